Source: an optimization exercise on an open RTL-to-GDS flow (aim: small area and a short achievable clock period). Production flows keep margins and buffers that such runs may drop.
RTL that was checked went through simulation tests only; none was proved equivalent to the original.
Order is by start time. A run may have started before the one above it ended, and the first run may already hold edits.
The series may have gaps, and a smaller design here may also do less where the tests do not look.
For run 3, only the layout was checked, not whether the RTL still works.

## flow/run.sh

```bash
#!/bin/bash
# synth_recipe.tcl (not shown) runs the flow's synth.tcl, then flattens the netlist and writes it again
# the make line also repeats each setting of config.mk as NAME=value (left out here)
make -C /OpenROAD-flow-scripts/flow DESIGN_CONFIG=/design/flow/config.mk WORK_HOME=/design/flow/orfs CLKGATE_MAP_FILE= SYNTH_SCRIPT=/design/flow/synth_recipe.tcl finish
```

## flow/config.mk

```make
export PLATFORM = sky130hd
export DESIGN_NAME = datapath
export DESIGN_NICKNAME = datapath
export VERILOG_FILES = /design/flow/design.v
export SDC_FILE = /design/flow/constraint.sdc
export NUM_CORES = 4
export LEC_CHECK = 0
export CAP_MARGIN = 20
export CORE_MARGIN = 2
export CORE_UTILIZATION = 30
export SETUP_SLACK_MARGIN = 0.3
export SLEW_MARGIN = 20
```

## flow/constraint.sdc

```tcl
create_clock -name core_clock -period 13.5 [get_ports {CLK}]
set_input_delay 2.7000 -clock core_clock [delete_from_list [all_inputs] [get_ports {CLK}]]
set_output_delay 2.7000 -clock core_clock [all_outputs]
set_load 0.01 [all_outputs]
```

## flow/design.v

```verilog
package cpu_types_pkg;
  typedef logic [32-1:0] word_t;
  typedef logic [4:0] regbits_t;
  typedef enum logic [5:0] {
    RTYPE = 6'b000000,
    J     = 6'b000010,
    JAL   = 6'b000011,
    BEQ   = 6'b000100,
    BNE   = 6'b000101,
    ADDI  = 6'b001000,
    ADDIU = 6'b001001,
    SLTI  = 6'b001010,
    SLTIU = 6'b001011,
    ANDI  = 6'b001100,
    ORI   = 6'b001101,
    XORI  = 6'b001110,
    LUI   = 6'b001111,
    LW    = 6'b100011,
    SW    = 6'b101011,
    HALT  = 6'b111111
  } opcode_t;
  typedef enum logic [5:0] {
    SLL  = 6'b000000,
    SRL  = 6'b000010,
    JR   = 6'b001000,
    ADD  = 6'b100000,
    ADDU = 6'b100001,
    SUB  = 6'b100010,
    SUBU = 6'b100011,
    AND  = 6'b100100,
    OR   = 6'b100101,
    XOR  = 6'b100110,
    NOR  = 6'b100111,
    SLT  = 6'b101010,
    SLTU = 6'b101011
  } funct_t;
  typedef enum logic [3:0] {
    ALU_SLL  = 4'b0000,
    ALU_SRL  = 4'b0001,
    ALU_ADD  = 4'b0010,
    ALU_SUB  = 4'b0011,
    ALU_AND  = 4'b0100,
    ALU_OR   = 4'b0101,
    ALU_XOR  = 4'b0110,
    ALU_NOR  = 4'b0111,
    ALU_SLT  = 4'b1010,
    ALU_SLTU = 4'b1011
  } aluop_t;
endpackage
package dp_types_pkg;
  typedef enum logic [2:0] {
    PCSRC_NPC = 3'd0,
    PCSRC_REG = 3'd1,
    PCSRC_JMP = 3'd2,
    PCSRC_BR  = 3'd3
  } pcsrc_t;
  typedef enum logic [1:0] {
    REGDST_RD = 2'd0,
    REGDST_RT = 2'd1,
    REGDST_RA = 2'd2
  } regdst_t;
  typedef enum logic [1:0] {
    REGSRC_ALU = 2'd0,
    REGSRC_MEM = 2'd1,
    REGSRC_LUI = 2'd2,
    REGSRC_PC4 = 2'd3
  } regsrc_t;
  typedef enum logic {ALUSRC_REG = 1'b0, ALUSRC_IMM = 1'b1} alusrc_t;
endpackage
`timescale 1ns/1ps
import cpu_types_pkg::*;
import dp_types_pkg::*;
module register_file (
  input  logic     CLK,
  input  logic     nRST,
  input  logic     WEN,
  input  cpu_types_pkg::regbits_t wsel,
  input  cpu_types_pkg::regbits_t rsel1,
  input  cpu_types_pkg::regbits_t rsel2,
  input  cpu_types_pkg::word_t    wdat,
  output cpu_types_pkg::word_t    rdat1,
  output cpu_types_pkg::word_t    rdat2
);
  logic [32-1:0] regs [0:32-1];
  always_ff @(posedge CLK, negedge nRST) begin
    if (!nRST) begin
      for (int i = 0; i < 32; i++) begin
        regs[i] <= '0;
      end
    end else if (WEN && (wsel != '0)) begin
      regs[wsel] <= wdat;
    end
  end
  assign rdat1 = regs[rsel1];
  assign rdat2 = regs[rsel2];
endmodule
`timescale 1ns/1ps
import cpu_types_pkg::*;
import dp_types_pkg::*;
module alu (
  input  cpu_types_pkg::word_t  port_a,
  input  cpu_types_pkg::word_t  port_b,
  input  cpu_types_pkg::aluop_t aluop,
  output cpu_types_pkg::word_t  port_o,
  output logic   zero,
  output logic   negative,
  output logic   overflow
);
  localparam int MSB = 32 - 1;
  logic [4:0] shamt;
  assign shamt = port_b[4:0];
  always_comb begin
    port_o   = '0;
    overflow = 1'b0;
    case (aluop)
      ALU_SLL:  port_o = port_a << shamt;
      ALU_SRL:  port_o = port_a >> shamt;
      ALU_ADD: begin
        port_o   = port_a + port_b;
        overflow = (port_a[MSB] == port_b[MSB]) && (port_o[MSB] != port_a[MSB]);
      end
      ALU_SUB: begin
        port_o   = port_a - port_b;
        overflow = (port_a[MSB] != port_b[MSB]) && (port_o[MSB] != port_a[MSB]);
      end
      ALU_AND:  port_o = port_a & port_b;
      ALU_OR:   port_o = port_a | port_b;
      ALU_XOR:  port_o = port_a ^ port_b;
      ALU_NOR:  port_o = ~(port_a | port_b);
      ALU_SLT:  port_o = {31'd0, $signed(port_a) < $signed(port_b)};
      ALU_SLTU: port_o = {31'd0, port_a < port_b};
      default:  port_o = '0;
    endcase
  end
  assign zero     = (port_o == '0);
  assign negative = port_o[MSB];
endmodule
`timescale 1ns/1ps
import cpu_types_pkg::*;
import dp_types_pkg::*;
module control_unit (
  input  cpu_types_pkg::opcode_t opcode,
  input  cpu_types_pkg::funct_t  funct,
  input  logic    zero,
  output cpu_types_pkg::aluop_t  aluop,
  output dp_types_pkg::alusrc_t alusrc,
  output dp_types_pkg::regdst_t regdst,
  output dp_types_pkg::regsrc_t regsrc,
  output dp_types_pkg::pcsrc_t  pcsrc,
  output logic    extsel,
  output logic    regWEN,
  output logic    dREN,
  output logic    dWEN,
  output logic    halt_req
);
  always_comb begin
    aluop    = ALU_ADD;
    alusrc   = ALUSRC_REG;
    regdst   = REGDST_RD;
    regsrc   = REGSRC_ALU;
    pcsrc    = PCSRC_NPC;
    extsel   = 1'b0;
    regWEN   = 1'b0;
    dREN     = 1'b0;
    dWEN     = 1'b0;
    halt_req = 1'b0;
    case (opcode)
      RTYPE: begin
        regdst = REGDST_RD;
        regWEN = 1'b1;
        case (funct)
          SLL:       aluop = ALU_SLL;
          SRL:       aluop = ALU_SRL;
          ADD, ADDU: aluop = ALU_ADD;
          SUB, SUBU: aluop = ALU_SUB;
          AND:       aluop = ALU_AND;
          OR:        aluop = ALU_OR;
          XOR:       aluop = ALU_XOR;
          NOR:       aluop = ALU_NOR;
          SLT:       aluop = ALU_SLT;
          SLTU:      aluop = ALU_SLTU;
          JR: begin
            pcsrc  = PCSRC_REG;
            regWEN = 1'b0;
          end
          default:   regWEN = 1'b0;
        endcase
      end
      J: pcsrc = PCSRC_JMP;
      JAL: begin
        pcsrc  = PCSRC_JMP;
        regdst = REGDST_RA;
        regsrc = REGSRC_PC4;
        regWEN = 1'b1;
      end
      BEQ, BNE: begin
        aluop  = ALU_SUB;
        extsel = 1'b1;
        if ((opcode == BEQ) == zero) begin
          pcsrc = PCSRC_BR;
        end
      end
      ADDI, ADDIU, SLTI, SLTIU: begin
        aluop  = (opcode == SLTI)  ? ALU_SLT :
                 (opcode == SLTIU) ? ALU_SLTU : ALU_ADD;
        alusrc = ALUSRC_IMM;
        extsel = 1'b1;
        regdst = REGDST_RT;
        regWEN = 1'b1;
      end
      ANDI, ORI, XORI: begin
        aluop  = (opcode == ANDI) ? ALU_AND :
                 (opcode == ORI)  ? ALU_OR  : ALU_XOR;
        alusrc = ALUSRC_IMM;
        regdst = REGDST_RT;
        regWEN = 1'b1;
      end
      LUI: begin
        regdst = REGDST_RT;
        regsrc = REGSRC_LUI;
        regWEN = 1'b1;
      end
      LW: begin
        alusrc = ALUSRC_IMM;
        extsel = 1'b1;
        regdst = REGDST_RT;
        regsrc = REGSRC_MEM;
        regWEN = 1'b1;
        dREN   = 1'b1;
      end
      SW: begin
        alusrc = ALUSRC_IMM;
        extsel = 1'b1;
        dWEN   = 1'b1;
      end
      HALT: halt_req = 1'b1;
      default: begin
        regWEN = 1'b0;
      end
    endcase
  end
endmodule
`timescale 1ns/1ps
import cpu_types_pkg::*;
import dp_types_pkg::*;
module request_unit (
  input  logic CLK,
  input  logic nRST,
  input  logic ihit,
  input  logic dhit,
  input  logic dREN,
  input  logic dWEN,
  output logic dmemREN,
  output logic dmemWEN
);
  always_ff @(posedge CLK, negedge nRST) begin
    if (!nRST) begin
      dmemREN <= 1'b0;
      dmemWEN <= 1'b0;
    end else if (dhit) begin
      dmemREN <= 1'b0;
      dmemWEN <= 1'b0;
    end else if (ihit) begin
      if (dREN) begin
        dmemREN <= 1'b1;
      end
      if (dWEN) begin
        dmemWEN <= 1'b1;
      end
    end
  end
endmodule
`timescale 1ns/1ps
import cpu_types_pkg::*;
import dp_types_pkg::*;
module datapath (
  input  logic  CLK,
  input  logic  nRST,
  output logic  imemREN,
  output cpu_types_pkg::word_t imemaddr,
  input  cpu_types_pkg::word_t imemload,
  input  logic  ihit,
  output logic  dmemREN,
  output logic  dmemWEN,
  output cpu_types_pkg::word_t dmemaddr,
  output cpu_types_pkg::word_t dmemstore,
  input  cpu_types_pkg::word_t dmemload,
  input  logic  dhit,
  output logic  halt
);
  cpu_types_pkg::aluop_t   aluop;
  dp_types_pkg::alusrc_t  alusrc;
  dp_types_pkg::regdst_t  regdst;
  dp_types_pkg::regsrc_t  regsrc;
  dp_types_pkg::pcsrc_t   pcsrc;
  logic     extsel;
  logic     regWEN;
  logic     dREN;
  logic     dWEN;
  logic     halt_req;
  cpu_types_pkg::word_t    rdat1;
  cpu_types_pkg::word_t    rdat2;
  cpu_types_pkg::word_t    wdat;
  cpu_types_pkg::regbits_t wsel;
  cpu_types_pkg::word_t    imm32;
  cpu_types_pkg::word_t    alu_b;
  cpu_types_pkg::word_t    alu_o;
  logic     zero;
  cpu_types_pkg::word_t    cpc;
  cpu_types_pkg::word_t    npc;
  cpu_types_pkg::word_t    pc4;
  cpu_types_pkg::word_t    jaddr;
  cpu_types_pkg::word_t    baddr;
  logic     ihit_live;
  logic     complete;
  assign ihit_live = ihit & ~halt;
  assign complete  = (dREN | dWEN) ? (dhit & ~halt) : ihit_live;
  assign imm32 = extsel ? {{16{imemload[15]}}, imemload[15:0]} : {16'b0, imemload[15:0]};
  assign alu_b = (alusrc == ALUSRC_IMM) ? imm32 : rdat2;
  assign pc4   = cpc + 32'd4;
  assign jaddr = {pc4[31:28], imemload[25:0], 2'b00};
  assign baddr = pc4 + {imm32[29:0], 2'b00};
  always_comb begin
    case (pcsrc)
      PCSRC_REG: npc = rdat1;
      PCSRC_JMP: npc = jaddr;
      PCSRC_BR:  npc = baddr;
      default:   npc = pc4;
    endcase
  end
  always_ff @(posedge CLK, negedge nRST) begin
    if (!nRST) begin
      cpc <= 32'h0000_0000;
    end else if (complete) begin
      cpc <= npc;
    end
  end
  always_comb begin
    case (regdst)
      REGDST_RT: wsel = imemload[20:16];
      REGDST_RA: wsel = 5'd31;
      default:   wsel = imemload[15:11];
    endcase
  end
  always_comb begin
    case (regsrc)
      REGSRC_MEM: wdat = dmemload;
      REGSRC_LUI: wdat = {imemload[15:0], 16'b0};
      REGSRC_PC4: wdat = pc4;
      default:    wdat = alu_o;
    endcase
  end
  always_ff @(posedge CLK, negedge nRST) begin
    if (!nRST) begin
      halt <= 1'b0;
    end else if (halt_req && complete) begin
      halt <= 1'b1;
    end
  end
  assign imemREN   = ~halt;
  assign imemaddr  = cpc;
  assign dmemaddr  = alu_o;
  assign dmemstore = rdat2;
  register_file rf (
    .CLK(CLK), .nRST(nRST), .WEN(regWEN & complete), .wsel(wsel),
    .rsel1(imemload[25:21]), .rsel2(imemload[20:16]), .wdat(wdat),
    .rdat1(rdat1), .rdat2(rdat2)
  );
  alu alu0 (
    .port_a(rdat1), .port_b(alu_b), .aluop(aluop), .port_o(alu_o),
    .zero(zero), .negative(), .overflow()
  );
  control_unit cu (
    .opcode(imemload[31:26]), .funct(imemload[5:0]), .zero(zero),
    .aluop(aluop), .alusrc(alusrc), .regdst(regdst), .regsrc(regsrc), .pcsrc(pcsrc),
    .extsel(extsel), .regWEN(regWEN), .dREN(dREN), .dWEN(dWEN), .halt_req(halt_req)
  );
  request_unit ru (
    .CLK(CLK), .nRST(nRST), .ihit(ihit_live), .dhit(dhit), .dREN(dREN), .dWEN(dWEN),
    .dmemREN(dmemREN), .dmemWEN(dmemWEN)
  );
endmodule
```

==> results by group, run 1 <==
Timing
  – Slew @ Worst Pin: between 1000 and 1500 ps
  – Tmin final: 13120 ps
  – Endpoints failing setup: 0
  – RSZ-0062 raised after global routing: false
  – Setup TNS: 0 ps
  – Final Hold Viols: 0
  – Final setup skew: between 50 and 60 ps
  – Crit share post-route: 97.2%
  – Rel. slew slack: about a fifth
  – F_max: 76.2 MHz
  – Final Max Slew Viols: 0

Critical path
  – WP data arrival: 10420 ps
  – Crit path max fanout: about 110
  – CP required: between 10000 and 15000 ps
  – R2R cell count: 32
  – Worst r2r dst: cpc[29]
  – Startpoint Class: input port
  – Worst Setup Path Type: in2out
  – R2r setup slk: around 4000 ps
  – CP endpoint kind: output pin
  – Worst R2R Start: rf.regs[14][0]

Clock tree
  – CTS sink cnt: around 1.1k
  – CTS clk-pin slew, worst paths: 70 ps
  – CTS max path bufs: 3
  – H-tree Lvls: 3
  – Clock root buffer: clkbuf_16
  – CTS Buf Count: between 100 and 150
  – Worst-Skew Late Latency: between 800 and 900 ps
  – CTS tree: built
  – Cts hold-fix bufs: 0

Worst hold path
  – Hold Crit Class: reg2reg
  – Hold_sp: rf.regs[0][24]
  – Hold Path Sink: rf.regs[0][24]
  – Hold depth: 0

Synth
  – Post-synthesis mux area share: under 10%
  – Synthesized Nets: slightly below 8k
  – Post-synth EDFFs: 0
  – Asr flop ratio synth: 100%
  – Commonest register cell after synthesis: dfrtp_1
  – Post-synthesis compound-gate area fraction: between 20% and 30%
  – Synth Instances: roughly 7.6k
  – Largest family of logic cells by synthesized area: compound AO/OA/AOI/OAI gates
  – Cell Area, Synth: 63500 um^2
  – Simple-Gate Fraction of Synth Area: 20.4%
  – Post-synthesis xor/xnor area fraction: about 1.2%
  – Post-synthesis register bit count: 1059
  – Adder-Cell Fraction of Synth Area: approximately 2.7%
  – Synthesis Warnings: 6
  – Post-Syn Area per Cell: 8.38 um^2
  – Synth unique cells: just under 100
  – Sequential area share after synthesis: between 40% and 50%

Route
  – Antenna Nets Post-Route: 0
  – Metal-1 WL: between 100000 and 150000 um
  – DR iter-0 viols: 11.7k
  – Drt pass-1 iters: 10
  – Routed WL: 376000 um
  – Top layer used by detailed routing: met5
  – DR vias/cell: between 6 and 7
  – Wire length per cell: approximately 36 um
  – Via count: just under 70k
  – Drt drc: 0
  – Met3 WL post-DR: between 50000 and 60000 um
  – Met2 WL post-DR: 152000 um

Final layout
  – Nets: 7712
  – Layout Area Growth over Synthesis: 16.8%
  – Share of cells above drive strength 1: ~11%
  – Most frequent cells in the layout: 1227 x nand2_1, 1059 x dfrtp_1, 1039 x o21ai_0
  – Most common cell after layout, fill and taps aside: nand2_1

Floorplan
  – Row count: approximately 170
  – Die Y: between 400 and 500 um
  – Die width: around 460 um
  – Core ar.: 210000 um^2
  – Initial Util: about 30%
  – Die area: about 220000 um^2
  – IO Pins: 168

Global route
  – Vias in the first global route: 63.8k
  – First-pass GRT wire length: just over 500000 um
  – GRT Total Usage: between 30% and 40%
  – Total congestion overflow: 0
  – Largest net degree at the start of global routing: about 170
  – Initial antenna violation count: 28

Placement
  – # port buffers: 167
  – Final GP Congestion: 1.03
  – Post-DP HPWL: between 200000 and 300000 um

Run status
  – Status: finished clean

Flow run
  – Maxcap violations: 0
## final cells by class
class                      instances  area, um^2
fill                           21500      136000
multi-input combinational       5603       34200
sequential                      1059       26500
timing repair buffer             572        5090
tap                             2805        3510
clock buffer                     150        3250
clock inverter                    67         970
inverter                         156         586
antenna                           14        35.0
## cell usage after synthesis, types with 66 or more instances
master	count	share of area, %
nor2_1	227	1.3
a22o_1	114	1.6
nand3_1	609	4.8
inv_1	151	0.89
mux2_2	66	1.2
dfrtp_1	1059	42
and3_1	145	1.4
mux2i_1	174	2.7
o21ai_0	1053	8.3
ha_1	133	2.6
a221oi_1	117	1.6
clkbuf_1	629	3.7
nand2_1	1260	7.5
nor3_1	70	0.55
a22oi_1	439	5.2
a21oi_1	163	1.3
nand4_1	218	2.1
## stage by stage
| step | area [um^2] | util [%] | std cells | worst slack (ps) | hold WS, ps |
|---|---|---|---|---|---|
| 2_1_floorplan | 63500 | - | 7575 | 2460 | 442 |
| 3_3_place_gp | 69600 | 33.2 | 10200 | 192 | 379 |
| 3_5_place_dp | 69600 | 33.2 | 10200 | 117 | 384 |
| 4_1_cts | 73900 | 35.2 | 10400 | 442 | 402 |
| 5_1_grt | 74100 | 35.3 | 10400 | 317 | 416 |
| 6_report | 74100 | 35.3 | 10400 | 381 | 408 |
## state kept, by name (all words and copies together) (netlist names)
register / flops
rf.regs: 1024
ru.dmemWEN: 1
halt: 1
cpc: 32
ru.dmemREN: 1
## cells by family (layout without fill, tap and decap cells)
logic type	Yosys count	count (layout)
multiplexers	245	245
flip-flops	1059	1059
other	0	14
buffers and inverters	913	945
AND/OR/NAND/NOR	2772	2772
adder cells (fa/ha/maj)	136	136
XOR/XNOR	86	86
AO/OA/AOI/OAI	2364	2364
## metal layers
metal | track usage, % | up-vias
met2 | 48.1 | 5912
li1 | - | 27600
met1 | 42.1 | 33200
met5 | 0.223 | -
met3 | 11.5 | 1715
met4 | 23.5 | 28
## critical path, cell delays in order
cell             delay [ps]
clkdlybuf4s50_1         750
and2_4                  400
buf_12                  230
and3_1                  320
a2111oi_0               890
nand3_1                 180
o32a_1                  530
ha_1                    360
a2111oi_1               500
nand3_1                 250
a21oi_1                 350
nor3_1                  180
buf_4                   190
nor4b_2                 320
nor3_2                  130
nor4_1                  300
nor4_1                   80
a2111oi_0               430
xnor2_1                 160
o21ai_1                 360
clkdlybuf4s50_1         610
## worst max path at each step
stage	from	to	slack, ps	cells after the start
6_report	imemload[25]	dmemaddr[29]	380	21
5_1_grt	imemload[18]	dmemaddr[0]	320	27
4_1_cts	imemload[18]	dmemaddr[29]	440	25
3_5_place_dp	imemload[22]	dmemaddr[29]	120	22
3_3_place_gp	imemload[22]	dmemaddr[29]	190	22
2_1_floorplan	imemload[20]	dmemaddr[30]	2460	24
## timing repair
| item | in CTS | in global routing |
|---|---|---|
| resized for setup | 3 | 10 |
| endpoints found under the setup margin | 2 | 8 |
| pin swaps | 1 | 8 |
| setup buffers | 3 | 12 |
Power of run 1 is not shown: the default activity estimate is doubtful for this run.
==> run 2, diff against run 1 <==
==> flow/design.v (replaced) <==
package cpu_types_pkg;
  typedef logic [32-1:0] word_t;
  typedef logic [4:0] regbits_t;
  typedef enum logic [5:0] {
    RTYPE = 6'b000000,
    J     = 6'b000010,
    JAL   = 6'b000011,
    BEQ   = 6'b000100,
    BNE   = 6'b000101,
    ADDI  = 6'b001000,
    ADDIU = 6'b001001,
    SLTI  = 6'b001010,
    SLTIU = 6'b001011,
    ANDI  = 6'b001100,
    ORI   = 6'b001101,
    XORI  = 6'b001110,
    LUI   = 6'b001111,
    LW    = 6'b100011,
    SW    = 6'b101011,
    HALT  = 6'b111111
  } opcode_t;
  typedef enum logic [5:0] {
    SLL  = 6'b000000,
    SRL  = 6'b000010,
    JR   = 6'b001000,
    ADD  = 6'b100000,
    ADDU = 6'b100001,
    SUB  = 6'b100010,
    SUBU = 6'b100011,
    AND  = 6'b100100,
    OR   = 6'b100101,
    XOR  = 6'b100110,
    NOR  = 6'b100111,
    SLT  = 6'b101010,
    SLTU = 6'b101011
  } funct_t;
  typedef enum logic [3:0] {
    ALU_SLL  = 4'b0000,
    ALU_SRL  = 4'b0001,
    ALU_ADD  = 4'b0010,
    ALU_SUB  = 4'b0011,
    ALU_AND  = 4'b0100,
    ALU_OR   = 4'b0101,
    ALU_XOR  = 4'b0110,
    ALU_NOR  = 4'b0111,
    ALU_SLT  = 4'b1010,
    ALU_SLTU = 4'b1011
  } aluop_t;
endpackage
package dp_types_pkg;
  typedef enum logic [2:0] {
    PCSRC_NPC = 3'd0,
    PCSRC_REG = 3'd1,
    PCSRC_JMP = 3'd2,
    PCSRC_BR  = 3'd3
  } pcsrc_t;
  typedef enum logic [1:0] {
    REGDST_RD = 2'd0,
    REGDST_RT = 2'd1,
    REGDST_RA = 2'd2
  } regdst_t;
  typedef enum logic [1:0] {
    REGSRC_ALU = 2'd0,
    REGSRC_MEM = 2'd1,
    REGSRC_LUI = 2'd2,
    REGSRC_PC4 = 2'd3
  } regsrc_t;
  typedef enum logic {ALUSRC_REG = 1'b0, ALUSRC_IMM = 1'b1} alusrc_t;
endpackage
`timescale 1ns/1ps
module register_file (
  input  logic        CLK,
  input  logic        nRST,
  input  logic        WEN,
  input  logic [4:0]  wsel,
  input  logic [4:0]  rsel1,
  input  logic [4:0]  rsel2,
  input  logic [31:0] wdat,
  output logic [31:0] rdat1,
  output logic [31:0] rdat2
);
  logic [31:0] regs [1:31];
  logic [31:1] valid;
  logic        pend_v;
  logic [4:0]  pend_sel;
  logic [31:0] pend_d;
  logic [31:1] pmask;
  logic [31:1] ren;
  always_ff @(posedge CLK, negedge nRST) begin
    if (!nRST) pend_v <= 1'b0;
    else       pend_v <= WEN && (wsel != 5'd0);
  end
  always_ff @(posedge CLK) begin
    pend_sel <= wsel;
    pend_d   <= wdat;
  end
  always_comb begin
    for (int i = 1; i < 32; i++) pmask[i] = pend_v && (pend_sel == i[4:0]);
  end
  always_ff @(posedge CLK, negedge nRST) begin
    if (!nRST) valid <= '0;
    else       valid <= valid | pmask;
  end
  always_ff @(posedge CLK) begin
    for (int i = 1; i < 32; i++) begin
      if (pmask[i]) regs[i] <= pend_d;
    end
  end
  assign ren = valid & ~pmask;
  logic [31:0] arr [0:31];
  logic [31:0] en;
  always_comb begin
    arr[0] = 32'd0;
    en[0]  = 1'b0;
    for (int i = 1; i < 32; i++) begin
      arr[i] = regs[i];
      en[i]  = ren[i];
    end
  end
  assign rdat1 = (pend_v && (pend_sel == rsel1)) ? pend_d : (en[rsel1] ? arr[rsel1] : 32'd0);
  assign rdat2 = (pend_v && (pend_sel == rsel2)) ? pend_d : (en[rsel2] ? arr[rsel2] : 32'd0);
endmodule
`timescale 1ns/1ps
module alu (
  input  logic [31:0] a,
  input  logic [31:0] b,
  input  logic        sub,      
  input  logic        uns,      
  input  logic [1:0]  lop,      
  input  logic [2:0]  rsel,     
  output logic [31:0] sum,
  output logic [31:0] res
);
  logic [31:0] bx;
  logic        cout;
  logic        ltu;
  logic        lt;
  logic [31:0] lres;
  logic [31:0] sh_in, sh_out, sh_rev, a_rev;
  assign bx = b ^ {32{sub}};
  assign {cout, sum} = {1'b0, a} + {1'b0, bx} + {32'd0, sub};
  assign ltu = ~cout;
  assign lt  = ltu ^ a[31] ^ b[31];
  always_comb begin
    case (lop)
      2'd0: lres = a & b;
      2'd1: lres = a | b;
      2'd2: lres = a ^ b;
      default: lres = ~(a | b);
    endcase
  end
  always_comb begin
    for (int i = 0; i < 32; i++) a_rev[i] = a[31-i];
  end
  assign sh_in  = (rsel == 3'd3) ? a_rev : a;
  assign sh_out = sh_in >> b[4:0];
  always_comb begin
    for (int i = 0; i < 32; i++) sh_rev[i] = sh_out[31-i];
  end
  always_comb begin
    case (rsel)
      3'd0: res = sum;
      3'd1: res = lres;
      3'd2: res = {31'd0, uns ? ltu : lt};
      3'd3: res = sh_rev;
      default: res = sh_out;
    endcase
  end
endmodule
`timescale 1ns/1ps
module control_unit (
  input  logic [5:0] op,
  input  logic [5:0] fn,
  output logic       is_r,      
  output logic       zext,      
  output logic       sub,
  output logic       uns,
  output logic [1:0] lop,
  output logic [2:0] rsel,
  output logic [1:0] wsrc,      
  output logic [1:0] wdst,      
  output logic       regw,
  output logic       mem,       
  output logic       lw,
  output logic       sw,
  output logic       jr,
  output logic       jmp,
  output logic       br,        
  output logic       hlt
);
  always_comb begin
    is_r = (op == 6'h00);
    zext = op[2];
    lw   = (op == 6'h23);
    sw   = (op == 6'h2b);
    mem  = lw | sw;
    jr   = is_r && (fn == 6'h08);
    jmp  = (op[5:1] == 5'b00001);
    br   = (op[5:1] == 5'b00010);
    hlt  = (op == 6'h3f);
    sub  = is_r ? fn[1] : (op[5:1] == 5'b00101);
    uns  = is_r ? fn[0] : op[0];
    lop  = is_r ? fn[1:0] : op[1:0];
    rsel = 3'd0;
    if (is_r) begin
      if (fn[5]) begin
        case (fn[3:2])
          2'b00:   rsel = 3'd0;
          2'b01:   rsel = 3'd1;
          default: rsel = 3'd2;
        endcase
      end else begin
        rsel = fn[1] ? 3'd4 : 3'd3;
      end
    end else begin
      case (op[2:1])
        2'b00:   rsel = 3'd0;
        2'b01:   rsel = 3'd2;
        default: rsel = 3'd1;
      endcase
    end
    wsrc = 2'd0;
    wdst = 2'd1;
    regw = 1'b0;
    if (is_r) begin
      wdst = 2'd0;
      case (fn)
        6'h00, 6'h02, 6'h20, 6'h21, 6'h22, 6'h23, 6'h24, 6'h25, 6'h26, 6'h27,
        6'h2a, 6'h2b: regw = 1'b1;
        default: regw = 1'b0;
      endcase
    end else if (op == 6'h03) begin
      wdst = 2'd2;
      wsrc = 2'd3;
      regw = 1'b1;
    end else if (op[5:3] == 3'b001) begin
      wsrc = (op[2:0] == 3'b111) ? 2'd2 : 2'd0;
      regw = 1'b1;
    end else if (lw) begin
      wsrc = 2'd1;
      regw = 1'b1;
    end
  end
endmodule
`timescale 1ns/1ps
import cpu_types_pkg::*;
import dp_types_pkg::*;
module request_unit (
  input  logic CLK,
  input  logic nRST,
  input  logic ihit,
  input  logic dhit,
  input  logic dREN,
  input  logic dWEN,
  output logic dmemREN,
  output logic dmemWEN
);
  always_ff @(posedge CLK, negedge nRST) begin
    if (!nRST) begin
      dmemREN <= 1'b0;
      dmemWEN <= 1'b0;
    end else if (dhit) begin
      dmemREN <= 1'b0;
      dmemWEN <= 1'b0;
    end else if (ihit) begin
      if (dREN) begin
        dmemREN <= 1'b1;
      end
      if (dWEN) begin
        dmemWEN <= 1'b1;
      end
    end
  end
endmodule
`timescale 1ns/1ps
module datapath (
  input  logic        CLK,
  input  logic        nRST,
  output logic        imemREN,
  output logic [31:0] imemaddr,
  input  logic [31:0] imemload,
  input  logic        ihit,
  output logic        dmemREN,
  output logic        dmemWEN,
  output logic [31:0] dmemaddr,
  output logic [31:0] dmemstore,
  input  logic [31:0] dmemload,
  input  logic        dhit,
  output logic        halt
);
  logic        is_r, zext, sub, uns, regw, mem, lw, sw, jr, jmp, br, hlt;
  logic [1:0]  lop, wsrc, wdst;
  logic [2:0]  rsel;
  logic [31:0] rdat1, rdat2;
  logic [31:0] imm32, alu_b, sum, res, wdat;
  logic [4:0]  wsel;
  logic [31:0] cpc, npc, pc4, baddr;
  logic        complete, ihit_live, taken;
  control_unit cu (
    .op(imemload[31:26]), .fn(imemload[5:0]),
    .is_r(is_r), .zext(zext), .sub(sub), .uns(uns), .lop(lop), .rsel(rsel),
    .wsrc(wsrc), .wdst(wdst), .regw(regw), .mem(mem), .lw(lw), .sw(sw),
    .jr(jr), .jmp(jmp), .br(br), .hlt(hlt)
  );
  assign ihit_live = ihit & ~halt;
  assign complete  = mem ? (dhit & ~halt) : ihit_live;
  assign imm32 = {{16{imemload[15] & ~zext}}, imemload[15:0]};
  assign alu_b = is_r ? rdat2 : imm32;
  alu alu0 (
    .a(rdat1), .b(alu_b), .sub(sub), .uns(uns), .lop(lop), .rsel(rsel),
    .sum(sum), .res(res)
  );
  assign pc4   = cpc + 32'd4;
  assign baddr = pc4 + {{14{imemload[15]}}, imemload[15:0], 2'b00};
  assign taken = br && ((rdat1 == rdat2) ^ imemload[26]);
  always_comb begin
    if (jr)         npc = rdat1;
    else if (jmp)   npc = {pc4[31:28], imemload[25:0], 2'b00};
    else if (taken) npc = baddr;
    else            npc = pc4;
  end
  always_ff @(posedge CLK, negedge nRST) begin
    if (!nRST)         cpc <= 32'h0000_0000;
    else if (complete) cpc <= npc;
  end
  always_comb begin
    case (wdst)
      2'd0:    wsel = imemload[15:11];
      2'd1:    wsel = imemload[20:16];
      default: wsel = 5'd31;
    endcase
    case (wsrc)
      2'd0:    wdat = res;
      2'd1:    wdat = dmemload;
      2'd2:    wdat = {imemload[15:0], 16'd0};
      default: wdat = pc4;
    endcase
  end
  register_file rf (
    .CLK(CLK), .nRST(nRST), .WEN(regw & complete), .wsel(wsel),
    .rsel1(imemload[25:21]), .rsel2(imemload[20:16]), .wdat(wdat),
    .rdat1(rdat1), .rdat2(rdat2)
  );
  always_ff @(posedge CLK, negedge nRST) begin
    if (!nRST)                halt <= 1'b0;
    else if (hlt && complete) halt <= 1'b1;
  end
  always_ff @(posedge CLK) begin
    dmemaddr  <= sum;
    dmemstore <= rdat2;
  end
  assign imemREN  = ~halt;
  assign imemaddr = cpc;
  request_unit ru (
    .CLK(CLK), .nRST(nRST), .ihit(ihit_live), .dhit(dhit), .dREN(lw), .dWEN(sw),
    .dmemREN(dmemREN), .dmemWEN(dmemWEN)
  );
endmodule
--- a/flow/config.mk
+++ b/flow/config.mk
@@ -9,4 +9,4 @@
 export CORE_MARGIN = 2
 export CORE_UTILIZATION = 30
-export SETUP_SLACK_MARGIN = 0.3
+export SETUP_SLACK_MARGIN = 5
 export SLEW_MARGIN = 20
==> run 2 against run 1 <==
- sequential share of layout area up 9.1 points
- sequential cell count up 101
- synthesized area down 1.5%
- die area down 1.5%
- via count down 9.2%
- routed wire length down 0.45%
- cell count down 15%
- critical path type is now in2reg
- critical endpoint is now rf.pend_d[29]
==> results by group, run 2 <==
Final layout
  – Cell area after layout: 74600 um^2 (was 74100 um^2)
  – Most frequent cells in the layout: 992 x edfxtp_1, 768 x nand3_1, 461 x a22oi_1 (was 1227 x nand2_1, 1059 x dfrtp_1, 1039 x o21ai_0)
  – Register bank with the most flops: rf.regs (unchanged)
  – Share of cells above drive strength 1: 15.4% (was 11.1%)
  – Layout Area Growth over Synthesis: 19.4% (was 16.8%)
  – Filler cells: 20.2k (was 21.5k)
  – Util after Layout: 36.0% (was 35.3%)
  – Multi-input logic area: 27600 um^2 (was 34200 um^2)
  – Nets: 6150 (was 7712)
  – Most common cell after layout, fill and taps aside: edfxtp_1 (was nand2_1)
  – Layout Cells excl Fill: 8882 (was 10.4k)
  – Storage element area: 33500 um^2 (was 26500 um^2)
  – Max reg flops: 992 (was 1024)

Clock tree
  – CTS clk-pin slew, worst paths: 60 ps (was 70 ps)
  – CTS tree: built (unchanged)
  – Worst-Skew Late Latency: 840 ps (was 810 ps)
  – CTS sink cnt: 1160 (was 1059)
  – Cts hold-fix bufs: 0 (unchanged)
  – H-tree Lvls: 4 (was 3)
  – Clock root buffer: clkbuf_16 (unchanged)
  – CTS Buf Count: 131 (was 116)
  – CTS max path bufs: 3 (unchanged)

Timing
  – Slew @ Worst Pin: 1270 ps (was 1190 ps)
  – Endpoints failing setup: 0 (unchanged)
  – Final Hold Viols: 0 (unchanged)
  – Final Max Slew Viols: 0 (unchanged)
  – Tmin final: 8540 ps (was 13120 ps)
  – F_max: 117 MHz (was 76.2 MHz)
  – RSZ-0062 raised after global routing: true (was false)
  – Setup TNS: 0 ps (unchanged)
  – Crit share post-route: 63.2% (was 97.2%)
  – Final setup skew: 49.8 ps (was 57.0 ps)
  – Rel. slew slack: 14.4% (was 20.4%)

Synth
  – Asr flop ratio synth: 5.78% (was 100%)
  – Cell Area, Synth: 62500 um^2 (was 63500 um^2)
  – Leading cell types by count after synthesis: 992 x edfxtp_1, 768 x nand3_1, 476 x a22oi_1 (was 1260 x nand2_1, 1059 x dfrtp_1, 1053 x o21ai_0)
  – Area leader, netlist: edfxtp_1 (was dfrtp_1)
  – Adder-Cell Fraction of Synth Area: 2.57% (was 2.72%)
  – Post-synth EDFFs: 992 (was 0)
  – Sequential area share after synthesis: 53.6% (was 41.8%)
  – Post-Syn Area per Cell: 10.9 um^2 (was 8.38 um^2)
  – Area share of the largest cell type after synthesis: 47.7% (was 41.8%)
  – Synthesis Warnings: 7 (was 6)
  – Post-synthesis register bit count: 1160 (was 1059)
  – Simple-Gate Fraction of Synth Area: 18.7% (was 20.4%)
  – Commonest register cell after synthesis: edfxtp_1 (was dfrtp_1)
  – Synthesized Nets: 5940 (was 7779)
  – Post-synthesis xor/xnor area fraction: 2.56% (was 1.19%)
  – Top post-synthesis cells by area: edfxtp_1 48%, nand3_1 6.1%, a22oi_1 5.7%, dfxtp_1 3.2%, and3_1 3.2% (was dfrtp_1 42%, o21ai_0 8.3%, nand2_1 7.5%, a22oi_1 5.2%, nand3_1 4.8%)
  – Post-synthesis compound-gate area fraction: 15.7% (was 24.2%)
  – Largest family of logic cells by synthesized area: simple AND/OR/NAND/NOR gates (was compound AO/OA/AOI/OAI gates)
  – Post-synthesis mux area share: 2.58% (was 4.05%)
  – Synth Instances: 5745 (was 7575)
  – Count leader, synth: edfxtp_1 (was nand2_1)
  – Synth unique cells: 103 (was 99)

Route
  – Routed WL: 374000 um (was 376000 um)
  – DR iter-0 viols: 14.1k (was 11.7k)
  – Antenna Nets Post-Route: 0 (unchanged)
  – Drt pass-1 iters: 14 (was 10)
  – Wire length per cell: 42.1 um (was 36.0 um)
  – Met3 WL post-DR: 64000 um (was 50400 um)
  – Drt drc: 0 (unchanged)
  – Met2 WL post-DR: 144000 um (was 152000 um)
  – DR vias/cell: 7.00 (was 6.57)
  – Via count: 62.2k (was 68.5k)
  – Metal-1 WL: 130000 um (was 141000 um)
  – Top layer used by detailed routing: met5 (unchanged)

Placement
  – Placed cell count: 8528 (was 10.2k)
  – # port buffers: 167 (unchanged)
  – Final GP Congestion: 1.06 (was 1.03)
  – Post-DP HPWL: 237000 um (was 253000 um)
  – Placed Area: 68500 um^2 (was 69600 um^2)

Floorplan
  – IO Pins: 168 (unchanged)
  – Die area: 212000 um^2 (was 215000 um^2)
  – Initial Util: 30.2% (about the same)
  – Core ar.: 207000 um^2 (was 210000 um^2)
  – Row count: 167 (was 168)
  – Die Y: 460 um (was 464 um)
  – Die width: 460 um (was 464 um)

Global route
  – Initial antenna violation count: 33 (was 28)
  – First-pass GRT wire length: 493000 um (was 516000 um)
  – Total congestion overflow: 0 (unchanged)
  – Vias in the first global route: 56.1k (was 63.8k)
  – Largest net degree at the start of global routing: 95 (was 168)
  – GRT Total Usage: 33.8% (was 33.6%)

Critical path
  – CP required: 14100 ps (was 10800 ps)
  – CP endpoint kind: register (was output pin)
  – CP Launch Point: imemload[27] (was imemload[25])
  – R2R cell count: 26 (was 32)
  – Worst R2R Start: rf.pend_sel[1] (was rf.regs[14][0])
  – Startpoint Class: input port (unchanged)
  – Worst Setup Path Type: in2reg (was in2out)
  – Crit path max fanout: 28 (was 114)
  – Critical Path Sink: rf.pend_d[29] (was dmemaddr[29])
  – Worst r2r dst: rf.pend_d[26] (was cpc[29])
  – R2r setup slk: 5970 ps (was 4040 ps)
  – WP data arrival: 9140 ps (was 10420 ps)

Worst hold path
  – Hold Crit Class: reg2reg (unchanged)
  – Hold_sp: rf.valid[1] (was rf.regs[0][24])

Run status
  – Status: finished clean (unchanged)

Flow run
  – Maxcap violations: 0 (unchanged)
run 2: cell types whose count changed in the layout (fill, tap and decap cells not counted), moves of 42 or more:
cell      delta
a22o_1     -100
o21ai_0    -904
and3_1     +176
dfrtp_1    -992
mux2i_1     -80
edfxtp_1   +992
nor2_1      -42
a221oi_1    -83
nand2_1    -988
xor2_1      +44
xnor2_1     +44
dfxtp_1     +92
nand3_1    +159
run 2: cells by family (layout without fill, tap and decap cells):
kind of cell / count (synthesis) / count (layout)
AND/OR/NAND/NOR: 2166 / 2167
AO/OA/AOI/OAI: 1353 / 1354
flip-flops: 1160 / 1160
buffers and inverters: 617 / 931
XOR/XNOR: 181 / 181
multiplexers: 141 / 141
adder cells (fa/ha/maj): 127 / 127
other: 0 / 33
run 2: worst min-delay path by stage:
stage               cells past startpoint     endpoint  slack [ps]
floorplan                               1  rf.valid[1]         430
global placement                        1  rf.valid[1]         460
finish                                  1  rf.valid[1]         470
detailed placement                      1  rf.valid[1]         460
global route                            1  rf.valid[1]         500
CTS                                     1  rf.valid[1]         470
run 2: per-layer routing:
layer,GRT usage [%],vias to the layer above
met3,16.0,2020
li1,-,23100
met4,24.0,26
met1,41.7,29900
met2,45.9,7062
met5,0.482,-
run 2: repair_timing:
action | in CTS | in global routing
gates resized for setup | 141 | 89
pin swaps | 25 | 14
setup buffers | 40 | 36
endpoints found under the setup margin | 85 | 38
gates cloned | 3 | 2
run 2: metrics by stage:
| step | hold slack [ps] | setup slack [ps] |
|---|---|---|
| final | 473 | 4960 |
| after global routing | 503 | 4930 |
| after CTS | 471 | 5000 |
| after detailed placement | 456 | 2480 |
| after global placement | 460 | 2370 |
| after floorplan | 432 | 5010 |
run 2: layout make-up:
class                      count  share of cell area, %
antenna                       33                  0.111
clock buffer                 156                   4.77
clock inverter                83                   1.27
inverter                     141                  0.724
multi-input combinational   3970                   37.0
sequential                  1160                   44.9
tap                         2788                   4.67
timing repair buffer         551                   6.58
run 2: critical path, stage by stage:
cell and delay, ps:
clkdlybuf4s50_1 670, nor3_2 460, nand2_4 330, buf_4 360, nor3_2 140, buf_4 390, or3_2 190, buf_4 430
nand3_1 420, a32oi_1 980, mux2i_1 330, mux2i_1 270, mux2i_1 250, mux2i_2 440, o2111ai_1 180, a22oi_1 220
o211ai_1 300
Power of run 2 is not shown: the default activity estimate is doubtful for this run.
==> run 3, diff against run 2 <==
--- a/flow/design.v
+++ b/flow/design.v
@@ -74,9 +74,14 @@
   input  logic        WEN,
   input  logic [4:0]  wsel,
+  input  logic [1:0]  wkind,    
+  input  logic [31:0] wsum,
+  input  logic [31:0] woth,
+  input  logic        wcout,    
+  input  logic        wflip,    
   input  logic [4:0]  rsel1,
   input  logic [4:0]  rsel2,
-  input  logic [31:0] wdat,
   output logic [31:0] rdat1,
-  output logic [31:0] rdat2
+  output logic [31:0] rdat2,
+  output logic [31:0] psum      
 );
   logic [31:0] regs [1:31];
@@ -84,4 +89,7 @@
   logic        pend_v;
   logic [4:0]  pend_sel;
+  logic [1:0]  pend_kind;
+  logic [31:0] pend_sum, pend_oth;
+  logic        pend_cout, pend_flip;
   logic [31:0] pend_d;
   logic [31:1] pmask;
@@ -92,6 +100,18 @@
   end
   always_ff @(posedge CLK) begin
-    pend_sel <= wsel;
-    pend_d   <= wdat;
+    pend_sel  <= wsel;
+    pend_kind <= wkind;
+    pend_sum  <= wsum;
+    pend_oth  <= woth;
+    pend_cout <= wcout;
+    pend_flip <= wflip;
+  end
+  assign psum = pend_sum;
+  always_comb begin
+    case (pend_kind)
+      2'd0:    pend_d = pend_sum;
+      2'd1:    pend_d = pend_oth;
+      default: pend_d = {31'd0, ~pend_cout ^ pend_flip};
+    endcase
   end
   always_comb begin
@@ -108,16 +128,29 @@
   end
   assign ren = valid & ~pmask;
-  logic [31:0] arr [0:31];
-  logic [31:0] en;
+  logic [31:0] sel1, sel2;
+  logic [31:0] col [0:31];
   always_comb begin
-    arr[0] = 32'd0;
-    en[0]  = 1'b0;
+    sel1[0] = pend_v && (pend_sel == rsel1);
+    sel2[0] = pend_v && (pend_sel == rsel2);
     for (int i = 1; i < 32; i++) begin
-      arr[i] = regs[i];
-      en[i]  = ren[i];
+      sel1[i] = ren[i] && (rsel1 == i[4:0]);
+      sel2[i] = ren[i] && (rsel2 == i[4:0]);
     end
+    for (int b = 0; b < 32; b++) begin
+      col[b][0] = pend_d[b];
+      for (int i = 1; i < 32; i++) col[b][i] = regs[i][b];
+    end
+  end
+  for (genvar b = 0; b < 32; b++) begin : g_rd
+    rf_andor u1 (.d(col[b]), .s(sel1), .y(rdat1[b]));
+    rf_andor u2 (.d(col[b]), .s(sel2), .y(rdat2[b]));
   end
-  assign rdat1 = (pend_v && (pend_sel == rsel1)) ? pend_d : (en[rsel1] ? arr[rsel1] : 32'd0);
-  assign rdat2 = (pend_v && (pend_sel == rsel2)) ? pend_d : (en[rsel2] ? arr[rsel2] : 32'd0);
+endmodule
+module rf_andor (
+  input  logic [31:0] d,
+  input  logic [31:0] s,
+  output logic        y
+);
+  assign y = |(d & s);
 endmodule
 `timescale 1ns/1ps
@@ -128,18 +161,16 @@
   input  logic        uns,      
   input  logic [1:0]  lop,      
-  input  logic [2:0]  rsel,     
+  input  logic        left,     
   output logic [31:0] sum,
-  output logic [31:0] res
+  output logic        cout,
+  output logic        flip,     
+  output logic [31:0] lres,
+  output logic [31:0] sres
 );
   logic [31:0] bx;
-  logic        cout;
-  logic        ltu;
-  logic        lt;
-  logic [31:0] lres;
-  logic [31:0] sh_in, sh_out, sh_rev, a_rev;
+  logic [31:0] sh_in, sh_out, a_rev;
   assign bx = b ^ {32{sub}};
-  assign {cout, sum} = {1'b0, a} + {1'b0, bx} + {32'd0, sub};
-  assign ltu = ~cout;
-  assign lt  = ltu ^ a[31] ^ b[31];
+  ks_add32 add0 (.a(a), .b(bx), .cin(sub), .sum(sum), .cout(cout));
+  assign flip = ~uns & (a[31] ^ b[31]);
   always_comb begin
     case (lop)
@@ -153,17 +184,87 @@
     for (int i = 0; i < 32; i++) a_rev[i] = a[31-i];
   end
-  assign sh_in  = (rsel == 3'd3) ? a_rev : a;
+  assign sh_in  = left ? a_rev : a;
   assign sh_out = sh_in >> b[4:0];
   always_comb begin
-    for (int i = 0; i < 32; i++) sh_rev[i] = sh_out[31-i];
+    for (int i = 0; i < 32; i++) sres[i] = left ? sh_out[31-i] : sh_out[i];
+  end
+endmodule
+module ks_add32 (
+  input  logic [31:0] a,
+  input  logic [31:0] b,
+  input  logic        cin,
+  output logic [31:0] sum,
+  output logic        cout
+);
+  logic [31:0] p, g;
+  logic [31:0] g1n, p1n, g2, p2, g3n, p3n, g4, p4, g5n, p5n;
+  ks_pg pg0 (.a(a), .b(b), .cin(cin), .p(p), .g(g));
+  ks_lvl_pn #(.D(1))  l1 (.g(g),   .p(p),   .gn(g1n), .pn(p1n));
+  ks_lvl_np #(.D(2))  l2 (.gn(g1n), .pn(p1n), .g(g2),   .p(p2));
+  ks_lvl_pn #(.D(4))  l3 (.g(g2),  .p(p2),  .gn(g3n), .pn(p3n));
+  ks_lvl_np #(.D(8))  l4 (.gn(g3n), .pn(p3n), .g(g4),   .p(p4));
+  ks_lvl_pn #(.D(16)) l5 (.g(g4),  .p(p4),  .gn(g5n), .pn(p5n));
+  ks_sum s0 (.p(p), .cin(cin), .cn(g5n), .sum(sum), .cout(cout));
+endmodule
+module ks_pg (
+  input  logic [31:0] a,
+  input  logic [31:0] b,
+  input  logic        cin,
+  output logic [31:0] p,
+  output logic [31:0] g
+);
+  always_comb begin
+    p = a ^ b;
+    g = a & b;
+    g[0] = (a[0] & b[0]) | ((a[0] | b[0]) & cin);
   end
+endmodule
+module ks_lvl_pn #(parameter int D = 1) (
+  input  logic [31:0] g,
+  input  logic [31:0] p,
+  output logic [31:0] gn,
+  output logic [31:0] pn
+);
   always_comb begin
-    case (rsel)
-      3'd0: res = sum;
-      3'd1: res = lres;
-      3'd2: res = {31'd0, uns ? ltu : lt};
-      3'd3: res = sh_rev;
-      default: res = sh_out;
-    endcase
+    for (int i = 0; i < 32; i++) begin
+      if (i >= D) begin
+        gn[i] = ~(g[i] | (p[i] & g[i-D]));
+        pn[i] = ~(p[i] & p[i-D]);
+      end else begin
+        gn[i] = ~g[i];
+        pn[i] = ~p[i];
+      end
+    end
+  end
+endmodule
+module ks_lvl_np #(parameter int D = 1) (
+  input  logic [31:0] gn,
+  input  logic [31:0] pn,
+  output logic [31:0] g,
+  output logic [31:0] p
+);
+  always_comb begin
+    for (int i = 0; i < 32; i++) begin
+      if (i >= D) begin
+        g[i] = ~(gn[i] & (pn[i] | gn[i-D]));
+        p[i] = ~(pn[i] | pn[i-D]);
+      end else begin
+        g[i] = ~gn[i];
+        p[i] = ~pn[i];
+      end
+    end
+  end
+endmodule
+module ks_sum (
+  input  logic [31:0] p,
+  input  logic        cin,
+  input  logic [31:0] cn,
+  output logic [31:0] sum,
+  output logic        cout
+);
+  always_comb begin
+    sum[0] = p[0] ^ cin;
+    for (int i = 1; i < 32; i++) sum[i] = p[i] ^ ~cn[i-1];
+    cout = ~cn[31];
   end
 endmodule
@@ -177,6 +278,7 @@
   output logic       uns,
   output logic [1:0] lop,
-  output logic [2:0] rsel,
-  output logic [1:0] wsrc,      
+  output logic       left,
+  output logic [1:0] wkind,     
+  output logic [2:0] osel,      
   output logic [1:0] wdst,      
   output logic       regw,
@@ -202,27 +304,20 @@
     uns  = is_r ? fn[0] : op[0];
     lop  = is_r ? fn[1:0] : op[1:0];
-    rsel = 3'd0;
+    left = ~fn[1];
+    wkind = 2'd1;
+    osel  = 3'd0;
+    wdst  = 2'd1;
+    regw  = 1'b0;
     if (is_r) begin
+      wdst = 2'd0;
       if (fn[5]) begin
         case (fn[3:2])
-          2'b00:   rsel = 3'd0;
-          2'b01:   rsel = 3'd1;
-          default: rsel = 3'd2;
+          2'b00:   wkind = 2'd0;
+          2'b01:   wkind = 2'd1;
+          default: wkind = 2'd2;
         endcase
       end else begin
-        rsel = fn[1] ? 3'd4 : 3'd3;
+        osel = 3'd1;
       end
-    end else begin
-      case (op[2:1])
-        2'b00:   rsel = 3'd0;
-        2'b01:   rsel = 3'd2;
-        default: rsel = 3'd1;
-      endcase
-    end
-    wsrc = 2'd0;
-    wdst = 2'd1;
-    regw = 1'b0;
-    if (is_r) begin
-      wdst = 2'd0;
       case (fn)
         6'h00, 6'h02, 6'h20, 6'h21, 6'h22, 6'h23, 6'h24, 6'h25, 6'h26, 6'h27,
@@ -232,11 +327,15 @@
     end else if (op == 6'h03) begin
       wdst = 2'd2;
-      wsrc = 2'd3;
+      osel = 3'd3;
       regw = 1'b1;
     end else if (op[5:3] == 3'b001) begin
-      wsrc = (op[2:0] == 3'b111) ? 2'd2 : 2'd0;
       regw = 1'b1;
+      case (op[2:1])
+        2'b00:   wkind = 2'd0;
+        2'b01:   wkind = 2'd2;
+        default: osel  = (op[2:0] == 3'b111) ? 3'd2 : 3'd0;
+      endcase
     end else if (lw) begin
-      wsrc = 2'd1;
+      osel = 3'd4;
       regw = 1'b1;
     end
@@ -289,9 +388,10 @@
   output logic        halt
 );
-  logic        is_r, zext, sub, uns, regw, mem, lw, sw, jr, jmp, br, hlt;
-  logic [1:0]  lop, wsrc, wdst;
-  logic [2:0]  rsel;
+  logic        is_r, zext, sub, uns, left, regw, mem, lw, sw, jr, jmp, br, hlt;
+  logic [1:0]  lop, wkind, wdst;
+  logic [2:0]  osel;
   logic [31:0] rdat1, rdat2;
-  logic [31:0] imm32, alu_b, sum, res, wdat;
+  logic [31:0] imm32, alu_b, sum, lres, sres, woth;
+  logic        cout, flip;
   logic [4:0]  wsel;
   logic [31:0] cpc, npc, pc4, baddr;
@@ -299,6 +399,6 @@
   control_unit cu (
     .op(imemload[31:26]), .fn(imemload[5:0]),
-    .is_r(is_r), .zext(zext), .sub(sub), .uns(uns), .lop(lop), .rsel(rsel),
-    .wsrc(wsrc), .wdst(wdst), .regw(regw), .mem(mem), .lw(lw), .sw(sw),
+    .is_r(is_r), .zext(zext), .sub(sub), .uns(uns), .lop(lop), .left(left),
+    .wkind(wkind), .osel(osel), .wdst(wdst), .regw(regw), .mem(mem), .lw(lw), .sw(sw),
     .jr(jr), .jmp(jmp), .br(br), .hlt(hlt)
   );
@@ -308,6 +408,6 @@
   assign alu_b = is_r ? rdat2 : imm32;
   alu alu0 (
-    .a(rdat1), .b(alu_b), .sub(sub), .uns(uns), .lop(lop), .rsel(rsel),
-    .sum(sum), .res(res)
+    .a(rdat1), .b(alu_b), .sub(sub), .uns(uns), .lop(lop), .left(left),
+    .sum(sum), .cout(cout), .flip(flip), .lres(lres), .sres(sres)
   );
   assign pc4   = cpc + 32'd4;
@@ -330,15 +430,17 @@
       default: wsel = 5'd31;
     endcase
-    case (wsrc)
-      2'd0:    wdat = res;
-      2'd1:    wdat = dmemload;
-      2'd2:    wdat = {imemload[15:0], 16'd0};
-      default: wdat = pc4;
+    case (osel)
+      3'd0:    woth = lres;
+      3'd1:    woth = sres;
+      3'd2:    woth = {imemload[15:0], 16'd0};
+      3'd3:    woth = pc4;
+      default: woth = dmemload;
     endcase
   end
   register_file rf (
     .CLK(CLK), .nRST(nRST), .WEN(regw & complete), .wsel(wsel),
-    .rsel1(imemload[25:21]), .rsel2(imemload[20:16]), .wdat(wdat),
-    .rdat1(rdat1), .rdat2(rdat2)
+    .wkind(wkind), .wsum(sum), .woth(woth), .wcout(cout), .wflip(flip),
+    .rsel1(imemload[25:21]), .rsel2(imemload[20:16]),
+    .rdat1(rdat1), .rdat2(rdat2), .psum(dmemaddr)
   );
   always_ff @(posedge CLK, negedge nRST) begin
@@ -347,5 +449,4 @@
   end
   always_ff @(posedge CLK) begin
-    dmemaddr  <= sum;
     dmemstore <= rdat2;
   end
==> flow/flow/run.sh (new file) <==
#!/bin/bash
set -e
EXTRA='SETUP_SLACK_MARGIN=7 TNS_END_PERCENT=0'
EXTRA="$EXTRA CTS_ARGS='-sink_clustering_enable -repair_clock_nets -dont_use_dummy_load'"
sed -e "s/SETUP_SLACK_MARGIN=[0-9.]* //" -e "s|\"\${@:-finish}\"|$EXTRA \"\${@:-finish}\"|" standard.sh > my_standard.sh
bash my_standard.sh > standard.log 2>&1
==> flow/standard.sh (new file) <==
#!/bin/bash
# synth_recipe.tcl (not shown) runs the flow's synth.tcl, then flattens the netlist and writes it again
# the make line also repeats each setting of config.mk as NAME=value (left out here)
make -C /OpenROAD-flow-scripts/flow DESIGN_CONFIG=/design/flow/config.mk WORK_HOME=/design/flow/orfs CLKGATE_MAP_FILE= SYNTH_SCRIPT=/design/flow/synth_recipe.tcl "${@:-finish}"
--- a/flow/config.mk
+++ b/flow/config.mk
@@ -9,4 +9,5 @@
 export CORE_MARGIN = 2
 export CORE_UTILIZATION = 30
-export SETUP_SLACK_MARGIN = 5
 export SLEW_MARGIN = 20
+export SYNTH_HIERARCHICAL = 1
+export TNS_END_PERCENT = 0
removed: flow/run.sh
==> run 3 against run 2 <==
- still clean
- global-route usage fell by 7.9 points
- via count fell by 20%
- register-to-register slack improved by 680 ps
- sequential share of layout area rose by 2.3 points
- die area fell by 6.2%
- synthesized area fell by 6.2%
- synthesized cell count fell by 18%
- hold slack got worse by 13 ps
- routed wire length fell by 28%
- critical path type unchanged
- highest routed layer unchanged
==> results by group, run 3 <==
Final layout
  – Filler cells: 18.7k (was 20.2k)
  – Nets: 5386 (was 6150)
  – Most frequent cells in the layout: 992 x edfxtp_1, 955 x a22oi_1, 277 x nand4_1 (was 992 x edfxtp_1, 768 x nand3_1, 461 x a22oi_1)
  – Layout Cells excl Fill: 7732 (was 8882)
  – Max reg flops: 992 (unchanged)
  – Share of cells above drive strength 1: 19.4% (was 15.4%)
  – Most common cell after layout, fill and taps aside: edfxtp_1 (unchanged)
  – Cell area after layout: 71100 um^2 (was 74600 um^2)
  – Register bank with the most flops: rf.regs (unchanged)
  – Layout Area Growth over Synthesis: 21.3% (was 19.4%)

Global route
  – GRT Total Usage: 26.0% (was 33.8%)
  – First-pass GRT wire length: 366000 um (was 493000 um)
  – Initial antenna violation count: 20 (was 33)
  – Largest net degree at the start of global routing: 65 (was 95)
  – Total congestion overflow: 0 (unchanged)
  – Vias in the first global route: 46.2k (was 56.1k)

Worst hold path
  – Hold Crit Class: reg2reg (unchanged)

Floorplan
  – Core ar.: 195000 um^2 (was 207000 um^2)
  – Initial Util: 30.1% (was 30.2%)
  – Die width: 446 um (was 460 um)
  – Die Y: 446 um (was 460 um)
  – IO Pins: 168 (unchanged)
  – Die area: 199000 um^2 (was 212000 um^2)
  – Row count: 162 (was 167)

Synth
  – Synth Instances: 4688 (was 5745)
  – Synthesized Nets: 4891 (was 5940)
  – Cell Area, Synth: 58600 um^2 (was 62500 um^2)
  – Post-Syn Area per Cell: 12.5 um^2 (was 10.9 um^2)
  – Synthesis Warnings: 22 (was 7)

Critical path
  – WP data arrival: 7610 ps (was 9140 ps)
  – Critical path, cell by cell: buf_2 -> bufbuf_16 -> nand3b_1 -> buf_4 -> nor3_4 -> clkbuf_16 -> a22oi_2 -> nand4_1 -> or4_4 -> buf_6 -> mux4_2 -> mux2i_4 -> o22ai_2 -> a211o_1 -> a21oi_2 -> o2bb2ai_2 -> mux4_2 -> mux2_2 (was clkdlybuf4s50_1 -> nor3_2 -> nand2_4 -> buf_4 -> nor3_2 -> buf_4 -> or3_2 -> buf_4 -> nand3_1 -> a32oi_1 -> mux2i_1 -> mux2i_1 -> mux2i_1 -> mux2i_2 -> o2111ai_1 -> a22oi_1 -> o211ai_1)
  – Crit path max fanout: 8 (was 28)
  – Startpoint Class: input port (unchanged)
  – CP Buf/Inv Count: 5 (was 4)
  – Slowest CP cell: or4_4 (was a32oi_1)
  – CP required: 14110 ps (was 14100 ps)
  – Worst Setup Path Type: in2reg (unchanged)
  – CP endpoint kind: register (unchanged)
  – CP top delay family: simple AND/OR/NAND/NOR gates (was buffers and inverters)
  – Max incr delay on CP: 820 ps (was 980 ps)
  – Crit-path most repeated cell: mux4_2

Placement
  – Dpl ws: 3940 ps (was 2480 ps)
  – Placed Area: 65000 um^2 (was 68500 um^2)
  – Placed cell count: 7452 (was 8528)
  – # port buffers: 167 (unchanged)
  – Final GP Congestion: 0.998 (was 1.06)
  – Post-DP HPWL: 169000 um (was 237000 um)

Flow run
  – Maxcap violations: 0 (unchanged)

Clock tree
  – H-tree Lvls: 4 (unchanged)
  – Cts hold-fix bufs: 0 (unchanged)
  – CTS max path bufs: 3 (unchanged)
  – CTS clk-pin slew, worst paths: 50 ps (was 60 ps)
  – Clock root buffer: clkbuf_16 (unchanged)
  – CTS sink cnt: 1164 (was 1160)
  – Worst-Skew Late Latency: 800 ps (was 840 ps)
  – CTS Buf Count: 133 (was 131)
  – CTS tree: built (unchanged)

Route
  – Routed WL: 270000 um (was 374000 um)
  – Drt drc: 0 (unchanged)
  – DR iter-0 viols: 8802 (was 14.1k)
  – DR vias/cell: 6.44 (was 7.00)
  – Drt pass-1 iters: 7 (was 14)
  – Antenna Nets Post-Route: 0 (unchanged)
  – Via count: 49.8k (was 62.2k)
  – Wire length per cell: 35.0 um (was 42.1 um)

Timing
  – Final WS setup: 6500 ps (was 4960 ps)
  – Final setup skew: 87.5 ps (was 49.8 ps)
  – Tmin final: 7000 ps (was 8540 ps)
  – Rel. slew slack: 13.9% (was 14.4%)
  – Final Hold Viols: 0 (unchanged)
  – RSZ-0062 raised after global routing: true (unchanged)
  – Setup TNS: 0 ps (unchanged)
  – Endpoints failing setup: 0 (unchanged)
  – Crit share post-route: 51.8% (was 63.2%)
  – F_max: 143 MHz (was 117 MHz)
  – Slew @ Worst Pin: 1280 ps (was 1270 ps)
  – Final Max Slew Viols: 0 (unchanged)

Run status
  – Status: finished clean (unchanged)
run 3: final cells by class:
class	count	area [um^2]	share of cell area [%]
Timing Repair inverter	1	7.51	0.0106
Multi-Input combinational cell	3227	25200	35.4
Antenna cell	9	22.5	0.0317
Timing Repair Buffer	496	5180	7.29
Inverter	160	618	0.869
Sequential cell	1164	33600	47.2
Tap cell	2542	3180	4.47
Clock buffer	133	3330	4.68
run 3: worst paths after layout:
path	startpoint	end	slack, ps	depth (start not counted)
setup / recovery	imemload[23]	rf.pend_oth[28]	6500	18
hold / removal	rf.valid[20]	rf.valid[20]	460	1
setup reg to reg	rf.pend_sel[2]	rf.pend_oth[28]	6650	18
hold reg to reg	rf.valid[20]	rf.valid[20]	460	1
max in group asynchronous	nRST	rf.valid[5]	10580	2
min in group asynchronous	nRST	cpc[19]	1890	1
run 3: what timing repair did:
item / CTS / global route
pin swaps: 50 / 68
setup buffers: 67 / 44
setup endpoints to repair: 95 / 92
gates cloned: 20 / 7
gates resized for setup: 230 / 125
run 3: per-stage QoR:
stage | utilization [%] | hold slack, ps
after floorplan | - | 426
after global placement | 33.4 | 445
after detailed placement | 33.4 | 445
after CTS | 36.1 | 460
after global routing | 36.5 | 479
final | 36.5 | 460
run 3: metal layers:
| metal | GRT usage [%] | up-vias | share of wire (%) |
|---|---|---|---|
| met1 | 33.4 | 24800 | 37 |
| met4 | 16.3 | 14 | 6.9 |
| met3 | 7.29 | 808 | 13 |
| met5 | 0 | - | 0.045 |
| met2 | 38.6 | 4086 | 43 |
| li1 | - | 20100 | - |
Power of run 3 is not shown: the default activity estimate is doubtful for this run.
==> run 4, diff against run 3 <==
--- a/flow/design.v
+++ b/flow/design.v
@@ -77,4 +77,6 @@
   input  logic [31:0] wsum,
   input  logic [31:0] woth,
+  input  logic [31:0] wsh,      
+  input  logic        wleft,
   input  logic        wcout,    
   input  logic        wflip,    
@@ -90,5 +92,6 @@
   logic [4:0]  pend_sel;
   logic [1:0]  pend_kind;
-  logic [31:0] pend_sum, pend_oth;
+  logic [31:0] pend_sum, pend_oth, pend_sh, sh_rev;
+  logic        pend_left;
   logic        pend_cout, pend_flip;
   logic [31:0] pend_d;
@@ -104,4 +107,6 @@
     pend_sum  <= wsum;
     pend_oth  <= woth;
+    pend_sh   <= wsh;
+    pend_left <= wleft;
     pend_cout <= wcout;
     pend_flip <= wflip;
@@ -109,8 +114,12 @@
   assign psum = pend_sum;
   always_comb begin
+    for (int i = 0; i < 32; i++) sh_rev[i] = pend_sh[31-i];
+  end
+  always_comb begin
     case (pend_kind)
       2'd0:    pend_d = pend_sum;
       2'd1:    pend_d = pend_oth;
-      default: pend_d = {31'd0, ~pend_cout ^ pend_flip};
+      2'd2:    pend_d = {31'd0, ~pend_cout ^ pend_flip};
+      default: pend_d = pend_left ? sh_rev : pend_sh;
     endcase
   end
@@ -152,6 +161,27 @@
   output logic        y
 );
+  logic [3:0]  t8;
+  logic [1:0]  t16n;
+  for (genvar k = 0; k < 4; k++) begin : g_ao
+    rf_ao8 u (.d(d[8*k +: 8]), .s(s[8*k +: 8]), .y(t8[k]));
+  end
+  for (genvar k = 0; k < 2; k++) begin : g_n2
+    rf_nor2 u (.a(t8[2*k]), .b(t8[2*k+1]), .y(t16n[k]));
+  end
+  rf_nand2 u_out (.a(t16n[0]), .b(t16n[1]), .y(y));
+endmodule
+module rf_ao8 (
+  input  logic [7:0] d,
+  input  logic [7:0] s,
+  output logic       y
+);
   assign y = |(d & s);
 endmodule
+module rf_nor2 (input logic a, b, output logic y);
+  assign y = ~(a | b);
+endmodule
+module rf_nand2 (input logic a, b, output logic y);
+  assign y = ~(a & b);
+endmodule
 `timescale 1ns/1ps
 module alu (
@@ -166,17 +196,20 @@
   output logic        flip,     
   output logic [31:0] lres,
-  output logic [31:0] sres
+  output logic [31:0] x,        
+  output logic [31:0] sres      
 );
   logic [31:0] bx;
-  logic [31:0] sh_in, sh_out, a_rev;
+  logic [31:0] p, g;
+  logic [31:0] sh_in, a_rev;
   assign bx = b ^ {32{sub}};
-  ks_add32 add0 (.a(a), .b(bx), .cin(sub), .sum(sum), .cout(cout));
+  ks_add32 add0 (.a(a), .b(bx), .cin(sub), .sum(sum), .cout(cout), .p(p), .g(g));
   assign flip = ~uns & (a[31] ^ b[31]);
+  assign x = p;
   always_comb begin
     case (lop)
-      2'd0: lres = a & b;
-      2'd1: lres = a | b;
-      2'd2: lres = a ^ b;
-      default: lres = ~(a | b);
+      2'd0: lres = g;
+      2'd1: lres = p | g;
+      2'd2: lres = p;
+      default: lres = ~(p | g);
     endcase
   end
@@ -185,8 +218,5 @@
   end
   assign sh_in  = left ? a_rev : a;
-  assign sh_out = sh_in >> b[4:0];
-  always_comb begin
-    for (int i = 0; i < 32; i++) sres[i] = left ? sh_out[31-i] : sh_out[i];
-  end
+  assign sres   = sh_in >> b[4:0];
 endmodule
 module ks_add32 (
@@ -195,7 +225,8 @@
   input  logic        cin,
   output logic [31:0] sum,
-  output logic        cout
+  output logic        cout,
+  output logic [31:0] p,        
+  output logic [31:0] g         
 );
-  logic [31:0] p, g;
   logic [31:0] g1n, p1n, g2, p2, g3n, p3n, g4, p4, g5n, p5n;
   ks_pg pg0 (.a(a), .b(b), .cin(cin), .p(p), .g(g));
@@ -273,5 +304,5 @@
   input  logic [5:0] op,
   input  logic [5:0] fn,
-  output logic       is_r,      
+  output logic       brt,       
   output logic       zext,      
   output logic       sub,
@@ -280,5 +311,5 @@
   output logic       left,
   output logic [1:0] wkind,     
-  output logic [2:0] osel,      
+  output logic [1:0] osel,      
   output logic [1:0] wdst,      
   output logic       regw,
@@ -291,4 +322,5 @@
   output logic       hlt
 );
+  logic is_r;
   always_comb begin
     is_r = (op == 6'h00);
@@ -300,11 +332,12 @@
     jmp  = (op[5:1] == 5'b00001);
     br   = (op[5:1] == 5'b00010);
+    brt  = is_r | br;
     hlt  = (op == 6'h3f);
-    sub  = is_r ? fn[1] : (op[5:1] == 5'b00101);
+    sub  = is_r ? (fn[1] & ~fn[2]) : (op[5:1] == 5'b00101);
     uns  = is_r ? fn[0] : op[0];
     lop  = is_r ? fn[1:0] : op[1:0];
     left = ~fn[1];
     wkind = 2'd1;
-    osel  = 3'd0;
+    osel  = 2'd0;
     wdst  = 2'd1;
     regw  = 1'b0;
@@ -318,5 +351,5 @@
         endcase
       end else begin
-        osel = 3'd1;
+        wkind = 2'd3;
       end
       case (fn)
@@ -327,5 +360,5 @@
     end else if (op == 6'h03) begin
       wdst = 2'd2;
-      osel = 3'd3;
+      osel = 2'd2;
       regw = 1'b1;
     end else if (op[5:3] == 3'b001) begin
@@ -334,8 +367,8 @@
         2'b00:   wkind = 2'd0;
         2'b01:   wkind = 2'd2;
-        default: osel  = (op[2:0] == 3'b111) ? 3'd2 : 3'd0;
+        default: osel  = (op[2:0] == 3'b111) ? 2'd1 : 2'd0;
       endcase
     end else if (lw) begin
-      osel = 3'd4;
+      osel = 2'd3;
       regw = 1'b1;
     end
@@ -388,9 +421,9 @@
   output logic        halt
 );
-  logic        is_r, zext, sub, uns, left, regw, mem, lw, sw, jr, jmp, br, hlt;
+  logic        brt, zext, sub, uns, left, regw, mem, lw, sw, jr, jmp, br, hlt;
   logic [1:0]  lop, wkind, wdst;
-  logic [2:0]  osel;
+  logic [1:0]  osel;
   logic [31:0] rdat1, rdat2;
-  logic [31:0] imm32, alu_b, sum, lres, sres, woth;
+  logic [31:0] imm32, alu_b, sum, lres, sres, woth, x;
   logic        cout, flip;
   logic [4:0]  wsel;
@@ -399,5 +432,5 @@
   control_unit cu (
     .op(imemload[31:26]), .fn(imemload[5:0]),
-    .is_r(is_r), .zext(zext), .sub(sub), .uns(uns), .lop(lop), .left(left),
+    .brt(brt), .zext(zext), .sub(sub), .uns(uns), .lop(lop), .left(left),
     .wkind(wkind), .osel(osel), .wdst(wdst), .regw(regw), .mem(mem), .lw(lw), .sw(sw),
     .jr(jr), .jmp(jmp), .br(br), .hlt(hlt)
@@ -406,12 +439,12 @@
   assign complete  = mem ? (dhit & ~halt) : ihit_live;
   assign imm32 = {{16{imemload[15] & ~zext}}, imemload[15:0]};
-  assign alu_b = is_r ? rdat2 : imm32;
+  assign alu_b = brt ? rdat2 : imm32;
   alu alu0 (
     .a(rdat1), .b(alu_b), .sub(sub), .uns(uns), .lop(lop), .left(left),
-    .sum(sum), .cout(cout), .flip(flip), .lres(lres), .sres(sres)
+    .sum(sum), .cout(cout), .flip(flip), .lres(lres), .x(x), .sres(sres)
   );
   assign pc4   = cpc + 32'd4;
   assign baddr = pc4 + {{14{imemload[15]}}, imemload[15:0], 2'b00};
-  assign taken = br && ((rdat1 == rdat2) ^ imemload[26]);
+  assign taken = br && ((x == 32'd0) ^ imemload[26]);
   always_comb begin
     if (jr)         npc = rdat1;
@@ -431,8 +464,7 @@
     endcase
     case (osel)
-      3'd0:    woth = lres;
-      3'd1:    woth = sres;
-      3'd2:    woth = {imemload[15:0], 16'd0};
-      3'd3:    woth = pc4;
+      2'd0:    woth = lres;
+      2'd1:    woth = {imemload[15:0], 16'd0};
+      2'd2:    woth = pc4;
       default: woth = dmemload;
     endcase
@@ -440,5 +472,5 @@
   register_file rf (
     .CLK(CLK), .nRST(nRST), .WEN(regw & complete), .wsel(wsel),
-    .wkind(wkind), .wsum(sum), .woth(woth), .wcout(cout), .wflip(flip),
+    .wkind(wkind), .wsum(sum), .woth(woth), .wsh(sres), .wleft(left), .wcout(cout), .wflip(flip),
     .rsel1(imemload[25:21]), .rsel2(imemload[20:16]),
     .rdat1(rdat1), .rdat2(rdat2), .psum(dmemaddr)
==> flow/flow/run.sh (replaced) <==
#!/bin/bash
# The standard layout (standard.sh, its synthesis unchanged) with:
# - a clock tree of clkbuf_8 without dummy loads,
# - plain buf_2 port buffers instead of the default delay-cell buffers.
set -e
EXTRA='SETUP_SLACK_MARGIN=8 TNS_END_PERCENT=0'
EXTRA="$EXTRA CTS_ARGS='-sink_clustering_enable -repair_clock_nets -dont_use_dummy_load -buf_list sky130_fd_sc_hd__clkbuf_8'"
EXTRA="$EXTRA BUFFER_PORTS_ARGS='-buffer_cell sky130_fd_sc_hd__buf_2'"
sed -e "s/SETUP_SLACK_MARGIN=[0-9.]* //" -e "s|\"\${@:-finish}\"|$EXTRA \"\${@:-finish}\"|" standard.sh > my_standard.sh
bash my_standard.sh > standard.log 2>&1
--- a/flow/config.mk
+++ b/flow/config.mk
@@ -8,5 +8,7 @@
 export CAP_MARGIN = 20
 export CORE_MARGIN = 2
-export CORE_UTILIZATION = 30
+export CORE_UTILIZATION = 50
+export CTS_BUF_LIST = sky130_fd_sc_hd__clkbuf_8
+export PLACE_DENSITY = 0.62
 export SLEW_MARGIN = 20
 export SYNTH_HIERARCHICAL = 1
==> run 4 against run 3 <==
- die area is 42% lower
- cell area shrank 4.7%
- critical endpoint is now cpc[22]
- utilization is 24 points higher
- setup slack better by 420 ps
- sequential share of layout area is 3.3 points higher
- maximum frequency rose by 6.3%
- non-clock buffer count down 43
- synthesized cell count down 4.9%
- hold slack improved by 2.8 ps
- clock skew increased by 4.7 ps
- synthesized area shrank 3.2%
==> results by group, run 4 <==
Run status
  – Status: finished clean (unchanged)

Timing
  – Final setup skew: 92.2 ps (was 87.5 ps)
  – Tmin final: 6580 ps (was 7000 ps)
  – Crit share post-route: 48.8% (was 51.8%)
  – F_max: 152 MHz (was 143 MHz)
  – Final Hold Viols: 0 (unchanged)
  – Final Max Slew Viols: 0 (unchanged)
  – Rel. slew slack: 22.0% (was 13.9%)
  – Slew @ Worst Pin: 1170 ps (was 1280 ps)
  – RSZ-0062 raised after global routing: true (unchanged)
  – Setup TNS: 0 ps (unchanged)
  – Endpoints failing setup: 0 (unchanged)

Critical path
  – CP endpoint kind: register (unchanged)
  – CP required: 14260 ps (was 14110 ps)
  – Slowest CP cell: nand4b_1 (was or4_4)
  – WP data arrival: 7350 ps (was 7610 ps)
  – Worst Setup Path Type: reg2reg (was in2reg)
  – R2r setup slk: 6920 ps (was 6650 ps)
  – CP top delay family: simple AND/OR/NAND/NOR gates (unchanged)
  – Max incr delay on CP: 850 ps (was 820 ps)
  – CP Buf/Inv Count: 4 (was 5)
  – Crit-path most repeated cell: buf_12 (was mux4_2)
  – Startpoint Class: register (was input port)
  – Critical path, cell by cell: nand4b_1 -> o21ai_1 -> nor3_4 -> buf_12 -> a22oi_1 -> nand4_1 -> nor2_2 -> nand2_2 -> mux2_4 -> xor2_2 -> ha_4 -> nor4_4 -> nand4_1 -> o21a_1 -> o21ai_4 -> buf_12 -> buf_12 -> buf_6 -> nand2_2 -> o211ai_1 -> o211ai_1 -> a21oi_1 (was buf_2 -> bufbuf_16 -> nand3b_1 -> buf_4 -> nor3_4 -> clkbuf_16 -> a22oi_2 -> nand4_1 -> or4_4 -> buf_6 -> mux4_2 -> mux2i_4 -> o22ai_2 -> a211o_1 -> a21oi_2 -> o2bb2ai_2 -> mux4_2 -> mux2_2)
  – Crit path max fanout: 32 (was 8)

Route
  – Wire length per cell: 37.5 um (was 35.0 um)
  – DR iter-0 viols: 8416 (was 8802)
  – Routed WL: 243000 um (was 270000 um)
  – Via count: 48.2k (was 49.8k)
  – Antenna Nets Post-Route: 0 (unchanged)
  – Drt drc: 0 (unchanged)
  – Drt pass-1 iters: 9 (was 7)
  – DR vias/cell: 7.43 (was 6.44)

Floorplan
  – IO Pins: 168 (unchanged)
  – Die width: 341 um (was 446 um)
  – Row count: 123 (was 162)
  – Initial Util: 50.4% (was 30.1%)
  – Die area: 116000 um^2 (was 199000 um^2)
  – Die Y: 341 um (was 446 um)
  – Core ar.: 112000 um^2 (was 195000 um^2)

Clock tree
  – Worst-Skew Late Latency: 910 ps (was 800 ps)
  – CTS Buf Count: 195 (was 133)
  – CTS tree: built (unchanged)
  – CTS sink cnt: 1197 (was 1164)
  – Clock root buffer: clkbuf_8 (was clkbuf_16)
  – CTS clk-pin slew, worst paths: 60 ps (was 50 ps)
  – CTS max path bufs: 3 (unchanged)
  – H-tree Lvls: 4 (unchanged)

Worst hold path
  – Hold Crit Class: reg2reg (unchanged)

Final layout
  – Nets: 5123 (was 5386)
  – Max reg flops: 992 (unchanged)
  – Share of cells above drive strength 1: 25.4% (was 19.4%)
  – Most common cell after layout, fill and taps aside: a22oi_1 (was edfxtp_1)
  – Most frequent cells in the layout: 1009 x a22oi_1, 992 x edfxtp_1, 267 x nand4_1 (was 992 x edfxtp_1, 955 x a22oi_1, 277 x nand4_1)
  – Layout Area Growth over Synthesis: 19.4% (was 21.3%)
  – Register bank with the most flops: rf.regs (unchanged)

Placement
  – Final GP Congestion: 1.09 (was 0.998)
  – # port buffers: 167 (unchanged)
  – Post-DP HPWL: 151000 um (was 169000 um)

Flow run
  – Maxcap violations: 0 (unchanged)

Synth
  – Synthesized Nets: 4596 (was 4891)
  – Post-Syn Area per Cell: 12.7 um^2 (was 12.5 um^2)
  – Cell Area, Synth: 56800 um^2 (was 58600 um^2)
  – Synth Instances: 4457 (was 4688)
  – Synthesis Warnings: 22 (unchanged)

Global route
  – Total congestion overflow: 0 (unchanged)
  – GRT Total Usage: 40.1% (was 26.0%)
  – First-pass GRT wire length: 331000 um (was 366000 um)
  – Largest net degree at the start of global routing: 68 (was 65)
  – Initial antenna violation count: 15 (was 20)
  – Vias in the first global route: 43.7k (was 46.2k)
-- run 4: what timing repair did --
item | 4_1_cts | 5_1_grt
endpoints found under the setup margin | 127 | 117
setup buffers | 47 | 73
resized for setup | 430 | 144
pin swaps | 86 | 106
gates cloned | 11 | 5
hold buffers | 0 | 0
-- run 4: worst paths after layout --
path	start	end	cells past startpoint
max	rf.pend_sel[2]	cpc[22]	22
min	rf.valid[13]	rf.valid[13]	1
max reg2reg	rf.pend_sel[2]	cpc[22]	22
min reg2reg	rf.valid[13]	rf.valid[13]	1
max in group asynchronous	nRST	rf.valid[15]	2
min in group asynchronous	nRST	cpc[11]	1
-- run 4: stage by stage --
step / area, um^2 / setup WS [ps] / utilization (%) / hold WS (ps) / instances
floorplan: 57500 / 6300 / - / 426 / 4457
global placement: 61200 / 4560 / 54.4 / 446 / 6147
detailed placement: 61300 / 4470 / 54.5 / 447 / 6149
CTS: 66300 / 7150 / 59.0 / 460 / 6402
global route: 67800 / 6940 / 60.2 / 476 / 6483
finish: 67800 / 6920 / 60.2 / 462 / 6487
-- run 4: final cells by class --
class / instances / area [um^2]
antenna: 5 / 12.5
clock buffer: 195 / 2680
fill: 8867 / 44700
inverter: 65 / 246
multi-input combinational: 3072 / 24800
sequential: 1197 / 34200
tap: 1500 / 1880
timing repair buffer: 453 / 3920
-- run 4: layer usage --
| metal | vias up | wire (um) | global-route usage [%] |
|---|---|---|---|
| li1 | 19300 | - | - |
| met1 | 24000 | 89600 | 56.0 |
| met2 | 4189 | 101000 | 56.2 |
| met3 | 706 | 38700 | 14.3 |
| met4 | 14 | 13000 | 17.5 |
| met5 | - | 221 | 0.735 |
Power of run 4 is not shown: the default activity estimate is doubtful for this run.
==> run 5, diff against run 4 <==
--- a/flow/design.v
+++ b/flow/design.v
@@ -74,56 +74,16 @@
   input  logic        WEN,
   input  logic [4:0]  wsel,
-  input  logic [1:0]  wkind,    
-  input  logic [31:0] wsum,
-  input  logic [31:0] woth,
-  input  logic [31:0] wsh,      
-  input  logic        wleft,
-  input  logic        wcout,    
-  input  logic        wflip,    
+  input  logic [31:0] wdat,
   input  logic [4:0]  rsel1,
   input  logic [4:0]  rsel2,
   output logic [31:0] rdat1,
-  output logic [31:0] rdat2,
-  output logic [31:0] psum      
+  output logic [31:0] rdat2
 );
   logic [31:0] regs [1:31];
   logic [31:1] valid;
-  logic        pend_v;
-  logic [4:0]  pend_sel;
-  logic [1:0]  pend_kind;
-  logic [31:0] pend_sum, pend_oth, pend_sh, sh_rev;
-  logic        pend_left;
-  logic        pend_cout, pend_flip;
-  logic [31:0] pend_d;
   logic [31:1] pmask;
   logic [31:1] ren;
-  always_ff @(posedge CLK, negedge nRST) begin
-    if (!nRST) pend_v <= 1'b0;
-    else       pend_v <= WEN && (wsel != 5'd0);
-  end
-  always_ff @(posedge CLK) begin
-    pend_sel  <= wsel;
-    pend_kind <= wkind;
-    pend_sum  <= wsum;
-    pend_oth  <= woth;
-    pend_sh   <= wsh;
-    pend_left <= wleft;
-    pend_cout <= wcout;
-    pend_flip <= wflip;
-  end
-  assign psum = pend_sum;
-  always_comb begin
-    for (int i = 0; i < 32; i++) sh_rev[i] = pend_sh[31-i];
-  end
-  always_comb begin
-    case (pend_kind)
-      2'd0:    pend_d = pend_sum;
-      2'd1:    pend_d = pend_oth;
-      2'd2:    pend_d = {31'd0, ~pend_cout ^ pend_flip};
-      default: pend_d = pend_left ? sh_rev : pend_sh;
-    endcase
-  end
   always_comb begin
-    for (int i = 1; i < 32; i++) pmask[i] = pend_v && (pend_sel == i[4:0]);
+    for (int i = 1; i < 32; i++) pmask[i] = WEN && (wsel == i[4:0]);
   end
   always_ff @(posedge CLK, negedge nRST) begin
@@ -133,5 +93,5 @@
   always_ff @(posedge CLK) begin
     for (int i = 1; i < 32; i++) begin
-      if (pmask[i]) regs[i] <= pend_d;
+      if (pmask[i]) regs[i] <= wdat;
     end
   end
@@ -140,6 +100,6 @@
   logic [31:0] col [0:31];
   always_comb begin
-    sel1[0] = pend_v && (pend_sel == rsel1);
-    sel2[0] = pend_v && (pend_sel == rsel2);
+    sel1[0] = WEN && (wsel == rsel1);
+    sel2[0] = WEN && (wsel == rsel2);
     for (int i = 1; i < 32; i++) begin
       sel1[i] = ren[i] && (rsel1 == i[4:0]);
@@ -147,5 +107,5 @@
     end
     for (int b = 0; b < 32; b++) begin
-      col[b][0] = pend_d[b];
+      col[b][0] = wdat[b];
       for (int i = 1; i < 32; i++) col[b][i] = regs[i][b];
     end
@@ -192,18 +152,13 @@
   input  logic [1:0]  lop,      
   input  logic        left,     
+  input  logic [2:0]  kind,     
   output logic [31:0] sum,
-  output logic        cout,
-  output logic        flip,     
-  output logic [31:0] lres,
-  output logic [31:0] x,        
-  output logic [31:0] sres      
-);
-  logic [31:0] bx;
-  logic [31:0] p, g;
-  logic [31:0] sh_in, a_rev;
+  output logic [31:0] res
+);
+  logic [31:0] bx, p, g, lres, sh_in, sh_out, sres, a_rev;
+  logic        cout, lt;
   assign bx = b ^ {32{sub}};
   ks_add32 add0 (.a(a), .b(bx), .cin(sub), .sum(sum), .cout(cout), .p(p), .g(g));
-  assign flip = ~uns & (a[31] ^ b[31]);
-  assign x = p;
+  assign lt = ~cout ^ (~uns & (a[31] ^ b[31]));
   always_comb begin
     case (lop)
@@ -218,5 +173,17 @@
   end
   assign sh_in  = left ? a_rev : a;
-  assign sres   = sh_in >> b[4:0];
+  assign sh_out = sh_in >> b[4:0];
+  always_comb begin
+    for (int i = 0; i < 32; i++) sres[i] = left ? sh_out[31-i] : sh_out[i];
+  end
+  always_comb begin
+    case (kind)
+      3'd0:    res = sum;
+      3'd1:    res = {31'd0, lt};
+      3'd2:    res = lres;
+      3'd3:    res = sres;
+      default: res = b;
+    endcase
+  end
 endmodule
 module ks_add32 (
@@ -305,11 +272,11 @@
   input  logic [5:0] fn,
   output logic       brt,       
+  output logic [1:0] bsrc,      
   output logic       zext,      
   output logic       sub,
   output logic       uns,
-  output logic [1:0] lop,
+  output logic [1:0] lop,       
   output logic       left,
-  output logic [1:0] wkind,     
-  output logic [1:0] osel,      
+  output logic [2:0] kind,      
   output logic [1:0] wdst,      
   output logic       regw,
@@ -332,5 +299,5 @@
     jmp  = (op[5:1] == 5'b00001);
     br   = (op[5:1] == 5'b00010);
-    brt  = is_r | br;
+    brt  = is_r;
     hlt  = (op == 6'h3f);
     sub  = is_r ? (fn[1] & ~fn[2]) : (op[5:1] == 5'b00101);
@@ -338,18 +305,18 @@
     lop  = is_r ? fn[1:0] : op[1:0];
     left = ~fn[1];
-    wkind = 2'd1;
-    osel  = 2'd0;
-    wdst  = 2'd1;
-    regw  = 1'b0;
+    bsrc = 2'd0;
+    kind = 3'd0;
+    wdst = 2'd1;
+    regw = 1'b0;
     if (is_r) begin
       wdst = 2'd0;
       if (fn[5]) begin
         case (fn[3:2])
-          2'b00:   wkind = 2'd0;
-          2'b01:   wkind = 2'd1;
-          default: wkind = 2'd2;
+          2'b00:   kind = 3'd0;
+          2'b01:   kind = 3'd2;
+          default: kind = 3'd1;
         endcase
       end else begin
-        wkind = 2'd3;
+        kind = 3'd3;
       end
       case (fn)
@@ -360,15 +327,24 @@
     end else if (op == 6'h03) begin
       wdst = 2'd2;
-      osel = 2'd2;
+      bsrc = 2'd2;
+      kind = 3'd4;
       regw = 1'b1;
     end else if (op[5:3] == 3'b001) begin
       regw = 1'b1;
       case (op[2:1])
-        2'b00:   wkind = 2'd0;
-        2'b01:   wkind = 2'd2;
-        default: osel  = (op[2:0] == 3'b111) ? 2'd1 : 2'd0;
+        2'b00:   kind = 3'd0;
+        2'b01:   kind = 3'd1;
+        default: begin
+          if (op[2:0] == 3'b111) begin
+            bsrc = 2'd1;
+            kind = 3'd4;
+          end else begin
+            kind = 3'd2;
+          end
+        end
       endcase
     end else if (lw) begin
-      osel = 2'd3;
+      bsrc = 2'd3;
+      kind = 3'd4;
       regw = 1'b1;
     end
@@ -422,39 +398,52 @@
 );
   logic        brt, zext, sub, uns, left, regw, mem, lw, sw, jr, jmp, br, hlt;
-  logic [1:0]  lop, wkind, wdst;
-  logic [1:0]  osel;
+  logic [1:0]  bsrc, lop, wdst;
+  logic [2:0]  kind;
   logic [31:0] rdat1, rdat2;
-  logic [31:0] imm32, alu_b, sum, lres, sres, woth, x;
-  logic        cout, flip;
+  logic [31:0] imm32, bo, b_in, sum, res;
   logic [4:0]  wsel;
-  logic [31:0] cpc, npc, pc4, baddr;
+  logic [31:0] cpc, pc4, baddr, pc_d;
   logic        complete, ihit_live, taken;
   control_unit cu (
     .op(imemload[31:26]), .fn(imemload[5:0]),
-    .brt(brt), .zext(zext), .sub(sub), .uns(uns), .lop(lop), .left(left),
-    .wkind(wkind), .osel(osel), .wdst(wdst), .regw(regw), .mem(mem), .lw(lw), .sw(sw),
+    .brt(brt), .bsrc(bsrc), .zext(zext), .sub(sub), .uns(uns), .lop(lop), .left(left),
+    .kind(kind), .wdst(wdst), .regw(regw), .mem(mem), .lw(lw), .sw(sw),
     .jr(jr), .jmp(jmp), .br(br), .hlt(hlt)
   );
   assign ihit_live = ihit & ~halt;
   assign complete  = mem ? (dhit & ~halt) : ihit_live;
-  assign imm32 = {{16{imemload[15] & ~zext}}, imemload[15:0]};
-  assign alu_b = brt ? rdat2 : imm32;
-  alu alu0 (
-    .a(rdat1), .b(alu_b), .sub(sub), .uns(uns), .lop(lop), .left(left),
-    .sum(sum), .cout(cout), .flip(flip), .lres(lres), .x(x), .sres(sres)
-  );
+  logic [31:0] pc_q, bt_q;
+  logic        tk_q;
+  assign cpc   = tk_q ? bt_q : pc_q;
   assign pc4   = cpc + 32'd4;
   assign baddr = pc4 + {{14{imemload[15]}}, imemload[15:0], 2'b00};
-  assign taken = br && ((x == 32'd0) ^ imemload[26]);
+  assign taken = br && ((rdat1 == rdat2) ^ imemload[26]);
   always_comb begin
-    if (jr)         npc = rdat1;
-    else if (jmp)   npc = {pc4[31:28], imemload[25:0], 2'b00};
-    else if (taken) npc = baddr;
-    else            npc = pc4;
+    if (jr)       pc_d = rdat1;
+    else if (jmp) pc_d = {pc4[31:28], imemload[25:0], 2'b00};
+    else          pc_d = pc4;
   end
   always_ff @(posedge CLK, negedge nRST) begin
-    if (!nRST)         cpc <= 32'h0000_0000;
-    else if (complete) cpc <= npc;
+    if (!nRST) begin
+      pc_q <= 32'h0000_0000;
+      tk_q <= 1'b0;
+    end else if (complete) begin
+      pc_q <= pc_d;
+      tk_q <= taken;
+    end
   end
+  always_ff @(posedge CLK) begin
+    if (complete) bt_q <= baddr;
+  end
+  assign imm32 = {{16{imemload[15] & ~zext}}, imemload[15:0]};
+  always_comb begin
+    case (bsrc)
+      2'd0:    bo = imm32;
+      2'd1:    bo = {imemload[15:0], 16'd0};
+      2'd2:    bo = pc4;
+      default: bo = dhit ? dmemload : imm32;
+    endcase
+  end
+  assign b_in = brt ? rdat2 : bo;
   always_comb begin
     case (wdst)
@@ -463,16 +452,35 @@
       default: wsel = 5'd31;
     endcase
-    case (osel)
-      2'd0:    woth = lres;
-      2'd1:    woth = {imemload[15:0], 16'd0};
-      2'd2:    woth = pc4;
-      default: woth = dmemload;
-    endcase
   end
+  logic        pend_v;
+  logic [4:0]  pend_sel;
+  logic [31:0] pend_a, pend_b;
+  logic        pend_sub, pend_uns, pend_left;
+  logic [1:0]  pend_lop;
+  logic [2:0]  pend_kind;
+  always_ff @(posedge CLK, negedge nRST) begin
+    if (!nRST) pend_v <= 1'b0;
+    else       pend_v <= regw && complete && (wsel != 5'd0);
+  end
+  always_ff @(posedge CLK) begin
+    pend_sel  <= wsel;
+    pend_a    <= rdat1;
+    pend_b    <= b_in;
+    pend_sub  <= sub;
+    pend_uns  <= uns;
+    pend_left <= left;
+    pend_lop  <= lop;
+    pend_kind <= kind;
+    dmemstore <= rdat2;
+  end
+  alu alu0 (
+    .a(pend_a), .b(pend_b), .sub(pend_sub), .uns(pend_uns), .lop(pend_lop),
+    .left(pend_left), .kind(pend_kind), .sum(sum), .res(res)
+  );
+  assign dmemaddr = sum;
   register_file rf (
-    .CLK(CLK), .nRST(nRST), .WEN(regw & complete), .wsel(wsel),
-    .wkind(wkind), .wsum(sum), .woth(woth), .wsh(sres), .wleft(left), .wcout(cout), .wflip(flip),
+    .CLK(CLK), .nRST(nRST), .WEN(pend_v), .wsel(pend_sel), .wdat(res),
     .rsel1(imemload[25:21]), .rsel2(imemload[20:16]),
-    .rdat1(rdat1), .rdat2(rdat2), .psum(dmemaddr)
+    .rdat1(rdat1), .rdat2(rdat2)
   );
   always_ff @(posedge CLK, negedge nRST) begin
@@ -480,7 +488,4 @@
     else if (hlt && complete) halt <= 1'b1;
   end
-  always_ff @(posedge CLK) begin
-    dmemstore <= rdat2;
-  end
   assign imemREN  = ~halt;
   assign imemaddr = cpc;
--- a/flow/flow/run.sh
+++ b/flow/flow/run.sh
@@ -4,5 +4,5 @@
 # - plain buf_2 port buffers instead of the default delay-cell buffers.
 set -e
-EXTRA='SETUP_SLACK_MARGIN=8 TNS_END_PERCENT=0'
+EXTRA='SETUP_SLACK_MARGIN=9.5 TNS_END_PERCENT=0'
 EXTRA="$EXTRA CTS_ARGS='-sink_clustering_enable -repair_clock_nets -dont_use_dummy_load -buf_list sky130_fd_sc_hd__clkbuf_8'"
 EXTRA="$EXTRA BUFFER_PORTS_ARGS='-buffer_cell sky130_fd_sc_hd__buf_2'"
==> run 5 against run 4 <==
- clock skew increased by 14 ps
- non-clock buffer count decreased by 105
- sequential share of layout area increased by 2.0 points
- setup slack improved by 500 ps
- via count increased by 1.8%
- synthesized cell count increased by 5.5%
- first-iteration DRC count decreased by 9.6%
- sequential cell count increased by 4
- die area increased by 2.2%
- critical endpoint is now tk_q
==> results by group, run 5 <==
Run status
  – Status: finished clean (unchanged)

Critical path
  – CP required: 14250 ps (was 14260 ps)
  – Critical path, cell by cell: buf_2 -> nand3b_1 -> nor4_4 -> buf_4 -> a22oi_1 -> nand4_1 -> nor2_2 -> nand2_1 -> xor2_1 -> nor4_1 -> nand4_1 -> nor2_1 -> xnor2_1 -> o21ai_1 (was nand4b_1 -> o21ai_1 -> nor3_4 -> buf_12 -> a22oi_1 -> nand4_1 -> nor2_2 -> nand2_2 -> mux2_4 -> xor2_2 -> ha_4 -> nor4_4 -> nand4_1 -> o21a_1 -> o21ai_4 -> buf_12 -> buf_12 -> buf_6 -> nand2_2 -> o211ai_1 -> o211ai_1 -> a21oi_1)
  – Slowest CP cell: nor4_1 (was nand4b_1)
  – Startpoint Class: input port (was register)
  – CP top delay family: simple AND/OR/NAND/NOR gates (unchanged)
  – CP Buf/Inv Count: 2 (was 4)
  – Crit path max fanout: 32 (unchanged)
  – CP endpoint kind: register (unchanged)
  – Max incr delay on CP: 570 ps (was 850 ps)
  – Worst Setup Path Type: in2reg (was reg2reg)
  – Crit-path most repeated cell: nand4_1 (was buf_12)
  – WP data arrival: 6830 ps (was 7350 ps)

Route
  – Wire length per cell: 37.5 um (about the same)
  – DR vias/cell: 7.41 (was 7.43)
  – Via count: 49.1k (was 48.2k)
  – Drt drc: 0 (unchanged)
  – Routed WL: 248000 um (was 243000 um)
  – Drt pass-1 iters: 7 (was 9)
  – Antenna Nets Post-Route: 0 (unchanged)
  – DR iter-0 viols: 7612 (was 8416)

Worst hold path
  – Hold Crit Class: reg2reg (unchanged)

Synth
  – Synth Instances: 4704 (was 4457)
  – Synthesized Nets: 4842 (was 4596)
  – Synthesis Warnings: 22 (unchanged)
  – Post-Syn Area per Cell: 12.3 um^2 (was 12.7 um^2)
  – Cell Area, Synth: 58000 um^2 (was 56800 um^2)

Timing
  – F_max: 164 MHz (was 152 MHz)
  – Tmin final: 6080 ps (was 6580 ps)
  – Crit share post-route: 45.0% (was 48.8%)
  – Endpoints failing setup: 0 (unchanged)
  – Final Max Slew Viols: 0 (unchanged)
  – Final Hold Viols: 0 (unchanged)
  – Rel. slew slack: 13.6% (was 22.0%)
  – RSZ-0062 raised after global routing: true (unchanged)
  – Slew @ Worst Pin: 1290 ps (was 1170 ps)
  – Setup TNS: 0 ps (unchanged)
  – Final setup skew: 106 ps (was 92.2 ps)

Global route
  – Largest net degree at the start of global routing: 68 (unchanged)
  – Vias in the first global route: 45.4k (was 43.7k)
  – First-pass GRT wire length: 344000 um (was 331000 um)
  – Initial antenna violation count: 9 (was 15)
  – GRT Total Usage: 41.2% (was 40.1%)
  – Total congestion overflow: 0 (unchanged)

Final layout
  – Share of cells above drive strength 1: 18.1% (was 25.4%)
  – Nets: 5245 (was 5123)
  – Layout Area Growth over Synthesis: 13.7% (was 19.4%)
  – Filler cells: 9498 (was 8867)
  – Register bank with the most flops: rf.regs (unchanged)
  – Most frequent cells in the layout: 1044 x a22oi_1, 1024 x edfxtp_1, 292 x nor2_1 (was 1009 x a22oi_1, 992 x edfxtp_1, 267 x nand4_1)
  – Most common cell after layout, fill and taps aside: a22oi_1 (unchanged)
  – Cell area after layout: 65900 um^2 (was 67800 um^2)
  – Max reg flops: 992 (unchanged)

Clock tree
  – CTS sink cnt: 1201 (was 1197)
  – Clock root buffer: clkbuf_8 (unchanged)
  – H-tree Lvls: 4 (unchanged)
  – Worst-Skew Late Latency: 930 ps (was 910 ps)
  – CTS max path bufs: 3 (unchanged)
  – CTS tree: built (unchanged)
  – CTS clk-pin slew, worst paths: 50 ps (was 60 ps)
  – CTS Buf Count: 194 (was 195)

Floorplan
  – Core ar.: 115000 um^2 (was 112000 um^2)
  – Die area: 119000 um^2 (was 116000 um^2)
  – Initial Util: 50.6% (was 50.4%)
  – Row count: 124 (was 123)
  – Die width: 345 um (was 341 um)
  – Die Y: 345 um (was 341 um)
  – IO Pins: 168 (unchanged)

Flow run
  – Maxcap violations: 0 (unchanged)

Placement
  – Final GP Congestion: 1.04 (was 1.09)
  – Placed Area: 62500 um^2 (was 61300 um^2)
  – # port buffers: 167 (unchanged)
  – Post-DP HPWL: 165000 um (was 151000 um)
run 5: worst reg2reg max path: stages (launching register included):
cell and delay [ps]:
dfxtp_2 410, buf_12 130, buf_4 280, mux4_1 630, and2_1 190, a311oi_2 400
o32ai_1 210, o31ai_1 460, a2bb2oi_2 100, buf_4 290, a22oi_1 350, nand4_1 200
nor2_1 450, nand2_1 260, xor2_1 300, nor4_1 570, nand4_1 180, nor2_1 240
xnor2_1 150, o21ai_1 70
run 5: layer usage:
metal  share of wire (%)  track usage, %  up-vias
li1                    -               -    20000
met1                  37            55.0    24300
met2                  43            59.6     4006
met3                  14            13.6      694
met4                 6.2            22.0       10
met5               0.025               0        -
run 5: final timing paths:
kind                         startpoint            to  slack, ps  cells past startpoint
min                        rf.valid[15]  rf.valid[15]        460                      1
min in group asynchronous          nRST       pc_q[4]       1650                      1
max                        imemload[18]          tk_q       7420                     14
max reg2reg                   pend_b[0]          tk_q       7520                     19
max in group asynchronous          nRST  rf.valid[22]      10550                      2
min reg2reg                rf.valid[15]  rf.valid[15]        460                      1
run 5: layout make-up:
| type | count | area [um^2] | area share, % |
|---|---|---|---|
| Multi-Input combinational cell | 3271 | 24000 | 36.5 |
| Tap cell | 1512 | 1890 | 2.87 |
| Inverter | 91 | 342 | 0.518 |
| Sequential cell | 1201 | 34600 | 52.5 |
| Clock buffer | 194 | 2670 | 4.05 |
| Antenna cell | 10 | 25.0 | 0.0380 |
| Timing Repair Buffer | 348 | 2320 | 3.51 |
run 5: metrics by stage:
step | std cells | hold WS (ps) | setup slack [ps] | utilization, %
floorplan | 4704 | 426 | 7930 | -
global placement | 6411 | 442 | 6810 | 54.5
detailed placement | 6411 | 445 | 6760 | 54.5
CTS | 6613 | 458 | 7490 | 57.3
global route | 6619 | 472 | 7420 | 57.5
finish | 6627 | 459 | 7420 | 57.5
run 5: what timing repair did:
item | in CTS | in global routing
gates resized for setup | 76 | 46
setup buffers | 7 | 4
pin swaps | 6 | 7
endpoints found under the setup margin | 1175 | 550
cloned | 1 | 0
hold buffers | 0 | 0
Power of run 5 is not shown: the default activity estimate is doubtful for this run.
==> run 6, diff against run 5 <==
--- a/flow/design.v
+++ b/flow/design.v
@@ -147,5 +147,5 @@
 module alu (
   input  logic [31:0] a,
-  input  logic [31:0] b,
+  input  logic [31:0] bx,       
   input  logic        sub,      
   input  logic        uns,      
@@ -156,9 +156,9 @@
   output logic [31:0] res
 );
-  logic [31:0] bx, p, g, lres, sh_in, sh_out, sres, a_rev;
+  logic [31:0] b, p, g, lres, sh_in, sh_out, sres, a_rev;
   logic        cout, lt;
-  assign bx = b ^ {32{sub}};
+  assign b = bx;
   ks_add32 add0 (.a(a), .b(bx), .cin(sub), .sum(sum), .cout(cout), .p(p), .g(g));
-  assign lt = ~cout ^ (~uns & (a[31] ^ b[31]));
+  assign lt = ~cout ^ (~uns & (a[31] ^ bx[31] ^ sub));
   always_comb begin
     case (lop)
@@ -301,5 +301,5 @@
     brt  = is_r;
     hlt  = (op == 6'h3f);
-    sub  = is_r ? (fn[1] & ~fn[2]) : (op[5:1] == 5'b00101);
+    sub  = is_r ? (fn[5] & fn[1] & ~fn[2]) : (op[5:1] == 5'b00101);
     uns  = is_r ? fn[0] : op[0];
     lop  = is_r ? fn[1:0] : op[1:0];
@@ -466,5 +466,5 @@
     pend_sel  <= wsel;
     pend_a    <= rdat1;
-    pend_b    <= b_in;
+    pend_b    <= b_in ^ {32{sub}};
     pend_sub  <= sub;
     pend_uns  <= uns;
@@ -475,5 +475,5 @@
   end
   alu alu0 (
-    .a(pend_a), .b(pend_b), .sub(pend_sub), .uns(pend_uns), .lop(pend_lop),
+    .a(pend_a), .bx(pend_b), .sub(pend_sub), .uns(pend_uns), .lop(pend_lop),
     .left(pend_left), .kind(pend_kind), .sum(sum), .res(res)
   );
==> run 6 against run 5 <==
- clock-buffer cell count up 2
- synthesized area increased by 0.66%
- cell area grew 2.4%
- routed wire length down 2.0%
- hold slack about the same
- via count rose by 0.80%
- still clean on timing, DRC and antenna
- critical endpoint unchanged
==> results by group, run 6 <==
Run status
  – Status: finished clean (unchanged)

Final layout
  – Layout Area Growth over Synthesis: 15.7% (was 13.7%)
  – Register bank with the most flops: rf.regs (unchanged)
  – Most common cell after layout, fill and taps aside: a22oi_1 (unchanged)
  – Nets: 5317 (was 5245)
  – Share of cells above drive strength 1: 21.2% (was 18.1%)
  – Most frequent cells in the layout: 1047 x a22oi_1, 1024 x edfxtp_1, 267 x nand2_1 (was 1044 x a22oi_1, 1024 x edfxtp_1, 292 x nor2_1)
  – Filler cells: 9458 (was 9498)
  – Max reg flops: 992 (unchanged)

Floorplan
  – Initial Util: 50.3% (was 50.6%)
  – Core ar.: 116000 um^2 (was 115000 um^2)
  – Row count: 125 (was 124)
  – IO Pins: 168 (unchanged)
  – Die width: 346 um (was 345 um)
  – Die area: 119000 um^2 (about the same)
  – Die Y: 346 um (was 345 um)

Timing
  – Slew @ Worst Pin: 1170 ps (was 1290 ps)
  – Setup TNS: 0 ps (unchanged)
  – Endpoints failing setup: 0 (unchanged)
  – F_max: 176 MHz (was 164 MHz)
  – Final setup skew: 106 ps (about the same)
  – RSZ-0062 raised after global routing: true (unchanged)
  – Tmin final: 5670 ps (was 6080 ps)
  – Crit share post-route: 42.0% (was 45.0%)
  – Final Hold Viols: 0 (unchanged)
  – Rel. slew slack: 21.4% (was 13.6%)
  – Final Max Slew Viols: 0 (unchanged)

Critical path
  – R2r setup slk: 8110 ps (was 7520 ps)
  – Worst r2r dst: tk_q (unchanged)
  – Max incr delay on CP: 430 ps (was 570 ps)
  – R2R cell count: 26 (was 19)
  – Critical path, cell by cell: clkbuf_4 -> nand2b_4 -> or2_4 -> nor3_4 -> buf_4 -> a22oi_1 -> nand4_1 -> nor2_1 -> nand2_1 -> xor2_1 -> nor4_1 -> nand4_1 -> nor2_1 -> xnor2_1 -> o21ai_1 (was buf_2 -> nand3b_1 -> nor4_4 -> buf_4 -> a22oi_1 -> nand4_1 -> nor2_2 -> nand2_1 -> xor2_1 -> nor4_1 -> nand4_1 -> nor2_1 -> xnor2_1 -> o21ai_1)
  – Worst Setup Path Type: in2reg (unchanged)
  – CP required: 14270 ps (was 14250 ps)
  – WP data arrival: 6440 ps (was 6830 ps)
  – Worst R2R Start: pend_b[0] (unchanged)
  – Crit path max fanout: 32 (unchanged)
  – Slowest CP cell: nor2_1 (was nor4_1)
  – CP endpoint kind: register (unchanged)
  – Startpoint Class: input port (unchanged)

Placement
  – Post-DP HPWL: 159000 um (was 165000 um)
  – Final GP Congestion: 1.07 (was 1.04)
  – # port buffers: 167 (unchanged)

Global route
  – Vias in the first global route: 45.9k (was 45.4k)
  – Largest net degree at the start of global routing: 66 (was 68)
  – GRT Total Usage: 39.5% (was 41.2%)
  – First-pass GRT wire length: 340000 um (was 344000 um)
  – Total congestion overflow: 0 (unchanged)
  – Initial antenna violation count: 17 (was 9)

Flow run
  – Maxcap violations: 0 (unchanged)

Worst hold path
  – Hold Crit Class: reg2reg (unchanged)
  – Hold depth: 1 (unchanged)
  – Hold_sp: rf.valid[14] (was rf.valid[15])
  – Hold Path Sink: rf.valid[14] (was rf.valid[15])

Synth
  – Post-Syn Area per Cell: 12.3 um^2 (about the same)
  – Synthesized Nets: 4901 (was 4842)
  – Cell Area, Synth: 58400 um^2 (was 58000 um^2)
  – Synth Instances: 4763 (was 4704)
  – Synthesis Warnings: 22 (unchanged)

Clock tree
  – CTS sink cnt: 1201 (unchanged)
  – Worst-Skew Late Latency: 960 ps (was 930 ps)
  – CTS clk-pin slew, worst paths: 50 ps (about the same)
  – CTS tree: built (unchanged)
  – CTS Buf Count: 196 (was 194)
  – CTS max path bufs: 3 (unchanged)
  – H-tree Lvls: 4 (unchanged)
  – Clock root buffer: clkbuf_8 (unchanged)

Route
  – Wire length per cell: 36.2 um (was 37.5 um)
  – Drt pass-1 iters: 9 (was 7)
  – DR vias/cell: 7.37 (was 7.41)
  – Routed WL: 243000 um (was 248000 um)
  – Antenna Nets Post-Route: 0 (unchanged)
  – Drt drc: 0 (unchanged)
  – DR iter-0 viols: 7720 (was 7612)
  – Via count: 49.5k (was 49.1k)
## run 6: layout make-up
class	count	area (um^2)	area share, %
flip-flops and latches	1201	34800	51.5
multi-input cells	3316	25100	37.2
diodes	13	32.5	0.0482
inverters	100	378	0.560
repair buffers	364	2620	3.88
well taps	1524	1910	2.82
clock buffers	196	2700	3.99
## run 6: worst max-delay path, delay by kind of cell
family / cells / cell delay, ps
buf+inv: 2 / 630
compound gates: 2 / 290
xor+xnor: 2 / 380
simple gates: 9 / 2350
## run 6: stage by stage
stage / util, % / cells / hold WS (ps) / cell area (um^2) / setup WS (ps)
2_1_floorplan: - / 4763 / 426 / 59200 / 7930
3_3_place_gp: 54.2 / 6462 / 441 / 62900 / 7010
3_5_place_dp: 54.2 / 6463 / 446 / 62900 / 6990
4_1_cts: 57.5 / 6678 / 460 / 66800 / 7920
5_1_grt: 58.2 / 6707 / 472 / 67500 / 7900
6_report: 58.2 / 6714 / 460 / 67500 / 7830
## run 6: metal layers
| layer | vias up | routed length (um) | GRT usage (%) |
|---|---|---|---|
| met5 | - | 75 | 0 |
| met4 | 8 | 17900 | 24.3 |
| met3 | 805 | 33100 | 12.3 |
| met2 | 3969 | 106000 | 58.3 |
| met1 | 24400 | 86600 | 51.0 |
| li1 | 20300 | - | - |
## run 6: what timing repair did
action / 4_1_cts / 5_1_grt
gates cloned: 5 / 1
hold buffers: 0 / 0
resized for setup: 239 / 119
setup buffers: 14 / 22
endpoints found under the setup margin: 452 / 327
hold endpoints to repair: 0 / 0
pin swaps: 25 / 37
## run 6: worst max path at each step
| stage | slack, ps | from | to | cells after the start |
|---|---|---|---|---|
| floorplan | 7930 | imemload[16] | tk_q | 14 |
| global placement | 7010 | imemload[16] | tk_q | 15 |
| detailed placement | 6990 | imemload[16] | tk_q | 15 |
| CTS | 7920 | pend_b[0] | dmemaddr[28] | 12 |
| global route | 7900 | pend_a[7] | dmemaddr[10] | 8 |
| finish | 7830 | imemload[16] | tk_q | 15 |
Power of run 6 is not shown: the default activity estimate is doubtful for this run.
==> run 7, diff against run 6 <==
==> flow/flow/run.sh (replaced) <==
#!/bin/bash
# The standard layout (standard.sh, its synthesis unchanged) with:
# - a clock tree of clkbuf_16 with large sink clusters and no dummy loads,
# - plain buf_2 port buffers instead of the default delay-cell buffers.
set -e
EXTRA='SETUP_SLACK_MARGIN=9.5 TNS_END_PERCENT=0'
EXTRA="$EXTRA CTS_ARGS='-sink_clustering_enable -repair_clock_nets -dont_use_dummy_load -buf_list sky130_fd_sc_hd__clkbuf_16 -sink_clustering_size 22 -sink_clustering_max_diameter 100'"
EXTRA="$EXTRA BUFFER_PORTS_ARGS='-buffer_cell sky130_fd_sc_hd__buf_2'"
sed -e "s/SETUP_SLACK_MARGIN=[0-9.]* //" -e "s|\"\${@:-finish}\"|$EXTRA \"\${@:-finish}\"|" standard.sh > my_standard.sh
bash my_standard.sh > standard.log 2>&1
--- a/flow/config.mk
+++ b/flow/config.mk
@@ -8,7 +8,6 @@
 export CAP_MARGIN = 20
 export CORE_MARGIN = 2
-export CORE_UTILIZATION = 50
-export CTS_BUF_LIST = sky130_fd_sc_hd__clkbuf_8
-export PLACE_DENSITY = 0.62
+export CORE_UTILIZATION = 60
+export PLACE_DENSITY = 0.7
 export SLEW_MARGIN = 20
 export SYNTH_HIERARCHICAL = 1
==> run 7 against run 6 <==
- non-clock buffer count is 4 higher
- critical path type unchanged
- critical path depth stayed put
- hold slack better by 11 ps
- still clean
- sequential cell count stayed put
- utilization is 11 points higher
- routed wire length is 1.2% lower
- cell area is 1.4% lower
==> results by group, run 7 <==
Run status
  – Status: finished clean (unchanged)

Route
  – DR vias/cell: 7.88 (was 7.37)
  – Antenna Nets Post-Route: 0 (unchanged)
  – Wire length per cell: 37.9 um (was 36.2 um)
  – Routed WL: 240000 um (was 243000 um)
  – DR iter-0 viols: 9417 (was 7720)
  – Drt drc: 0 (unchanged)
  – Via count: 49.9k (was 49.5k)
  – Drt pass-1 iters: 7 (was 9)

Floorplan
  – Row count: 114 (was 125)
  – Initial Util: 60.4% (was 50.3%)
  – Die Y: 316 um (was 346 um)
  – Die width: 316 um (was 346 um)
  – IO Pins: 168 (unchanged)
  – Core ar.: 96600 um^2 (was 116000 um^2)
  – Die area: 99800 um^2 (was 119000 um^2)

Final layout
  – Share of cells above drive strength 1: 20.8% (was 21.2%)
  – Most common cell after layout, fill and taps aside: a22oi_1 (unchanged)
  – Register bank with the most flops: rf.regs (unchanged)
  – Nets: 5191 (was 5317)
  – Max reg flops: 992 (unchanged)
  – Most frequent cells in the layout: 1045 x a22oi_1, 1024 x edfxtp_1, 264 x nand4_1 (was 1047 x a22oi_1, 1024 x edfxtp_1, 267 x nand2_1)
  – Layout Area Growth over Synthesis: 14.1% (was 15.7%)
  – Filler cells: 6884 (was 9458)

Critical path
  – Worst r2r dst: tk_q (unchanged)
  – CP required: 14080 ps (was 14270 ps)
  – CP endpoint kind: register (unchanged)
  – Worst R2R Start: pend_left (was pend_b[0])
  – R2r setup slk: 8090 ps (was 8110 ps)
  – Crit path max fanout: 32 (unchanged)
  – R2R cell count: 17 (was 26)
  – WP data arrival: 6080 ps (was 6440 ps)
  – Startpoint Class: input port (unchanged)
  – Worst Setup Path Type: in2reg (unchanged)

Clock tree
  – CTS sink cnt: 1201 (unchanged)
  – Worst-Skew Late Latency: 770 ps (was 960 ps)
  – CTS Buf Count: 61 (was 196)
  – CTS max path bufs: 3 (unchanged)
  – Cts hold-fix bufs: 0 (unchanged)
  – CTS clk-pin slew, worst paths: 100 ps (was 50 ps)
  – Clock root buffer: clkbuf_16 (was clkbuf_8)
  – CTS tree: built (unchanged)
  – H-tree Lvls: 2 (was 4)

Worst hold path
  – Hold depth: 1 (unchanged)
  – Hold Path Sink: rf.valid[24] (was rf.valid[14])
  – Hold_sp: rf.valid[24] (was rf.valid[14])
  – Hold Crit Class: reg2reg (unchanged)

Global route
  – Initial antenna violation count: 7 (was 17)
  – First-pass GRT wire length: 332000 um (was 340000 um)
  – Largest net degree at the start of global routing: 66 (unchanged)
  – Vias in the first global route: 45.6k (was 45.9k)
  – GRT Total Usage: 47.0% (was 39.5%)
  – Total congestion overflow: 0 (unchanged)

Timing
  – Final Max Slew Viols: 0 (unchanged)
  – RSZ-0062 raised after global routing: true (unchanged)
  – Final Hold Viols: 0 (unchanged)
  – Rel. slew slack: 17.5% (was 21.4%)
  – Slew @ Worst Pin: 1230 ps (was 1170 ps)
  – Tmin final: 5500 ps (was 5670 ps)
  – Setup TNS: 0 ps (unchanged)
  – Endpoints failing setup: 0 (unchanged)
  – Final setup skew: 102 ps (was 106 ps)
  – Crit share post-route: 40.7% (was 42.0%)
  – F_max: 182 MHz (was 176 MHz)

Synth
  – Synthesized Nets: 4901 (unchanged)
  – Synthesis Warnings: 22 (unchanged)
  – Post-Syn Area per Cell: 12.3 um^2 (unchanged)
  – Synth Instances: 4763 (unchanged)
  – Cell Area, Synth: 58400 um^2 (unchanged)

Placement
  – # port buffers: 167 (unchanged)
  – Post-DP HPWL: 153000 um (was 159000 um)
  – Final GP Congestion: 1.09 (was 1.07)

Flow run
  – Maxcap violations: 0 (unchanged)
-- run 7: how the worst max path moves through the flow --
stage	startpoint	to	slack, ps	cells after the start
2_1_floorplan	imemload[16]	tk_q	7930	14
3_3_place_gp	imemload[21]	tk_q	6960	15
3_5_place_dp	imemload[21]	tk_q	6950	15
4_1_cts	pend_b[0]	dmemaddr[24]	8170	12
5_1_grt	pend_a[22]	dmemaddr[24]	8080	8
6_report	imemload[24]	tk_q	8000	15
-- run 7: timing repair --
item,in CTS,in global routing
cloned,8,2
gates resized for setup,315,179
endpoints found under the setup margin,581,277
setup buffers,28,18
pin swaps,31,55
-- run 7: through the flow --
| stage | area (um^2) | setup WS, ps | hold slack [ps] | cells | utilization [%] |
|---|---|---|---|---|---|
| 3_3_place_gp | 62600 | 6960 | 442 | 6210 | 64.9 |
| 2_1_floorplan | 59200 | 7930 | 426 | 4763 | - |
| 3_5_place_dp | 62600 | 6950 | 445 | 6210 | 64.9 |
| 4_1_cts | 65700 | 8170 | 468 | 6307 | 68.0 |
| 5_1_grt | 66600 | 8080 | 481 | 6330 | 68.9 |
| 6_report | 66600 | 8000 | 471 | 6337 | 68.9 |
-- run 7: area by class of cell --
cell class,count,area (um^2),share of cell area (%)
Sequential cell,1201,34800,52.3
Multi-Input combinational cell,3319,25500,38.3
Timing Repair Buffer,368,2760,4.15
Tap cell,1276,1600,2.40
Clock buffer,61,1530,2.29
Inverter,100,385,0.579
Antenna cell,10,25.0,0.0376
Timing Repair inverter,2,10.0,0.0150
-- run 7: metal layers --
metal  wire length [um]  track usage (%)  share of wire (%)
met5                 19                0             0.0079
met4              20400             29.0                8.5
met1              80500             61.3                 34
met3              38700             16.2                 16
met2             101000             67.8                 42
-- run 7: worst max-delay path: stages --
cell	delay [ps]
buf_4	250
nand3b_1	210
buf_12	140
nor3_4	40
buf_4	300
a22oi_1	250
nand4_1	370
nor2_2	320
nand2_1	270
xor2_1	240
nor4_1	350
nand4_1	160
nor2_1	170
xnor2_1	130
o21ai_1	80
Power of run 7 is not shown: the default activity estimate is doubtful for this run.
==> run 8, diff against run 7 <==
--- a/flow/design.v
+++ b/flow/design.v
@@ -147,5 +147,5 @@
 module alu (
   input  logic [31:0] a,
-  input  logic [31:0] bx,       
+  input  logic [31:0] pin,      
   input  logic        sub,      
   input  logic        uns,      
@@ -158,6 +158,8 @@
   logic [31:0] b, p, g, lres, sh_in, sh_out, sres, a_rev;
   logic        cout, lt;
-  assign b = bx;
-  ks_add32 add0 (.a(a), .b(bx), .cin(sub), .sum(sum), .cout(cout), .p(p), .g(g));
+  logic [31:0] bx;
+  assign bx = a ^ pin;
+  assign b  = bx;
+  ks_add32 add0 (.a(a), .pin(pin), .cin(sub), .sum(sum), .cout(cout), .p(p), .g(g));
   assign lt = ~cout ^ (~uns & (a[31] ^ bx[31] ^ sub));
   always_comb begin
@@ -189,5 +191,5 @@
 module ks_add32 (
   input  logic [31:0] a,
-  input  logic [31:0] b,
+  input  logic [31:0] pin,      
   input  logic        cin,
   output logic [31:0] sum,
@@ -197,5 +199,5 @@
 );
   logic [31:0] g1n, p1n, g2, p2, g3n, p3n, g4, p4, g5n, p5n;
-  ks_pg pg0 (.a(a), .b(b), .cin(cin), .p(p), .g(g));
+  ks_pg pg0 (.a(a), .pin(pin), .cin(cin), .p(p), .g(g));
   ks_lvl_pn #(.D(1))  l1 (.g(g),   .p(p),   .gn(g1n), .pn(p1n));
   ks_lvl_np #(.D(2))  l2 (.gn(g1n), .pn(p1n), .g(g2),   .p(p2));
@@ -207,5 +209,5 @@
 module ks_pg (
   input  logic [31:0] a,
-  input  logic [31:0] b,
+  input  logic [31:0] pin,
   input  logic        cin,
   output logic [31:0] p,
@@ -213,7 +215,7 @@
 );
   always_comb begin
-    p = a ^ b;
-    g = a & b;
-    g[0] = (a[0] & b[0]) | ((a[0] | b[0]) & cin);
+    p = pin;
+    g = a & ~pin;
+    g[0] = (a[0] & ~pin[0]) | ((a[0] | pin[0]) & cin);
   end
 endmodule
@@ -417,5 +419,5 @@
   assign cpc   = tk_q ? bt_q : pc_q;
   assign pc4   = cpc + 32'd4;
-  assign baddr = pc4 + {{14{imemload[15]}}, imemload[15:0], 2'b00};
+  assign baddr = cpc + {{{14{imemload[15]}}, imemload[15:0]} + 30'd1, 2'b00};
   assign taken = br && ((rdat1 == rdat2) ^ imemload[26]);
   always_comb begin
@@ -455,5 +457,5 @@
   logic        pend_v;
   logic [4:0]  pend_sel;
-  logic [31:0] pend_a, pend_b;
+  logic [31:0] pend_a, pend_p;
   logic        pend_sub, pend_uns, pend_left;
   logic [1:0]  pend_lop;
@@ -466,5 +468,5 @@
     pend_sel  <= wsel;
     pend_a    <= rdat1;
-    pend_b    <= b_in ^ {32{sub}};
+    pend_p    <= rdat1 ^ b_in ^ {32{sub}};
     pend_sub  <= sub;
     pend_uns  <= uns;
@@ -475,5 +477,5 @@
   end
   alu alu0 (
-    .a(pend_a), .bx(pend_b), .sub(pend_sub), .uns(pend_uns), .lop(pend_lop),
+    .a(pend_a), .pin(pend_p), .sub(pend_sub), .uns(pend_uns), .lop(pend_lop),
     .left(pend_left), .kind(pend_kind), .sum(sum), .res(res)
   );
==> run 8 against run 7 <==
- still clean on timing, DRC and antenna
- via count grew 0.30%
- synthesized area grew 0.19%
- routed wire length grew 0.58%
- clock-buffer cell count grew 5
- non-clock buffer count grew 31
- critical path type unchanged
==> results by group, run 8 <==
Global route
  – Total congestion overflow: 0 (unchanged)
  – Largest net degree at the start of global routing: 69 (was 66)
  – Met2 Resource Use GR: 70.4% (was 67.8%)
  – Met3 usage: 16.9% (was 16.2%)
  – Met1 track demand over resource: 61.0% (was 61.3%)
  – Initial antenna violation count: 16 (was 7)
  – First-pass GRT wire length: 338000 um (was 332000 um)
  – GRT Total Usage: 47.6% (was 47.0%)
  – Vias in the first global route: 46.6k (was 45.6k)
  – Most used routing layer: met2 (unchanged)

Route
  – Drt pass-1 iters: 8 (was 7)
  – Routed WL: 242000 um (was 240000 um)
  – DR iter-0 viols: 9591 (was 9417)
  – DR vias/cell: 7.88 (about the same)
  – Via count: 50.1k (was 49.9k)
  – Wire length per cell: 38.0 um (was 37.9 um)
  – Drt drc: 0 (unchanged)
  – Antenna Nets Post-Route: 0 (unchanged)

Critical path
  – Crit path max fanout: 32 (unchanged)
  – WP data arrival: 5990 ps (was 6080 ps)
  – Max incr delay on CP: 520 ps (was 370 ps)
  – CP required: 14000 ps (was 14080 ps)
  – Startpoint Class: input port (unchanged)
  – Worst r2r dst: tk_q (unchanged)
  – R2R cell count: 20 (was 17)
  – R2r setup slk: 8180 ps (was 8090 ps)
  – CP Buf/Inv Count: 3 (unchanged)
  – CP endpoint kind: register (unchanged)
  – Worst R2R Start: pend_p[0] (was pend_left)
  – CP Launch Point: imemload[17] (was imemload[24])
  – Worst Setup Path Type: in2reg (unchanged)
  – CP top delay family: simple AND/OR/NAND/NOR gates (unchanged)
  – Critical path, cell by cell: buf_6 -> nand2b_4 -> buf_4 -> nor3_4 -> buf_6 -> a22oi_1 -> nand4_1 -> nor2_1 -> nand2_1 -> xor2_1 -> nor4_1 -> nand4_1 -> nor2_2 -> xnor2_1 -> o21ai_0 (was buf_4 -> nand3b_1 -> buf_12 -> nor3_4 -> buf_4 -> a22oi_1 -> nand4_1 -> nor2_2 -> nand2_1 -> xor2_1 -> nor4_1 -> nand4_1 -> nor2_1 -> xnor2_1 -> o21ai_1)
  – Slowest CP cell: nor2_1 (was nand4_1)

Floorplan
  – Die width: 316 um (about the same)
  – Die area: 100000 um^2 (was 99800 um^2)
  – Core ar.: 96700 um^2 (was 96600 um^2)
  – Initial Util: 60.5% (was 60.4%)
  – Die Y: 316 um (about the same)
  – IO Pins: 168 (unchanged)
  – Row count: 114 (unchanged)

Final layout
  – Register bank with the most flops: rf.regs (unchanged)
  – Cell area after layout: 67200 um^2 (was 66600 um^2)
  – Most common cell after layout, fill and taps aside: a22oi_1 (unchanged)
  – Layout Area Growth over Synthesis: 14.9% (was 14.1%)
  – Max reg flops: 992 (unchanged)
  – Most frequent cells in the layout: 1040 x a22oi_1, 1024 x edfxtp_1, 268 x nand4_1 (was 1045 x a22oi_1, 1024 x edfxtp_1, 264 x nand4_1)
  – Util after Layout: 69.5% (was 68.9%)
  – Nets: 5177 (was 5191)
  – Share of cells above drive strength 1: 21.8% (was 20.8%)

Clock tree
  – H-tree Lvls: 3 (was 2)
  – Clock root buffer: clkbuf_16 (unchanged)
  – Worst-Skew Late Latency: 690 ps (was 770 ps)
  – CTS clk-pin slew, worst paths: 90 ps (was 100 ps)
  – CTS tree: built (unchanged)
  – CTS max path bufs: 3 (unchanged)
  – CTS Buf Count: 66 (was 61)
  – CTS sink cnt: 1201 (unchanged)

Synth
  – Cell Area, Synth: 58500 um^2 (was 58400 um^2)
  – Post-Syn Area per Cell: 12.2 um^2 (was 12.3 um^2)
  – Synthesized Nets: 4880 (was 4901)
  – Synth Instances: 4777 (was 4763)
  – Synthesis Warnings: 22 (unchanged)

Placement
  – # port buffers: 167 (unchanged)
  – Placed Area: 62500 um^2 (was 62600 um^2)
  – Post-DP HPWL: 160000 um (was 153000 um)
  – Final GP Congestion: 1.07 (was 1.09)

Timing
  – Setup TNS: 0 ps (unchanged)
  – F_max: 182 MHz (about the same)
  – Tmin final: 5500 ps (about the same)
  – Final setup skew: 86.1 ps (was 102 ps)
  – Slew @ Worst Pin: 1050 ps (was 1230 ps)
  – Hold Slack: 469 ps (was 471 ps)
  – Rel. slew slack: 29.9% (was 17.5%)
  – Final Hold Viols: 0 (unchanged)
  – Final Max Slew Viols: 0 (unchanged)
  – RSZ-0062 raised after global routing: true (unchanged)
  – Endpoints failing setup: 0 (unchanged)
  – Crit share post-route: 40.7% (about the same)

Worst hold path
  – Hold_sp: rf.valid[20] (was rf.valid[24])
  – Hold Path Sink: rf.valid[20] (was rf.valid[24])
  – Hold Crit Class: reg2reg (unchanged)
  – Hold depth: 1 (unchanged)

Flow run
  – Maxcap violations: 0 (unchanged)

Run status
  – Status: finished clean (unchanged)
-- run 8: worst max-delay path by stage --
stage | endpoint | slack [ps] | cells past startpoint
6_report | tk_q | 8000 | 15
3_3_place_gp | tk_q | 6520 | 15
4_1_cts | dmemaddr[16] | 8240 | 9
3_5_place_dp | tk_q | 6550 | 15
5_1_grt | bt_q[31] | 8100 | 17
2_1_floorplan | bt_q[31] | 7780 | 17
-- run 8: worst register-to-register path: stages (launching register included) --
cell	delay (ps)
dfxtp_4	390
buf_4	160
xor2_2	170
buf_6	200
mux4_2	350
nand2_1	80
a32oi_2	520
mux2i_2	220
a2111oi_1	620
a2bb2oi_2	220
buf_4	370
a22oi_1	210
nand4_1	170
nor2_2	100
nand2_1	240
xor2_1	150
nor4_4	410
nand4_1	170
nor2_2	160
xnor2_1	140
o21ai_0	110
-- run 8: timing repair --
item	in CTS	in global routing
setup buffers	46	21
gates resized for setup	514	145
endpoints found under the setup margin	884	277
cloned	2	0
pin swaps	53	57
hold buffers	0	0
-- run 8: area by class of cell --
type	count	area, um^2
inverter	66	253
multi-input combinational	3340	25700
sequential	1201	34800
antenna	7	17.5
timing repair buffer	399	3190
fill	6844	29500
tap	1276	1600
clock buffer	66	1650
-- run 8: routing by layer --
layer	vias to the layer above	part of all wire [%]
li1	20000	-
met1	24100	33
met2	4949	43
met3	1002	16
met4	20	7.6
met5	-	0.074
-- run 8: metrics by stage --
step,worst slack (ps),std cells
finish,8000,6355
global route,8100,6349
CTS,8240,6326
detailed placement,6550,6212
global placement,6520,6212
floorplan,7780,4777
Power of run 8 is not shown: the default activity estimate is doubtful for this run.

what the ideal ports hide:
The flow's constraints put no driver on any port. The routed layouts listed below were extracted and timed again, unchanged, in two steps.
Step 1 assumes that a clkbuf_16 drives the clock port and a buf_2 every other input.
Step 2 times the ports against the registers' clock, not the clock port: input delays grow and output delays shrink by t, the midpoint of the rising clock arrivals with the driver on.
a / b / c = ideal ports / drivers / drivers and shift; a / b = the first two.
| run | t (ns) | setup slack, ns | hold slack, ns | latest minus earliest clock arrival (ns) | worst slew at a driven data input, ns |
|---|---|---|---|---|---|
| run 1 | 0.871 | 0.381 / 0.258 / 0.251 | 0.408 / 0.408 / 0.408 | 0.057 / 0.057 | 0.17 |
| run 2 | 0.908 | 4.965 / 5.011 / 4.103 | 0.473 / 0.473 / 0.473 | 0.050 / 0.050 | 0.05 |
| run 3 | 0.834 | 6.500 / 6.538 / 5.704 | 0.460 / 0.460 / 0.460 | 0.093 / 0.094 | 0.07 |
| run 4 | 0.929 | 6.917 / 6.848 / 5.919 | 0.462 / 0.462 / 0.462 | 0.094 / 0.094 | 0.21 |
| run 5 | 0.945 | 7.421 / 7.415 / 6.470 | 0.459 / 0.459 / 0.459 | 0.108 / 0.107 | 0.07 |
| run 6 | 0.970 | 7.827 / 7.828 / 6.858 | 0.460 / 0.460 / 0.460 | 0.132 / 0.132 | 0.12 |
| run 7 | 0.784 | 8.000 / 7.939 / 7.154 | 0.471 / 0.471 / 0.471 | 0.104 / 0.103 | 0.15 |
| run 8 | 0.730 | 8.003 / 8.046 / 7.316 | 0.469 / 0.469 / 0.469 | 0.087 / 0.086 | 0.17 |
After both steps setup and hold are still met in every run listed. The setup slack of run 4, which loses most, moves by -0.069 ns with the drivers and by -0.998 ns with both steps.
